What follows belongs to an exercise in optimizing a design on an open flow for small area; a production flow would make more cautious choices.
Function was checked by simulation only, so behaviour that the tests miss may differ from the original.
Order is by start time. A run may have started before the one above it ended, and the first run may already hold edits.
Some runs may be left out. An edit can pass the tests and still lose a function that they never use.
The clock port is modelled as an ideal driver; clocking choices that lean on that would not hold on a real chip.

==> flow/design.v <==
package flanger_pkg;
  typedef struct packed {
    logic signed [15:0] left;
    logic signed [15:0] right;
  } sample_t;
  typedef enum logic [2:0] {
    CLEAR,
    IDLE,
    READ,
    MIX,
    OUT_REQ,
    OUT_DONE,
    IN_ACK
  } ctrl_state_t;
endpackage
`timescale 1ns/1ps
module flanger_ctrl (
  input  logic clk,
  input  logic n_rst,
  input  logic in_req,
  input  logic out_ack,
  input  logic wrapped,
  output logic in_ack,
  output logic out_req,
  output logic wr_en,
  output logic clear_step,
  output logic advance,
  output logic mix_load,
  output logic clearing
);
  flanger_pkg::ctrl_state_t state;
  flanger_pkg::ctrl_state_t next_state;
  always_ff @(posedge clk, negedge n_rst) begin
    if (!n_rst) begin
      state <= flanger_pkg::CLEAR;
    end else begin
      state <= next_state;
    end
  end
  always_comb begin
    next_state = state;
    case (state)
      flanger_pkg::CLEAR: begin
        if (wrapped) begin
          next_state = flanger_pkg::IDLE;
        end
      end
      flanger_pkg::IDLE: begin
        if (in_req) begin
          next_state = flanger_pkg::READ;
        end
      end
      flanger_pkg::READ: begin
        next_state = flanger_pkg::MIX;
      end
      flanger_pkg::MIX: begin
        next_state = flanger_pkg::OUT_REQ;
      end
      flanger_pkg::OUT_REQ: begin
        if (out_ack) begin
          next_state = flanger_pkg::OUT_DONE;
        end
      end
      flanger_pkg::OUT_DONE: begin
        if (!out_ack) begin
          next_state = flanger_pkg::IN_ACK;
        end
      end
      flanger_pkg::IN_ACK: begin
        if (!in_req) begin
          next_state = flanger_pkg::IDLE;
        end
      end
      default: begin
        next_state = flanger_pkg::CLEAR;
      end
    endcase
  end
  assign clearing   = (state == flanger_pkg::CLEAR);
  assign clear_step = clearing;
  assign wr_en      = clearing || (state == flanger_pkg::READ);
  assign advance    = (state == flanger_pkg::MIX);
  assign mix_load   = (state == flanger_pkg::MIX);
  assign out_req    = (state == flanger_pkg::OUT_REQ);
  assign in_ack     = (state == flanger_pkg::IN_ACK);
endmodule
`timescale 1ns/1ps
module sweep_addr_gen (
  input  logic               clk,
  input  logic               n_rst,
  input  logic               clear_step,
  input  logic               advance,
  output logic               wrapped,
  output logic [6-1:0] wr_addr,
  output logic [6-1:0] rd_addr
);
  localparam int STEP_W = $clog2(8);
  logic [6-1:0] wr_ptr;
  logic [6-1:0] delay;
  logic [STEP_W-1:0]  step_cnt;
  logic               dir_up;
  assign wrapped = (wr_ptr == 6'(64 - 1));
  assign wr_addr = wr_ptr;
  assign rd_addr = wr_ptr - delay;
  always_ff @(posedge clk, negedge n_rst) begin
    if (!n_rst) begin
      wr_ptr <= '0;
    end else if (clear_step || advance) begin
      if (wrapped) begin
        wr_ptr <= '0;
      end else begin
        wr_ptr <= wr_ptr + 1'b1;
      end
    end
  end
  always_ff @(posedge clk, negedge n_rst) begin
    if (!n_rst) begin
      step_cnt <= '0;
      delay    <= 6'(4);
      dir_up   <= 1'b1;
    end else if (advance) begin
      if (step_cnt == STEP_W'(8 - 1)) begin
        step_cnt <= '0;
        if (dir_up) begin
          delay <= delay + 1'b1;
          if (delay + 1'b1 == 6'(40)) begin
            dir_up <= 1'b0;
          end
        end else begin
          delay <= delay - 1'b1;
          if (delay - 1'b1 == 6'(4)) begin
            dir_up <= 1'b1;
          end
        end
      end else begin
        step_cnt <= step_cnt + 1'b1;
      end
    end
  end
endmodule
`timescale 1ns/1ps
module delay_line_ram (
  input  logic                 clk,
  input  logic                 n_rst,
  input  logic                 wr_en,
  input  logic [6-1:0]   wr_addr,
  input  logic [6-1:0]   rd_addr,
  input  flanger_pkg::sample_t wr_data,
  output flanger_pkg::sample_t rd_data
);
  logic [31:0] mem [0:64-1];
  always_ff @(posedge clk) begin
    if (wr_en) begin
      mem[wr_addr] <= wr_data;
    end
  end
  always_ff @(posedge clk, negedge n_rst) begin
    if (!n_rst) begin
      rd_data <= '0;
    end else begin
      rd_data <= mem[rd_addr];
    end
  end
endmodule
`timescale 1ns/1ps
module flanger_mixer (
  input  logic                 clk,
  input  logic                 n_rst,
  input  logic                 mix_load,
  input  logic                 flanger_en,
  input  flanger_pkg::sample_t dry,
  input  flanger_pkg::sample_t wet,
  output flanger_pkg::sample_t mix_out
);
  function automatic logic signed [15:0] avg(
    input logic signed [15:0] a,
    input logic signed [15:0] b
  );
    logic signed [16:0] sum;
    sum = {a[15], a} + {b[15], b};
    avg = sum[16:1];
  endfunction
  always_ff @(posedge clk, negedge n_rst) begin
    if (!n_rst) begin
      mix_out <= '0;
    end else if (mix_load) begin
      if (flanger_en) begin
        mix_out.left  <= avg(dry.left, wet.left);
        mix_out.right <= avg(dry.right, wet.right);
      end else begin
        mix_out <= dry;
      end
    end
  end
endmodule
`timescale 1ns/1ps
module flanger_top (
  input  logic                 clk,
  input  logic                 n_rst,
  input  logic                 flanger_en,
  input  logic                 in_req,
  input  logic                 out_ack,
  input  flanger_pkg::sample_t in_data,
  output logic                 in_ack,
  output logic                 out_req,
  output flanger_pkg::sample_t out_data
);
  logic                 wr_en;
  logic                 clear_step;
  logic                 advance;
  logic                 mix_load;
  logic                 clearing;
  logic                 wrapped;
  logic [6-1:0]   wr_addr;
  logic [6-1:0]   rd_addr;
  flanger_pkg::sample_t wr_data;
  flanger_pkg::sample_t rd_data;
  assign wr_data = clearing ? '0 : in_data;
  flanger_ctrl u_ctrl (
    .clk        (clk),
    .n_rst      (n_rst),
    .in_req     (in_req),
    .out_ack    (out_ack),
    .wrapped    (wrapped),
    .in_ack     (in_ack),
    .out_req    (out_req),
    .wr_en      (wr_en),
    .clear_step (clear_step),
    .advance    (advance),
    .mix_load   (mix_load),
    .clearing   (clearing)
  );
  sweep_addr_gen u_addr (
    .clk        (clk),
    .n_rst      (n_rst),
    .clear_step (clear_step),
    .advance    (advance),
    .wrapped    (wrapped),
    .wr_addr    (wr_addr),
    .rd_addr    (rd_addr)
  );
  delay_line_ram u_ram (
    .clk     (clk),
    .n_rst   (n_rst),
    .wr_en   (wr_en),
    .wr_addr (wr_addr),
    .rd_addr (rd_addr),
    .wr_data (wr_data),
    .rd_data (rd_data)
  );
  flanger_mixer u_mixer (
    .clk        (clk),
    .n_rst      (n_rst),
    .mix_load   (mix_load),
    .flanger_en (flanger_en),
    .dry        (in_data),
    .wet        (rd_data),
    .mix_out    (out_data)
  );
endmodule
==> flow/run.sh <==
#!/bin/bash
# synth_recipe.tcl (not shown) runs the flow's synth.tcl, then flattens the netlist and writes it again
# the make line also repeats each setting of config.mk as NAME=value (left out here)
make -C /OpenROAD-flow-scripts/flow DESIGN_CONFIG=/design/flow/config.mk WORK_HOME=/design/flow/orfs CLKGATE_MAP_FILE= SYNTH_SCRIPT=/design/flow/synth_recipe.tcl finish
==> flow/config.mk <==
export PLATFORM = sky130hd
export DESIGN_NAME = flanger_top
export DESIGN_NICKNAME = flanger_top
export VERILOG_FILES = /design/flow/design.v
export SDC_FILE = /design/flow/constraint.sdc
export NUM_CORES = 4
export LEC_CHECK = 0
export CAP_MARGIN = 20
export CORE_MARGIN = 2
export CORE_UTILIZATION = 40
export PLACE_DENSITY = 0.6
export SLEW_MARGIN = 20
==> flow/constraint.sdc <==
create_clock -name core_clock -period 6.0 [get_ports {clk}]
set_input_delay 1.2000 -clock core_clock [delete_from_list [all_inputs] [get_ports {clk}]]
set_output_delay 1.2000 -clock core_clock [all_outputs]
set_load 0.01 [all_outputs]
==> notes.md, run 1 <==
Setup crit end kind - register
met3 WL - 24680 um
clk slew on worst S/H paths - 70 ps
setup_tns - 0 ps
initial antenna violation count - 22
top cell type's share of synthesized area - 73.61%
syn nets - 4398
RSZ-0062 raised after global routing - false
highest routed metal layer - met5
cell count after synthesis - 4316
input/output buffers - 70
RR Startpoint - u_addr.wr_ptr[0]
GPL Wtd Cong - 0.8836
sequential share of the synthesized area - 76.10%
endpoints failing hold - 0
clk_skew - 31.67 ps
CP Max Fanout - 36
Slew Limit Fails - 0
placed insts - 7105
CTS sink cnt - 2131
Hold Crit Start - u_mixer.mix_out[17]
post-placement worst setup slack - 1190 ps
CP Launch Point - u_addr.wr_ptr[0]
fin nets - 4615
outcome - finished clean
register area - 63580 um2
fill count - 17380
CP arrival - 5500 ps
TritonCTS Buffers - 211
crit start category - register
final antenna-violating net count - 0
maxcap violations - 0
M1 WL - 98770 um
post-cts hold buffer count - 0
number of flops mapped to enable cells by yosys - 2048
root buf cell - clkbuf_16
Worst-Margin Slew - 1158 ps
crit path kind - reg -> reg
vias in the first global route - 43150
Die Height - 461.0 um
num rows - 167
WL per Instance - 31.57 um
ys async rst share - 3.895%
ranking of synthesized cells by area - edfxtp_1 (74%), mux4_2 (14%), dfrtp_1 (2.4%)
Synth Register Bits - 2131
Top FF cell, synth - edfxtp_1
max reg flops - 2048
CP max stage delay - 850 ps
starting density of the core - 40.31%
number of synthesis warnings - 4
worst hold path type - reg -> reg
Reg with most FFs - u_ram.mem
PostCTS Resize Cnt - 0
Routed WL - 236900 um
Die ar. - 212500 um2
maximum number of pins on one net before global-route repair - 124
# Post-CTS Setup Buffers - 0
post-synth design cell area - 83550 um2
Die X - 461.0 um
Pre-Repair DR Iteration Count - 6
area of the core - 207300 um2
Longest Clk Path Bufs - 3
post-synth cell types - 66
Setup violations, final - 0
share of cells above drive strength 1 - 23.46%
Slew headroom - 22.79%
period utilization - 79.96%
drt drc - 0
Worst-Skew Late Latency - 840 ps
Buf/Inv on CP - 3
overall routing resource usage - 22.24%
met2 wire length - 107300 um
Setup WS post-layout - 1203 ps
drt first-iter violations - 6224
f_max - 208.4 MHz
TritonCTS clock tree - done
CP delay by family, top - simple AND/OR/NAND/NOR gates
routed vias/inst - 5.862
H-Tree Level Count - 4
GRT Residual Overflow - 0
post-synth top area cell - edfxtp_1
minimum clock period - 4797 ps
first-pass GRT wire length - 333100 um
Area Growth Syn to Fin - 14.76%
CP required - 6700 ps
footprint of the multi-input gates - 19670 um2
CP cell instances - inv_1 > ha_4 > fa_4 > inv_2 > a21o_1 > a21oi_2 > xnor2_2 > and2_2 > buf_4 > nand3_1 > nand4_1 > o22ai_1
Avg Synthesized Cell Area - 19.36 um2
Final Util - 46.26%
I/O pin count - 71
Slowest-stage cell, CP - xnor2_2
biggest regs - u_ram.mem x2048, u_mixer.mix_out x32, u_ram.rd_data x32
post-route insts no fill - 7505
vias - 44000
dpl hpwl - 141800 um
-- final cells by class --
cell class,instances,share of cell area [%]
repair buffers,236,2.310
well taps,2788,3.638
clock buffers,275,5.995
flip-flops and latches,2131,66.31
clock inverters,115,1.150
inverters,17,0.06655
multi-input cells,1936,20.51
diodes,7,0.01827
-- path summary, 6_finish.rpt --
path / to / slack [ps] / depth (start not counted)
max: u_ram.rd_data[31] / 1200 / 12
min: u_mixer.mix_out[17] / 470 / 2
max reg2reg: u_ram.rd_data[31] / 1200 / 12
min reg2reg: u_mixer.mix_out[17] / 470 / 2
max in group asynchronous: u_mixer.mix_out[5] / 4220 / 2
min in group asynchronous: u_addr.step_cnt[2] / 480 / 1
-- stage by stage --
| step | hold slack [ps] | cell area, um2 |
|---|---|---|
| 2_1_floorplan | 449.8 | 83550 |
| 3_3_place_gp | 462.0 | 88910 |
| 3_5_place_dp | 472.3 | 88950 |
| 4_1_cts | 485.5 | 95800 |
| 5_1_grt | 521.9 | 95870 |
| 6_report | 474.1 | 95880 |
-- cell families (layout without fill, tap and decap cells) --
| kind of cell | Yosys count | in the layout | synth area share (%) |
|---|---|---|---|
| xor gates and xnor gates | 41 | 41 | 0.4478 |
| other | 0 | 7 | 0 |
| AOI/OAI and AO/OA | 227 | 227 | 1.641 |
| DFF | 2131 | 2131 | 76.10 |
| buffers and inverters | 249 | 643 | 1.327 |
| muxes | 537 | 537 | 14.10 |
| and+or+nand+nor | 1086 | 1086 | 5.683 |
| adders and majority gates | 45 | 45 | 0.7009 |
-- cell usage in the layout, fill, tap and decap left out, types with 4 or more instances in the layout --
master,netlist,layout
edfxtp_1,2048,2048
nand2_1,517,516
mux4_2,512,512
nand3_1,242,241
clkbuf_16,0,217
buf_4,6,146
nor2_1,184,119
dfrtp_1,81,81
clkdlybuf4s50_1,0,69
nor2_4,0,65
clkbuf_1,108,48
a21oi_1,47,47
o21ai_0,47,47
clkinv_1,0,42
ha_1,42,41
clkinv_2,0,40
nand4_1,37,37
and3_1,32,32
nor2b_4,0,32
o22ai_1,30,30
o21ai_1,26,26
mux2i_1,25,25
xnor2_1,26,25
a31oi_1,24,24
a21o_1,23,23
buf_12,0,20
bufinv_16,0,19
inv_1,15,15
xor2_1,13,12
clkbuf_8,0,10
diode_2,0,7
or3_1,7,7
nand2b_1,7,7
nor3_1,7,6
and2_1,7,4
inv_6,0,4
-- layer usage --
layer | track usage [%] | vias to the layer above
met5 | 0 | -
met4 | 6.386 | 12
met3 | 5.195 | 333
met2 | 33.32 | 2244
met1 | 32.54 | 23620
li1 | - | 17790
-- worst min-delay path, cell delays in order, from the launching register on --
cell and delay (ps):
dfrtp_1 340, nand2_1 40, o21ai_0 60
-- Yosys cell counts (3+ instances only) --
| cell | instances |
|---|---|
| buf_2 | 108 |
| nor2_1 | 184 |
| buf_1 | 7 |
| o21bai_1 | 3 |
| nor3_1 | 7 |
| and2_1 | 7 |
| and3_1 | 32 |
| fa_1 | 3 |
| o21ai_1 | 26 |
| xnor2_1 | 26 |
| or3_1 | 7 |
| mux4_2 | 512 |
| a21oi_1 | 47 |
| a31oi_1 | 24 |
| o22ai_1 | 30 |
| clkbuf_1 | 108 |
| ha_1 | 42 |
| nand4_1 | 37 |
| nor2b_1 | 33 |
| nand2_1 | 517 |
| edfxtp_1 | 2048 |
| o21ai_0 | 47 |
| a21o_1 | 23 |
| xor2_1 | 13 |
| buf_4 | 6 |
| mux2i_1 | 25 |
| dfrtp_1 | 81 |
| nand2b_1 | 7 |
| nand3_1 | 242 |
| inv_1 | 15 |
Power of run 1 is not shown: the default activity estimate is doubtful for this run.
==> run 2, diff against run 1 <==
==> flow/design.v (replaced) <==
package flanger_pkg;
  typedef struct packed {
    logic signed [15:0] left;
    logic signed [15:0] right;
  } sample_t;
  typedef enum logic [2:0] {
    IDLE,
    READ,
    WRITE,
    OUT_REQ,
    OUT_DONE,
    IN_ACK
  } ctrl_state_t;
endpackage
`timescale 1ns/1ps
module flanger_ctrl (
  input  logic clk,
  input  logic n_rst,
  input  logic in_req,
  input  logic out_ack,
  input  logic at_tap,
  input  logic at_wr,
  output logic in_ack,
  output logic out_req,
  output logic wr_en,
  output logic advance,
  output logic mix_load
);
  flanger_pkg::ctrl_state_t state;
  flanger_pkg::ctrl_state_t next_state;
  always_ff @(posedge clk, negedge n_rst) begin
    if (!n_rst) begin
      state <= flanger_pkg::IDLE;
    end else begin
      state <= next_state;
    end
  end
  always_comb begin
    next_state = state;
    case (state)
      flanger_pkg::IDLE: begin
        if (in_req) begin
          next_state = flanger_pkg::READ;
        end
      end
      flanger_pkg::READ: begin
        if (at_tap) begin
          next_state = at_wr ? flanger_pkg::OUT_REQ : flanger_pkg::WRITE;
        end
      end
      flanger_pkg::WRITE: begin
        if (at_wr) begin
          next_state = flanger_pkg::OUT_REQ;
        end
      end
      flanger_pkg::OUT_REQ: begin
        if (out_ack) begin
          next_state = flanger_pkg::OUT_DONE;
        end
      end
      flanger_pkg::OUT_DONE: begin
        if (!out_ack) begin
          next_state = flanger_pkg::IN_ACK;
        end
      end
      flanger_pkg::IN_ACK: begin
        if (!in_req) begin
          next_state = flanger_pkg::IDLE;
        end
      end
      default: begin
        next_state = flanger_pkg::IDLE;
      end
    endcase
  end
  assign mix_load = (state == flanger_pkg::READ) && at_tap;
  assign wr_en    = ((state == flanger_pkg::READ) || (state == flanger_pkg::WRITE)) && at_wr
                    && (at_tap || (state == flanger_pkg::WRITE));
  assign advance  = wr_en;
  assign out_req  = (state == flanger_pkg::OUT_REQ);
  assign in_ack   = (state == flanger_pkg::IN_ACK);
endmodule
`timescale 1ns/1ps
module sweep_addr_gen (
  input  logic               clk,
  input  logic               n_rst,
  input  logic               advance,
  output logic               at_tap,
  output logic               at_wr,
  output logic               no_wet
);
  localparam int STEP_W = $clog2(8);
  localparam logic [6-1:0] TAP_LO = 6'(40 + 1 - 40);
  localparam logic [6-1:0] TAP_HI = 6'(40 + 1 - 4);
  logic [6-1:0] pos;
  logic [6-1:0] tap;
  logic [STEP_W-1:0] step_cnt;
  logic              dir_up;
  logic              first;
  assign at_tap = (pos == tap);
  assign at_wr  = (pos == 6'(1));
  assign no_wet = first;
  always_ff @(posedge clk, negedge n_rst) begin
    if (!n_rst) begin
      pos <= '0;
    end else if (!advance) begin
      pos <= (pos == 6'(40 - 1)) ? '0 : pos + 1'b1;
    end
  end
  always_ff @(posedge clk, negedge n_rst) begin
    if (!n_rst) begin
      step_cnt <= '0;
      tap      <= TAP_HI;
      dir_up   <= 1'b1;
      first    <= 1'b1;
    end else if (advance) begin
      step_cnt <= step_cnt + 1'b1;
      if (step_cnt == STEP_W'(4 - 1)) begin
        first <= 1'b0;
      end
      if (step_cnt == STEP_W'(8 - 1)) begin
        if (dir_up) begin
          tap <= tap - 1'b1;
          if (tap - 1'b1 == TAP_LO) begin
            dir_up <= 1'b0;
          end
        end else begin
          tap <= tap + 1'b1;
          if (tap + 1'b1 == TAP_HI) begin
            dir_up <= 1'b1;
          end
        end
      end
    end
  end
endmodule
`timescale 1ns/1ps
module delay_line_ram (
  input  logic                 clk,
  input  logic                 wr_en,
  input  flanger_pkg::sample_t wr_data,
  output flanger_pkg::sample_t rd_data
);
  logic [31:0] ring [0:40-1];
  always_ff @(posedge clk) begin
    ring[0] <= wr_en ? wr_data : ring[40-1];
    for (int i = 1; i < 40; i++) begin
      ring[i] <= ring[i-1];
    end
  end
  assign rd_data = ring[40-1];
endmodule
`timescale 1ns/1ps
module flanger_mixer (
  input  logic                 clk,
  input  logic                 mix_load,
  input  logic                 flanger_en,
  input  logic                 no_wet,
  input  flanger_pkg::sample_t dry,
  input  flanger_pkg::sample_t wet,
  output flanger_pkg::sample_t mix_out
);
  function automatic logic signed [15:0] avg(
    input logic signed [15:0] a,
    input logic signed [15:0] b
  );
    logic signed [16:0] sum;
    sum = {a[15], a} + {b[15], b};
    avg = sum[16:1];
  endfunction
  flanger_pkg::sample_t w;
  assign w = no_wet ? '0 : wet;
  always_ff @(posedge clk) begin
    if (mix_load) begin
      if (flanger_en) begin
        mix_out.left  <= avg(dry.left, w.left);
        mix_out.right <= avg(dry.right, w.right);
      end else begin
        mix_out <= dry;
      end
    end
  end
endmodule
`timescale 1ns/1ps
module flanger_top (
  input  logic                 clk,
  input  logic                 n_rst,
  input  logic                 flanger_en,
  input  logic                 in_req,
  input  logic                 out_ack,
  input  flanger_pkg::sample_t in_data,
  output logic                 in_ack,
  output logic                 out_req,
  output flanger_pkg::sample_t out_data
);
  logic                 wr_en;
  logic                 advance;
  logic                 mix_load;
  logic                 at_tap;
  logic                 at_wr;
  logic                 no_wet;
  flanger_pkg::sample_t rd_data;
  flanger_ctrl u_ctrl (
    .clk      (clk),
    .n_rst    (n_rst),
    .in_req   (in_req),
    .out_ack  (out_ack),
    .at_tap   (at_tap),
    .at_wr    (at_wr),
    .in_ack   (in_ack),
    .out_req  (out_req),
    .wr_en    (wr_en),
    .advance  (advance),
    .mix_load (mix_load)
  );
  sweep_addr_gen u_addr (
    .clk     (clk),
    .n_rst   (n_rst),
    .advance (advance),
    .at_tap  (at_tap),
    .at_wr   (at_wr),
    .no_wet  (no_wet)
  );
  delay_line_ram u_ram (
    .clk     (clk),
    .wr_en   (wr_en),
    .wr_data (in_data),
    .rd_data (rd_data)
  );
  flanger_mixer u_mixer (
    .clk        (clk),
    .mix_load   (mix_load),
    .flanger_en (flanger_en),
    .no_wet     (no_wet),
    .dry        (in_data),
    .wet        (rd_data),
    .mix_out    (out_data)
  );
endmodule
==> notes.md, run 2 <==
CTS sink cnt - 1332
post-synthesis adder-cell area fraction - 1.684%
TritonCTS clock tree - done
number of flops mapped to enable cells by yosys - 32
maxcap violations - 0
cell count after synthesis - 1834
drt drc - 0
top cell type's share of synthesized area - 83.70%
post-placement worst setup slack - 2105 ps
vias in the first global route - 13220
number of synthesis warnings - 5
main combinational cell family by area after synthesis - compound AO/OA/AOI/OAI gates
starting density of the core - 40.37%
Area Growth Syn to Fin - 18.22%
CP Max Fanout - 11
f_max - 303.0 MHz
biggest regs - u_ram.ring x1280, u_mixer.mix_out x32
maximum number of pins on one net before global-route repair - 43
# Post-CTS Setup Buffers - 0
Setup WS post-layout - 2700 ps
post-synth design cell area - 30610 um2
root buf cell - clkbuf_16
initial antenna violation count - 4
Routed WL - 42840 um
crit path kind - reg -> out
WHS - 282.5 ps
Reg with most FFs - u_ram.ring
final antenna-violating net count - 0
max reg flops - 1280
num rows - 101
overall routing resource usage - 11.18%
RSZ-0062 raised after global routing - false
post-synth top area cell - dfxtp_1
endpoints failing hold - 0
Synth top cells by count - dfxtp_1 (1280), nand2_1 (46), ha_1 (38)
top-count cell post-synth - dfxtp_1
GPL Wtd Cong - 0.8500
TritonCTS Buffers - 114
CP arrival - 2100 ps
ys async rst share - 1.502%
crit start category - register
ant diodes - 0
CP required - 4800 ps
post-cts hold buffer count - 0
Pre-Repair DR Iteration Count - 5
syn nets - 1911
clk_skew - 46.00 ps
post-synthesis mux area share - 1.422%
Worst-Margin Slew - 933.1 ps
Die Height - 280.6 um
Synth Register Bits - 1332
minimum clock period - 3300 ps
Slew Limit Fails - 0
post-synth cell types - 69
Buf/Inv on CP - 1
simple-gate portion of the synthesized area - 3.433%
xor and xnor fraction of the mapped netlist area - 0.6008%
setup_tns - 0 ps
sequential share of the synthesized area - 88.50%
Setup crit end kind - output port
Setup violations, final - 0
clk slew on worst S/H paths - 70 ps
CP delay by family, top - buffers and inverters
Top FF cell, synth - dfxtp_1
CP max stage delay - 560 ps
vias - 12870
Die ar. - 78760 um2
Worst-Skew Late Latency - 670 ps
drt first-iter violations - 860
most frequent cells in the layout - dfxtp_1 (1280), clkbuf_16 (114), clkdlybuf4s50_1 (69)
area of the core - 75820 um2
Longest Clk Path Bufs - 3
worst hold path type - reg -> reg
outcome - finished clean
PostCTS Resize Cnt - 0
I/O pin count - 71
Slew headroom - 37.60%
CP cell instances - nand2b_1 > nor2_1 > clkdlybuf4s50_1
Slowest-stage cell, CP - clkdlybuf4s50_1
ranking of synthesized cells by area - dfxtp_1 (84%), edfxtp_1 (3.1%), ha_1 (1.6%)
WL per Instance - 13.97 um
most common cell after layout, fill and taps aside - dfxtp_1
routed vias/inst - 4.197
GRT Residual Overflow - 0
H-Tree Level Count - 3
post-synthesis compound-gate area fraction - 3.638%
first-pass GRT wire length - 69990 um
Avg Synthesized Cell Area - 16.69 um2
share of cells above drive strength 1 - 11.06%
Die X - 280.6 um
input/output buffers - 70
period utilization - 55.01%
fin nets - 2069
dpl hpwl - 24510 um
## run 2: cell count changes in the layout (fill, tap and decap cells not counted), moves of 94 or more
cell	previous run	this run
clkbuf_16	217	114
nand3_1	241	14
dfxtp_1	0	1280
nand2_1	516	46
edfxtp_1	2048	32
mux4_2	512	0
buf_4	146	2
nor2_1	119	25
## run 2: logic make-up after synthesis
kind of cell | count (synthesis)
and+or+nand+nor | 196
adders and majority gates | 40
muxes | 39
xor gates and xnor gates | 21
DFF | 1332
buffers and inverters | 48
AOI/OAI and AO/OA | 158
## run 2: area by class of cell
cell class                      count  area [um2]
Clock buffer                      170        3333
Fill cell                        6308       39630
Timing Repair Buffer               72       710.7
Inverter                           18       67.56
Multi-Input combinational cell    454        3304
Clock inverter                     43       460.4
Tap cell                          978        1224
Sequential cell                  1332       27090
## run 2: routing by layer
metal	global-route usage [%]	wire length, um
met1	16.06	22300
met2	15.48	16920
met3	3.422	2353
met4	4.744	1217
met5	0	52
## run 2: through the flow
stage | instances | utilization [%] | area [um2]
3_5_place_dp | 2854 | 42.73 | 32400
2_1_floorplan | 1834 | - | 30610
6_report | 3067 | 47.73 | 36190
4_1_cts | 3067 | 47.73 | 36190
5_1_grt | 3067 | 47.73 | 36190
3_3_place_gp | 2854 | 42.73 | 32400
## run 2: final timing paths
| check | start | cells after the start | slack (ps) | to |
|---|---|---|---|---|
| worst max register to register | u_addr.first | 7 | 2700 | u_mixer.mix_out[11] |
| worst max-delay path | u_ctrl.state[2] | 3 | 2700 | out_req |
| worst min-delay path | u_ram.ring[38][29] | 0 | 280 | u_ram.ring[39][29] |
| max in group asynchronous | n_rst | 1 | 4350 | u_addr.tap[1] |
| min in group asynchronous | n_rst | 1 | 1060 | u_addr.pos[3] |
| worst min register to register | u_ram.ring[38][29] | 0 | 280 | u_ram.ring[39][29] |
Power of run 2 is not shown: the default activity estimate is doubtful for this run.
==> run 3, diff against run 2 <==
==> flow/design.v (replaced) <==
package flanger_pkg;
  typedef struct packed {
    logic signed [15:0] left;
    logic signed [15:0] right;
  } sample_t;
  typedef enum logic [2:0] {
    IDLE,
    BUSY,
    FIN,
    OUT_REQ,
    OUT_DONE,
    IN_ACK
  } ctrl_state_t;
endpackage
`timescale 1ns/1ps
module flanger_ctrl (
  input  logic clk,
  input  logic n_rst,
  input  logic in_req,
  input  logic out_ack,
  input  logic slot_end,
  input  logic at_tap,
  input  logic at_wr,
  output logic in_ack,
  output logic out_req,
  output logic wr_en,
  output logic rd_en,
  output logic stall
);
  flanger_pkg::ctrl_state_t state;
  flanger_pkg::ctrl_state_t next_state;
  logic rd_done;
  logic wr_done;
  assign rd_en = (state == flanger_pkg::BUSY) && !rd_done && at_tap;
  assign wr_en = (state == flanger_pkg::BUSY) && !wr_done && at_wr;
  assign stall = (state == flanger_pkg::BUSY) && slot_end && (rd_done || rd_en) && (wr_done || wr_en);
  always_ff @(posedge clk, negedge n_rst) begin
    if (!n_rst) begin
      state <= flanger_pkg::IDLE;
    end else begin
      state <= next_state;
    end
  end
  always_ff @(posedge clk) begin
    if (state == flanger_pkg::IDLE) begin
      rd_done <= 1'b0;
      wr_done <= 1'b0;
    end else if (slot_end) begin
      rd_done <= rd_done || rd_en;
      wr_done <= wr_done || wr_en;
    end
  end
  always_comb begin
    next_state = state;
    case (state)
      flanger_pkg::IDLE: begin
        if (in_req && slot_end) begin
          next_state = flanger_pkg::BUSY;
        end
      end
      flanger_pkg::BUSY: begin
        if (stall) begin
          next_state = flanger_pkg::FIN;
        end
      end
      flanger_pkg::FIN: begin
        next_state = flanger_pkg::OUT_REQ;
      end
      flanger_pkg::OUT_REQ: begin
        if (out_ack) begin
          next_state = flanger_pkg::OUT_DONE;
        end
      end
      flanger_pkg::OUT_DONE: begin
        if (!out_ack) begin
          next_state = flanger_pkg::IN_ACK;
        end
      end
      flanger_pkg::IN_ACK: begin
        if (!in_req) begin
          next_state = flanger_pkg::IDLE;
        end
      end
      default: begin
        next_state = flanger_pkg::IDLE;
      end
    endcase
  end
  assign out_req = (state == flanger_pkg::OUT_REQ);
  assign in_ack  = (state == flanger_pkg::IN_ACK);
endmodule
`timescale 1ns/1ps
module sweep_addr_gen (
  input  logic               clk,
  input  logic               n_rst,
  input  logic               stall,
  output logic [3-1:0]  dig,
  output logic               slot_end,
  output logic               at_tap,
  output logic               at_wr,
  output logic               no_wet
);
  localparam int STEP_W = $clog2(8);
  localparam logic [6-1:0] TAP_LO = 6'(40 + 1 - 40);
  localparam logic [6-1:0] TAP_HI = 6'(40 + 1 - 4);
  logic [6-1:0] pos;
  logic [6-1:0] tap;
  logic [STEP_W-1:0] step_cnt;
  logic              dir_up;
  logic              first;
  assign slot_end = (dig == 3'(8 - 1));
  assign at_tap   = (pos == tap);
  assign at_wr    = (pos == 6'(1));
  assign no_wet   = first;
  always_ff @(posedge clk, negedge n_rst) begin
    if (!n_rst) begin
      dig <= '0;
      pos <= '0;
    end else begin
      dig <= dig + 1'b1;
      if (slot_end && !stall) begin
        pos <= (pos == 6'(40 - 1)) ? '0 : pos + 1'b1;
      end
    end
  end
  always_ff @(posedge clk, negedge n_rst) begin
    if (!n_rst) begin
      step_cnt <= '0;
      tap      <= TAP_HI;
      dir_up   <= 1'b1;
      first    <= 1'b1;
    end else if (stall) begin
      step_cnt <= step_cnt + 1'b1;
      if (step_cnt == STEP_W'(4 - 1)) begin
        first <= 1'b0;
      end
      if (step_cnt == STEP_W'(8 - 1)) begin
        if (dir_up) begin
          tap <= tap - 1'b1;
          if (tap - 1'b1 == TAP_LO) begin
            dir_up <= 1'b0;
          end
        end else begin
          tap <= tap + 1'b1;
          if (tap + 1'b1 == TAP_HI) begin
            dir_up <= 1'b1;
          end
        end
      end
    end
  end
endmodule
`timescale 1ns/1ps
module delay_line_ram (
  input  logic                clk,
  input  logic                wr_en,
  input  logic [4-1:0]   wr_digit,
  output logic [4-1:0]   rd_digit
);
  localparam int STAGES = 40 * 8;
  logic [4-1:0] ring [0:STAGES-1];
  always_ff @(posedge clk) begin
    ring[0] <= wr_en ? wr_digit : ring[STAGES-1];
    for (int i = 1; i < STAGES; i++) begin
      ring[i] <= ring[i-1];
    end
  end
  assign rd_digit = ring[STAGES-1];
endmodule
`timescale 1ns/1ps
module flanger_mixer (
  input  logic                 clk,
  input  logic                 rd_en,
  input  logic [3-1:0]    dig,
  input  logic                 flanger_en,
  input  logic                 no_wet,
  input  logic [4-1:0]    dry,
  input  logic [4-1:0]    wet,
  output flanger_pkg::sample_t mix_out
);
  logic [4-1:0] b;
  logic              first_dig;
  logic              last_dig;
  logic              fin;
  logic              cy_r;
  logic              cy_l;
  logic              h_r;
  logic              h_l;
  assign b = flanger_en ? (no_wet ? '0 : wet) : dry;
  assign first_dig = (dig == '0);
  assign last_dig  = (dig == 3'(8 - 1));
  logic c0_r, s0_r, c1_r, s1_r, x_r;
  logic c0_l, s0_l, c1_l, s1_l, x_l;
  always_comb begin
    {c0_r, s0_r} = dry[0] + b[0] + (cy_r & !first_dig);
    {c1_r, s1_r} = dry[1] + b[1] + c0_r;
    {c0_l, s0_l} = dry[2] + b[2] + (cy_l & !first_dig);
    {c1_l, s1_l} = dry[3] + b[3] + c0_l;
    x_r = dry[1] ^ b[1] ^ c1_r;
    x_l = dry[3] ^ b[3] ^ c1_l;
  end
  always_ff @(posedge clk) begin
    fin  <= rd_en && last_dig;
    cy_r <= last_dig ? x_r : c1_r;
    cy_l <= last_dig ? x_l : c1_l;
    if (rd_en) begin
      h_r <= s1_r;
      h_l <= s1_l;
    end
    if (fin) begin
      mix_out.right <= {cy_r, h_r, mix_out.right[15:2]};
      mix_out.left  <= {cy_l, h_l, mix_out.left[15:2]};
    end else if (rd_en && !first_dig) begin
      mix_out.right <= {s0_r, h_r, mix_out.right[15:2]};
      mix_out.left  <= {s0_l, h_l, mix_out.left[15:2]};
    end
  end
endmodule
`timescale 1ns/1ps
module flanger_top (
  input  logic                 clk,
  input  logic                 n_rst,
  input  logic                 flanger_en,
  input  logic                 in_req,
  input  logic                 out_ack,
  input  flanger_pkg::sample_t in_data,
  output logic                 in_ack,
  output logic                 out_req,
  output flanger_pkg::sample_t out_data
);
  logic                wr_en;
  logic                rd_en;
  logic                stall;
  logic                slot_end;
  logic                at_tap;
  logic                at_wr;
  logic                no_wet;
  logic [3-1:0]   dig;
  logic [4-1:0]   in_digit;
  logic [4-1:0]   rd_digit;
  assign in_digit = {in_data.left[2*dig+1], in_data.left[2*dig],
                     in_data.right[2*dig+1], in_data.right[2*dig]};
  flanger_ctrl u_ctrl (
    .clk      (clk),
    .n_rst    (n_rst),
    .in_req   (in_req),
    .out_ack  (out_ack),
    .slot_end (slot_end),
    .at_tap   (at_tap),
    .at_wr    (at_wr),
    .in_ack   (in_ack),
    .out_req  (out_req),
    .wr_en    (wr_en),
    .rd_en    (rd_en),
    .stall    (stall)
  );
  sweep_addr_gen u_addr (
    .clk      (clk),
    .n_rst    (n_rst),
    .stall    (stall),
    .dig      (dig),
    .slot_end (slot_end),
    .at_tap   (at_tap),
    .at_wr    (at_wr),
    .no_wet   (no_wet)
  );
  delay_line_ram u_ram (
    .clk      (clk),
    .wr_en    (wr_en),
    .wr_digit (in_digit),
    .rd_digit (rd_digit)
  );
  flanger_mixer u_mixer (
    .clk        (clk),
    .rd_en      (rd_en),
    .dig        (dig),
    .flanger_en (flanger_en),
    .no_wet     (no_wet),
    .dry        (in_digit),
    .wet        (rd_digit),
    .mix_out    (out_data)
  );
endmodule
==> notes.md, run 3 <==
outcome - finished clean
Avg Synthesized Cell Area - 18.86 um2
top-count cell post-synth - dfxtp_1
Longest Clk Path Bufs - 3
period utilization - 52.56%
biggest regs - u_ram.ring x1280, u_mixer.mix_out x32
endpoints failing hold - 0
CP Max Fanout - 6
Slew Limit Fails - 0
top cell type's share of synthesized area - 89.14%
post-synth cell types - 53
Setup crit end kind - output port
worst hold path type - reg -> reg
footprint of the multi-input gates - 1389 um2
Setup violations, final - 0
post-synth design cell area - 28860 um2
GRT Residual Overflow - 0
vias - 10280
TritonCTS Buffers - 113
final antenna-violating net count - 0
share of cells above drive strength 1 - 12.26%
area of the core - 71490 um2
clk slew on worst S/H paths - 70 ps
Synth top cells by count - dfxtp_1 (1285), edfxtp_1 (34), inv_1 (19)
CP max stage delay - 540 ps
post-synth top area cell - dfxtp_1
I/O pin count - 71
Routed WL - 31340 um
TritonCTS clock tree - done
Worst-Margin Slew - 546.7 ps
ranking of synthesized cells by area - dfxtp_1 (89%), edfxtp_1 (3.5%), dfrtp_1 (1.6%)
WL per Instance - 11.39 um
Pre-Repair DR Iteration Count - 4
Top FF cell, synth - dfxtp_1
H-Tree Level Count - 3
Reg with most FFs - u_ram.ring
clk_skew - 19.41 ps
input/output buffers - 70
ys async rst share - 1.714%
first-pass GRT wire length - 53950 um
max reg flops - 1280
RSZ-0062 raised after global routing - false
dpl hpwl - 15250 um
Buf/Inv on CP - 1
vias in the first global route - 10790
fin nets - 1759
post-cts hold buffer count - 0
Hold Crit Start - u_ram.ring[67][1]
crit start category - register
setup_tns - 0 ps
register area - 27330 um2
Synth Register Bits - 1342
number of flops mapped to enable cells by yosys - 34
drt drc - 0
CP arrival - 1950 ps
minimum clock period - 3153 ps
CTS sink cnt - 1342
cell count after synthesis - 1530
Final Util - 48.53%
number of synthesis warnings - 5
starting density of the core - 40.37%
CP Launch Point - u_ctrl.state[1]
CP delay by family, top - buffers and inverters
f_max - 317.1 MHz
maxcap violations - 0
Slowest-stage cell, CP - clkdlybuf4s50_1
root buf cell - clkbuf_16
syn nets - 1584
Area Growth Syn to Fin - 20.21%
PostCTS Resize Cnt - 0
ant diodes - 0
maximum number of pins on one net before global-route repair - 33
RR Startpoint - u_addr.dig[0]
overall routing resource usage - 8.792%
initial antenna violation count - 0
# Post-CTS Setup Buffers - 0
drt first-iter violations - 458
CP cell instances - nor2b_1 > and2_1 > clkdlybuf4s50_1
routed vias/inst - 3.735
num rows - 98
GPL Wtd Cong - 0.7060
most common cell after layout, fill and taps aside - dfxtp_1
Die ar. - 74320 um2
crit path kind - reg -> out
sequential share of the synthesized area - 94.69%
CP required - 4800 ps
fill count - 5797
Die X - 272.6 um
Slew headroom - 63.55%
Die Height - 272.6 um
Worst-Skew Late Latency - 650 ps
most frequent cells in the layout - dfxtp_1 (1285), clkbuf_16 (118), clkdlybuf4s50_1 (69)
## run 3: cell count changes after synthesis, moves of 16 or more
| cell | before | now |
|---|---|---|
| nand2_1 | 46 | 16 |
| a21oi_1 | 31 | 6 |
| nor2b_1 | 32 | 2 |
| nor3_1 | 17 | 1 |
| mux2_2 | 31 | 3 |
| ha_1 | 38 | 11 |
| o21ai_0 | 28 | 12 |
## run 3: stage by stage
step	setup slack (ps)	cell area (um2)	hold slack, ps	cells
2_1_floorplan	3020	28860	309.6	1530
3_3_place_gp	2466	30680	311.9	2540
3_5_place_dp	2347	30680	312.1	2540
4_1_cts	2789	34700	311.1	2752
5_1_grt	2742	34690	310.9	2752
6_report	2847	34690	306.4	2752
## run 3: final timing paths
| kind | end | slack, ps | cells past startpoint |
|---|---|---|---|
| worst max-delay path | in_ack | 2850 | 3 |
| worst min-delay path | u_ram.ring[68][1] | 310 | 0 |
| worst max register to register | u_mixer.cy_r | 3190 | 8 |
| worst min register to register | u_ram.ring[68][1] | 310 | 0 |
| max in group asynchronous | u_addr.pos[5] | 5090 | 1 |
| min in group asynchronous | u_addr.tap[1] | 540 | 1 |
## run 3: area by class of cell
cell class | count | share of cell area (%)
clock buffer | 159 | 9.561
clock inverter | 53 | 2.009
inverter | 19 | 0.2056
multi-input combinational | 158 | 4.003
sequential | 1342 | 78.77
tap | 950 | 3.426
timing repair buffer | 71 | 2.027
## run 3: logic make-up (layout without fill, tap and decap cells)
kind of cell / after synthesis / after routing / synth area share, %
AOI/OAI and AO/OA: 41 / 41 / 1.054
buffers and inverters: 30 / 302 / 0.4986
and+or+nand+nor: 64 / 64 / 1.322
muxes: 21 / 21 / 1.088
adders and majority gates: 17 / 17 / 0.8931
DFF: 1342 / 1342 / 94.69
xor gates and xnor gates: 15 / 15 / 0.4552
## run 3: routing by layer
layer,GRT usage [%],wire [um],up-vias
met4,4.815,886,0
met2,12.24,12690,190
met5,0,0,-
li1,-,-,5204
met1,12.24,16120,4817
met3,2.627,1638,69
Power of run 3 is not shown: the default activity estimate is doubtful for this run.
==> run 4, diff against run 3 <==
==> flow/flow/run.sh (new file) <==
#!/bin/bash
# Standard layout (standard.sh, unchanged synthesis) with two changes:
# a clock tree of fewer, larger leaf clusters without dummy loads, and the
# smallest buffer on each port.
set -e
export CTS_ARGS="-sink_clustering_enable -repair_clock_nets -sink_clustering_size 20 -sink_clustering_max_diameter 50 -buf_list sky130_fd_sc_hd__clkbuf_8 -root_buf sky130_fd_sc_hd__clkbuf_16 -sink_buffer_max_cap_derate 1.0 -dont_use_dummy_load"
export BUFFER_PORTS_ARGS="-buffer_cell sky130_fd_sc_hd__buf_1"
bash standard.sh > standard.log 2>&1
==> flow/standard.sh (new file) <==
#!/bin/bash
# synth_recipe.tcl (not shown) runs the flow's synth.tcl, then flattens the netlist and writes it again
# the make line also repeats each setting of config.mk as NAME=value (left out here)
make -C /OpenROAD-flow-scripts/flow DESIGN_CONFIG=/design/flow/config.mk WORK_HOME=/design/flow/orfs CLKGATE_MAP_FILE= SYNTH_SCRIPT=/design/flow/synth_recipe.tcl "${@:-finish}"
removed: flow/run.sh
==> notes.md, run 4 <==
TritonCTS clock tree - done
Slew headroom - 63.42%
Slew Limit Fails - 0
# Post-CTS Setup Buffers - 0
drt first-iter violations - 525
share of cells above drive strength 1 - 7.036%
TritonCTS Buffers - 86
Avg Synthesized Cell Area - 18.86 um2
biggest regs - u_ram.ring x1280, u_mixer.mix_out x32
maximum number of pins on one net before global-route repair - 33
input/output buffers - 70
number of flops mapped to enable cells by yosys - 34
Longest Clk Path Bufs - 3
f_max - 363.1 MHz
Pre-Repair DR Iteration Count - 4
CP cell instances - mux4_2 > mux2i_1 > nor2_1 > a31oi_1 > fa_1 > inv_1 > fa_1 > mux2i_1
CP max stage delay - 690 ps
period utilization - 45.90%
Buf/Inv on CP - 1
Die X - 272.6 um
WHS - 283.1 ps
setup_tns - 0 ps
Slowest-stage cell, CP - dfrtp_1
CTS sink cnt - 1342
ant diodes - 0
Setup crit end kind - register
CP required - 6470 ps
most common cell after layout, fill and taps aside - dfxtp_1
CP delay by family, top - multiplexers
Die ar. - 74320 um2
H-Tree Level Count - 3
crit path kind - reg -> reg
fin nets - 1733
ys async rst share - 1.714%
CP arrival - 3230 ps
syn nets - 1584
RSZ-0062 raised after global routing - false
overall routing resource usage - 8.412%
Worst-Margin Slew - 548.7 ps
Hold Crit Start - u_ram.ring[283][0]
Hold Path Stages - 0
CP Max Fanout - 10
initial antenna violation count - 0
CP Launch Point - u_addr.dig[0]
endpoints failing hold - 0
Worst-Skew Late Latency - 590 ps
post-synth top area cell - dfxtp_1
starting density of the core - 40.37%
post-synth cell types - 53
dpl hpwl - 15140 um
number of synthesis warnings - 5
Routed WL - 30030 um
Top FF cell, synth - dfxtp_1
outcome - finished clean
clk_skew - 58.12 ps
crit start category - register
most frequent cells in the layout - dfxtp_1 (1285), clkbuf_8 (77), buf_1 (70)
sequential share of the synthesized area - 94.69%
first-pass GRT wire length - 51870 um
top-count cell post-synth - dfxtp_1
max reg flops - 1280
post-synth design cell area - 28860 um2
final antenna-violating net count - 0
Synth Register Bits - 1342
Setup violations, final - 0
area of the core - 71490 um2
GPL Wtd Cong - 0.7187
Reg with most FFs - u_ram.ring
root buf cell - clkbuf_16
PostCTS Resize Cnt - 0
cell count along the critical path - 8
WL per Instance - 11.43 um
clk slew on worst S/H paths - 100 ps
post-cts hold buffer count - 0
Die Height - 272.6 um
routed vias/inst - 3.792
Area Growth Syn to Fin - 9.282%
I/O pin count - 71
num rows - 98
cell count after synthesis - 1530
top cell type's share of synthesized area - 89.14%
ranking of synthesized cells by area - dfxtp_1 (89%), edfxtp_1 (3.5%), dfrtp_1 (1.6%)
vias in the first global route - 10450
vias - 9962
worst hold path type - reg -> reg
minimum clock period - 2754 ps
maxcap violations - 0
drt drc - 0
worst reg-to-reg path cell count - 8
GRT Residual Overflow - 0
RR Startpoint - u_addr.dig[0]
Synth top cells by count - dfxtp_1 (1285), edfxtp_1 (34), inv_1 (19)
[run 4: layout make-up]
type                       instances  area [um2]
clock buffer                      86        1285
sequential                      1342       27330
fill                            6107       39950
inverter                          19       71.32
tap                              950        1189
timing repair buffer              72       277.8
multi-input combinational        158        1389
[run 4: worst paths after layout]
check | to | slack, ps
worst max-delay path | u_mixer.cy_r | 3250
max in group asynchronous | u_addr.dir_up | 5060
min in group asynchronous | u_addr.tap[1] | 590
worst min-delay path | u_ram.ring[284][0] | 280
worst max register to register | u_mixer.cy_r | 3250
worst min register to register | u_ram.ring[284][0] | 280
[run 4: per-layer routing]
layer  vias up  routed length [um]  global-route usage [%]
li1       5050                   -                       -
met1      4664               15640                   12.04
met2       175               11910                   11.61
met3        73                1528                   2.390
met4         0                 944                   4.222
met5         -                   0                       0
[run 4: metrics by stage]
stage / cells / cell area, um2 / setup slack, ps / util [%]
floorplan: 1530 / 28860 / 3020 / -
global placement: 2541 / 30250 / 2834 / 42.32
detailed placement: 2541 / 30250 / 2750 / 42.32
CTS: 2627 / 31540 / 3220 / 44.12
global route: 2627 / 31540 / 2984 / 44.12
finish: 2627 / 31540 / 3246 / 44.12
[run 4: cells by family after synthesis]
family | synth area share (%)
adders and majority gates | 0.8931
xor gates and xnor gates | 0.4552
buffers and inverters | 0.4986
muxes | 1.088
and+or+nand+nor | 1.322
DFF | 94.69
AOI/OAI and AO/OA | 1.054
Power of run 4 is not shown: the default activity estimate is doubtful for this run.
==> run 5, diff against run 4 <==
--- a/flow/design.v
+++ b/flow/design.v
@@ -5,9 +5,10 @@
   } sample_t;
   typedef enum logic [2:0] {
     IDLE,
-    BUSY,
+    READ,
     FIN,
     OUT_REQ,
+    SWAP,
     OUT_DONE,
     IN_ACK
   } ctrl_state_t;
@@ -20,20 +21,21 @@
   input  logic out_ack,
   input  logic slot_end,
   input  logic at_tap,
-  input  logic at_wr,
+  input  logic tap_reg,
+  input  logic at_swap,
   output logic in_ack,
   output logic out_req,
-  output logic wr_en,
   output logic rd_en,
+  output logic fin,
+  output logic swap,
   output logic stall
 );
   flanger_pkg::ctrl_state_t state;
   flanger_pkg::ctrl_state_t next_state;
-  logic rd_done;
-  logic wr_done;
-  assign rd_en = (state == flanger_pkg::BUSY) && !rd_done && at_tap;
-  assign wr_en = (state == flanger_pkg::BUSY) && !wr_done && at_wr;
-  assign stall = (state == flanger_pkg::BUSY) && slot_end && (rd_done || rd_en) && (wr_done || wr_en);
+  assign rd_en = (state == flanger_pkg::READ) && (tap_reg || at_tap);
+  assign fin   = (state == flanger_pkg::FIN);
+  assign swap  = (state == flanger_pkg::SWAP) && at_swap;
+  assign stall = swap && slot_end;
   always_ff @(posedge clk, negedge n_rst) begin
     if (!n_rst) begin
       state <= flanger_pkg::IDLE;
@@ -41,25 +43,16 @@
       state <= next_state;
     end
   end
-  always_ff @(posedge clk) begin
-    if (state == flanger_pkg::IDLE) begin
-      rd_done <= 1'b0;
-      wr_done <= 1'b0;
-    end else if (slot_end) begin
-      rd_done <= rd_done || rd_en;
-      wr_done <= wr_done || wr_en;
-    end
-  end
   always_comb begin
     next_state = state;
     case (state)
       flanger_pkg::IDLE: begin
         if (in_req && slot_end) begin
-          next_state = flanger_pkg::BUSY;
-        end
-      end
-      flanger_pkg::BUSY: begin
-        if (stall) begin
+          next_state = flanger_pkg::READ;
+        end
+      end
+      flanger_pkg::READ: begin
+        if (rd_en && slot_end) begin
           next_state = flanger_pkg::FIN;
         end
       end
@@ -67,7 +60,12 @@
         next_state = flanger_pkg::OUT_REQ;
       end
       flanger_pkg::OUT_REQ: begin
-        if (out_ack) begin
+        if (out_ack && slot_end) begin
+          next_state = flanger_pkg::SWAP;
+        end
+      end
+      flanger_pkg::SWAP: begin
+        if (stall) begin
           next_state = flanger_pkg::OUT_DONE;
         end
       end
@@ -97,20 +95,22 @@
   output logic [3-1:0]  dig,
   output logic               slot_end,
   output logic               at_tap,
-  output logic               at_wr,
+  output logic               tap_reg,
+  output logic               at_swap,
   output logic               no_wet
 );
   localparam int STEP_W = $clog2(8);
-  localparam logic [6-1:0] TAP_LO = 6'(40 + 1 - 40);
-  localparam logic [6-1:0] TAP_HI = 6'(40 + 1 - 4);
+  localparam logic [6-1:0] TAP_LO = 6'(40 - 40);
+  localparam logic [6-1:0] TAP_HI = 6'(40 - 4);
   logic [6-1:0] pos;
   logic [6-1:0] tap;
   logic [STEP_W-1:0] step_cnt;
   logic              dir_up;
   logic              first;
   assign slot_end = (dig == 3'(8 - 1));
+  assign tap_reg  = (tap == TAP_LO);
   assign at_tap   = (pos == tap);
-  assign at_wr    = (pos == 6'(1));
+  assign at_swap  = (pos == 6'(1));
   assign no_wet   = first;
   always_ff @(posedge clk, negedge n_rst) begin
     if (!n_rst) begin
@@ -119,7 +119,7 @@
     end else begin
       dig <= dig + 1'b1;
       if (slot_end && !stall) begin
-        pos <= (pos == 6'(40 - 1)) ? '0 : pos + 1'b1;
+        pos <= (pos == 6'((40 - 1) - 1)) ? '0 : pos + 1'b1;
       end
     end
   end
@@ -157,7 +157,7 @@
   input  logic [4-1:0]   wr_digit,
   output logic [4-1:0]   rd_digit
 );
-  localparam int STAGES = 40 * 8;
+  localparam int STAGES = (40 - 1) * 8;
   logic [4-1:0] ring [0:STAGES-1];
   always_ff @(posedge clk) begin
     ring[0] <= wr_en ? wr_digit : ring[STAGES-1];
@@ -171,21 +171,29 @@
 module flanger_mixer (
   input  logic                 clk,
   input  logic                 rd_en,
+  input  logic                 fin,
+  input  logic                 swap,
+  input  logic                 wet_reg,
   input  logic [3-1:0]    dig,
   input  logic                 flanger_en,
   input  logic                 no_wet,
   input  logic [4-1:0]    dry,
-  input  logic [4-1:0]    wet,
+  input  logic [4-1:0]    ring_digit,
   output flanger_pkg::sample_t mix_out
 );
+  logic [4-1:0] fr [0:8-1];
+  logic [4-1:0] wet;
   logic [4-1:0] b;
+  logic [4-1:0] res;
+  logic [4-1:0] fr_in;
   logic              first_dig;
   logic              last_dig;
-  logic              fin;
+  logic              shift;
   logic              cy_r;
   logic              cy_l;
   logic              h_r;
   logic              h_l;
+  assign wet = wet_reg ? fr[8-1] : ring_digit;
   assign b = flanger_en ? (no_wet ? '0 : wet) : dry;
   assign first_dig = (dig == '0);
   assign last_dig  = (dig == 3'(8 - 1));
@@ -199,20 +207,29 @@
     x_r = dry[1] ^ b[1] ^ c1_r;
     x_l = dry[3] ^ b[3] ^ c1_l;
   end
+  assign res   = fin ? {cy_l, h_l, cy_r, h_r} : {s0_l, h_l, s0_r, h_r};
+  assign fr_in = swap ? ring_digit : res;
+  assign shift = swap || fin || (rd_en && (wet_reg || !first_dig));
   always_ff @(posedge clk) begin
-    fin  <= rd_en && last_dig;
     cy_r <= last_dig ? x_r : c1_r;
     cy_l <= last_dig ? x_l : c1_l;
     if (rd_en) begin
       h_r <= s1_r;
       h_l <= s1_l;
     end
-    if (fin) begin
-      mix_out.right <= {cy_r, h_r, mix_out.right[15:2]};
-      mix_out.left  <= {cy_l, h_l, mix_out.left[15:2]};
-    end else if (rd_en && !first_dig) begin
-      mix_out.right <= {s0_r, h_r, mix_out.right[15:2]};
-      mix_out.left  <= {s0_l, h_l, mix_out.left[15:2]};
+    if (shift) begin
+      fr[0] <= fr_in;
+      for (int i = 1; i < 8; i++) begin
+        fr[i] <= fr[i-1];
+      end
+    end
+  end
+  always_comb begin
+    for (int k = 0; k < 8; k++) begin
+      mix_out.right[2*k]   = fr[8-1-k][0];
+      mix_out.right[2*k+1] = fr[8-1-k][1];
+      mix_out.left[2*k]    = fr[8-1-k][2];
+      mix_out.left[2*k+1]  = fr[8-1-k][3];
     end
   end
 endmodule
@@ -228,12 +245,14 @@
   output logic                 out_req,
   output flanger_pkg::sample_t out_data
 );
-  logic                wr_en;
   logic                rd_en;
+  logic                fin;
+  logic                swap;
   logic                stall;
   logic                slot_end;
   logic                at_tap;
-  logic                at_wr;
+  logic                tap_reg;
+  logic                at_swap;
   logic                no_wet;
   logic [3-1:0]   dig;
   logic [4-1:0]   in_digit;
@@ -247,11 +266,13 @@
     .out_ack  (out_ack),
     .slot_end (slot_end),
     .at_tap   (at_tap),
-    .at_wr    (at_wr),
+    .tap_reg  (tap_reg),
+    .at_swap  (at_swap),
     .in_ack   (in_ack),
     .out_req  (out_req),
-    .wr_en    (wr_en),
     .rd_en    (rd_en),
+    .fin      (fin),
+    .swap     (swap),
     .stall    (stall)
   );
   sweep_addr_gen u_addr (
@@ -261,23 +282,27 @@
     .dig      (dig),
     .slot_end (slot_end),
     .at_tap   (at_tap),
-    .at_wr    (at_wr),
+    .tap_reg  (tap_reg),
+    .at_swap  (at_swap),
     .no_wet   (no_wet)
   );
   delay_line_ram u_ram (
     .clk      (clk),
-    .wr_en    (wr_en),
+    .wr_en    (swap),
     .wr_digit (in_digit),
     .rd_digit (rd_digit)
   );
   flanger_mixer u_mixer (
     .clk        (clk),
     .rd_en      (rd_en),
+    .fin        (fin),
+    .swap       (swap),
+    .wet_reg    (tap_reg),
     .dig        (dig),
     .flanger_en (flanger_en),
     .no_wet     (no_wet),
     .dry        (in_digit),
-    .wet        (rd_digit),
+    .ring_digit (rd_digit),
     .mix_out    (out_data)
   );
 endmodule
==> notes.md, run 5 <==
dpl hpwl - 15790 um
max reg flops - 1248
CP arrival - 1980 ps
Slowest-stage cell, CP - dfrtp_1
CP required - 4800 ps
WL per Instance - 11.87 um
CP delay by family, top - simple AND/OR/NAND/NOR gates
H-Tree Level Count - 3
num rows - 97
GRT Residual Overflow - 0
f_max - 314.5 MHz
maxcap violations - 0
CP cell instances - nor2b_1 > and2_1 > buf_1
Synth Register Bits - 1307
Synth top cells by count - dfxtp_1 (1250), edfxtp_1 (34), dfrtp_1 (19)
Longest Clk Path Bufs - 3
outcome - finished clean
Final Util - 44.20%
final antenna-violating net count - 0
period utilization - 52.99%
Die Height - 269.4 um
sequential share of the synthesized area - 94.51%
Area Growth Syn to Fin - 9.682%
root buf cell - clkbuf_16
post-route insts no fill - 2591
area of the core - 69910 um2
CP max stage delay - 510 ps
clk_skew - 57.65 ps
Slew headroom - 63.79%
ys async rst share - 1.760%
starting density of the core - 40.30%
GPL Wtd Cong - 0.7722
cell count after synthesis - 1503
Routed WL - 30750 um
drt first-iter violations - 491
post-synth top area cell - dfxtp_1
# Post-CTS Setup Buffers - 0
initial antenna violation count - 0
Worst-Skew Late Latency - 600 ps
vias - 9929
Die ar. - 72570 um2
endpoints failing hold - 0
clk slew on worst S/H paths - 110 ps
minimum clock period - 3179 ps
most common cell after layout, fill and taps aside - dfxtp_1
top cell type's share of synthesized area - 88.83%
top-count cell post-synth - dfxtp_1
Worst-Margin Slew - 543.1 ps
routed vias/inst - 3.832
Pre-Repair DR Iteration Count - 5
ant diodes - 0
Setup crit end kind - output port
TritonCTS Buffers - 90
RSZ-0062 raised after global routing - false
vias in the first global route - 10320
worst reg-to-reg path cell count - 6
placed insts - 2501
setup_tns - 0 ps
Setup violations, final - 0
Avg Synthesized Cell Area - 18.74 um2
post-cts hold buffer count - 0
Reg with most FFs - u_ram.ring
cell count along the critical path - 3
ranking of synthesized cells by area - dfxtp_1 (89%), edfxtp_1 (3.6%), dfrtp_1 (1.7%)
crit start category - register
crit path kind - reg -> out
number of synthesis warnings - 6
input/output buffers - 70
share of cells above drive strength 1 - 7.087%
worst hold path type - reg -> reg
first-pass GRT wire length - 52780 um
I/O pin count - 71
drt drc - 0
PostCTS Resize Cnt - 0
overall routing resource usage - 8.746%
biggest regs - u_ram.ring x1248, u_mixer.fr x32
maximum number of pins on one net before global-route repair - 33
post-synth cell types - 54
Die X - 269.4 um
Slew Limit Fails - 0
post-synth design cell area - 28170 um2
number of flops mapped to enable cells by yosys - 34
fin nets - 1708
fill count - 6138
Hold Path Stages - 0
CTS sink cnt - 1307
Buf/Inv on CP - 1
CP Max Fanout - 11
most frequent cells in the layout - dfxtp_1 (1250), clkbuf_8 (81), buf_1 (70)
Top FF cell, synth - dfxtp_1
syn nets - 1558
TritonCTS clock tree - done
[run 5: cell types whose count changed after synthesis, moves of 6 or more]
cell     before   now
nand2_1      16    10
xor2_1        2    11
and2_1        1     7
xnor2_1      13     2
dfxtp_1    1285  1250
[run 5: metrics by stage]
step / setup slack, ps / instance area [um2] / hold WS (ps)
2_1_floorplan: 2797 / 28170 / 309.6
3_3_place_gp: 2573 / 29560 / 310.8
3_5_place_dp: 2531 / 29560 / 312.1
4_1_cts: 2740 / 30900 / 253.6
5_1_grt: 2647 / 30900 / 246.6
6_report: 2821 / 30900 / 262.1
[run 5: worst paths after layout]
| path | to | startpoint | slack [ps] |
|---|---|---|---|
| setup / recovery | in_ack | u_ctrl.state[2] | 2820 |
| hold / removal | u_ram.ring[177][1] | u_ram.ring[176][1] | 260 |
| setup reg to reg | u_mixer.cy_r | u_addr.dig[0] | 3020 |
| hold reg to reg | u_ram.ring[177][1] | u_ram.ring[176][1] | 260 |
| max in group asynchronous | u_addr.tap[5] | n_rst | 5080 |
| min in group asynchronous | u_addr.pos[5] | n_rst | 570 |
[run 5: cells by family (layout without fill, tap and decap cells)]
| logic type | count (synthesis) | in the layout | share of synthesized area [%] |
|---|---|---|---|
| buffers and inverters | 32 | 180 | 0.4752 |
| DFF | 1307 | 1307 | 94.51 |
| xor gates and xnor gates | 13 | 13 | 0.4042 |
| and+or+nand+nor | 62 | 62 | 1.306 |
| adders and majority gates | 18 | 18 | 0.9594 |
| muxes | 24 | 24 | 1.230 |
| AOI/OAI and AO/OA | 47 | 47 | 1.110 |
[run 5: layer usage]
metal	vias up	share of wire (%)	track usage (%)
met2	148	39	11.73
li1	4977	-	-
met3	76	4.4	2.583
met1	4728	53	12.86
met4	0	3.4	4.079
met5	-	0	0
[run 5: area by class of cell]
| type | count | area, um2 | area share, % |
|---|---|---|---|
| sequential | 1307 | 26630 | 86.17 |
| multi-input combinational | 164 | 1411 | 4.568 |
| clock buffer | 90 | 1340 | 4.337 |
| tap | 940 | 1176 | 3.806 |
| timing repair buffer | 72 | 277.8 | 0.8990 |
| inverter | 18 | 67.56 | 0.2187 |
Power of run 5 is not shown: the default activity estimate is doubtful for this run.
==> run 6, diff against run 5 <==
--- a/flow/design.v
+++ b/flow/design.v
@@ -100,33 +100,42 @@
   output logic               no_wet
 );
   localparam int STEP_W = $clog2(8);
-  localparam logic [6-1:0] TAP_LO = 6'(40 - 40);
-  localparam logic [6-1:0] TAP_HI = 6'(40 - 4);
-  logic [6-1:0] pos;
-  logic [6-1:0] tap;
+  localparam logic [5:0] L0  = 6'b000001;
+  localparam logic [5:0] L1  = 6'b000010;
+  localparam logic [5:0] L35 = 6'b001011;    
+  localparam logic [5:0] L36 = 6'b010110;    
+  localparam logic [5:0] L38 = 6'b011011;    
+  function automatic logic [5:0] step(input logic [5:0] x);
+    step = {x[4:0], x[5] ^ x[4]};
+  endfunction
+  function automatic logic [5:0] unstep(input logic [5:0] x);
+    unstep = {x[0] ^ x[5], x[5:1]};
+  endfunction
+  logic [5:0]        pos;
+  logic [5:0]        tap;
   logic [STEP_W-1:0] step_cnt;
   logic              dir_up;
   logic              first;
   assign slot_end = (dig == 3'(8 - 1));
-  assign tap_reg  = (tap == TAP_LO);
+  assign tap_reg  = (tap == L0);
   assign at_tap   = (pos == tap);
-  assign at_swap  = (pos == 6'(1));
+  assign at_swap  = (pos == L1);
   assign no_wet   = first;
   always_ff @(posedge clk, negedge n_rst) begin
     if (!n_rst) begin
       dig <= '0;
-      pos <= '0;
+      pos <= L0;
     end else begin
       dig <= dig + 1'b1;
       if (slot_end && !stall) begin
-        pos <= (pos == 6'((40 - 1) - 1)) ? '0 : pos + 1'b1;
+        pos <= (pos == L38) ? L0 : step(pos);
       end
     end
   end
   always_ff @(posedge clk, negedge n_rst) begin
     if (!n_rst) begin
       step_cnt <= '0;
-      tap      <= TAP_HI;
+      tap      <= L36;
       dir_up   <= 1'b1;
       first    <= 1'b1;
     end else if (stall) begin
@@ -136,13 +145,13 @@
       end
       if (step_cnt == STEP_W'(8 - 1)) begin
         if (dir_up) begin
-          tap <= tap - 1'b1;
-          if (tap - 1'b1 == TAP_LO) begin
+          tap <= unstep(tap);
+          if (tap == L1) begin
             dir_up <= 1'b0;
           end
         end else begin
-          tap <= tap + 1'b1;
-          if (tap + 1'b1 == TAP_HI) begin
+          tap <= step(tap);
+          if (tap == L35) begin
             dir_up <= 1'b1;
           end
         end
@@ -213,10 +222,8 @@
   always_ff @(posedge clk) begin
     cy_r <= last_dig ? x_r : c1_r;
     cy_l <= last_dig ? x_l : c1_l;
-    if (rd_en) begin
-      h_r <= s1_r;
-      h_l <= s1_l;
-    end
+    h_r  <= s1_r;
+    h_l  <= s1_l;
     if (shift) begin
       fr[0] <= fr_in;
       for (int i = 1; i < 8; i++) begin
==> flow/flow/run.sh (replaced) <==
#!/bin/bash
# Standard layout (standard.sh, unchanged synthesis) with two changes:
# a clock tree of fewer, larger leaf clusters without dummy loads, and the
# smallest buffer on each port.
set -e
export CTS_ARGS="-sink_clustering_enable -repair_clock_nets -sink_clustering_size 20 -sink_clustering_max_diameter 100 -buf_list sky130_fd_sc_hd__clkbuf_8 -root_buf sky130_fd_sc_hd__clkbuf_16 -sink_buffer_max_cap_derate 1.0 -dont_use_dummy_load"
export BUFFER_PORTS_ARGS="-buffer_cell sky130_fd_sc_hd__buf_1"
bash standard.sh > standard.log 2>&1
==> notes.md, run 6 <==
post-placement worst setup slack - 2562 ps
fill count - 6096
CP required - 4800 ps
Slew Limit Fails - 0
area of the core - 69660 um2
Slew headroom - 54.56%
Area Growth Syn to Fin - 8.986%
post-synth cell types - 48
post-synth design cell area - 28000 um2
number of flops mapped to enable cells by yosys - 32
vias - 9650
Reg with most FFs - u_ram.ring
ant diodes - 0
Final Util - 43.81%
WL per Instance - 11.72 um
Setup crit end kind - output port
post-cts hold buffer count - 0
TritonCTS Buffers - 75
Worst-Margin Slew - 681.6 ps
most common cell after layout, fill and taps aside - dfxtp_1
CTS sink cnt - 1307
outcome - finished clean
num rows - 97
dpl hpwl - 15210 um
footprint of the multi-input gates - 1252 um2
# Post-CTS Setup Buffers - 0
H-Tree Level Count - 3
period utilization - 49.78%
M1 GR Usage - 13.02%
drt first-iter violations - 426
root buf cell - clkbuf_16
crit start category - register
Setup violations, final - 0
first-pass GRT wire length - 51120 um
I/O pin count - 71
top-count cell post-synth - dfxtp_1
Longest Clk Path Bufs - 3
post-synth top area cell - dfxtp_1
WHS - 287.7 ps
overall routing resource usage - 8.755%
max reg flops - 1248
Pre-Repair DR Iteration Count - 4
GRT Residual Overflow - 0
top cell type's share of synthesized area - 89.51%
drt drc - 0
routed vias/inst - 3.777
final antenna-violating net count - 0
initial antenna violation count - 0
register area - 26610 um2
busiest grt layer - met1
Setup WS post-layout - 3013 ps
clk slew on worst S/H paths - 110 ps
sequential share of the synthesized area - 95.03%
Die ar. - 72130 um2
number of synthesis warnings - 6
share of cells above drive strength 1 - 6.440%
Synth Register Bits - 1307
CP arrival - 1790 ps
Synth top cells by count - dfxtp_1 (1252), edfxtp_1 (32), inv_1 (20)
cell count after synthesis - 1481
maximum number of pins on one net before global-route repair - 33
most frequent cells in the layout - dfxtp_1 (1252), buf_1 (69), clkbuf_8 (66)
ranking of synthesized cells by area - dfxtp_1 (90%), edfxtp_1 (3.4%), dfrtp_1 (1.5%)
worst hold path type - reg -> reg
Die X - 268.6 um
RSZ-0062 raised after global routing - false
minimum clock period - 2987 ps
fin nets - 1669
endpoints failing hold - 0
PostCTS Resize Cnt - 0
Routed WL - 29960 um
f_max - 334.8 MHz
syn nets - 1533
maxcap violations - 0
Top FF cell, synth - dfxtp_1
GPL Wtd Cong - 0.7765
TritonCTS clock tree - done
crit path kind - reg -> out
CP Max Fanout - 11
grt met2 use - 11.59%
input/output buffers - 70
clk_skew - 39.15 ps
Avg Synthesized Cell Area - 18.91 um2
setup_tns - 0 ps
ys async rst share - 1.760%
GRT met3 Usage - 2.566%
Worst-Skew Late Latency - 590 ps
Die Height - 268.6 um
biggest regs - u_ram.ring x1248, u_mixer.fr x32
vias in the first global route - 10020
starting density of the core - 40.19%
run 6: cell types whose count changed after synthesis, sizes merged, moves of 3 or more:
cell   delta
a21oi     -7
a31oi     +3
and2      -4
ha        -3
mux2i     +4
nand2     +5
nor2      -7
o21ai     +5
xnor2     +5
xor2     -11
run 6: worst max-delay path: stages (launching register included):
cell and delay [ps]:
dfrtp_1 550, inv_1 140, nor3b_1 290, buf_1 240
run 6: kinds of logic after synthesis:
| logic type | after synthesis | share of synthesized area, % |
|---|---|---|
| AOI/OAI and AO/OA | 38 | 0.8401 |
| DFF | 1307 | 95.03 |
| buffers and inverters | 32 | 0.5004 |
| muxes | 30 | 1.461 |
| and+or+nand+nor | 52 | 1.122 |
| xor gates and xnor gates | 7 | 0.2190 |
| adders and majority gates | 15 | 0.8312 |
run 6: path summary, 6_finish.rpt:
kind	endpoint	slack (ps)	cells past startpoint	startpoint
worst max-delay path	out_req	3010	3	u_ctrl.state[0]
worst min-delay path	u_ram.ring[139][2]	290	0	u_ram.ring[138][2]
worst max register to register	u_mixer.cy_r	3130	6	u_addr.dig[0]
worst min register to register	u_ram.ring[139][2]	290	0	u_ram.ring[138][2]
max in group asynchronous	u_addr.pos[4]	4920	1	n_rst
min in group asynchronous	u_addr.pos[3]	630	1	n_rst
run 6: cell type report:
type                            count  share of cell area, %
Tap cell                          940                  3.854
Sequential cell                  1307                  87.19
Clock buffer                       75                  3.715
Timing Repair Buffer               71                 0.8897
Multi-Input combinational cell    142                  4.104
Inverter                           20                 0.2460
run 6: stage by stage:
step	area [um2]	std cells
after floorplan	28000	1481
after global placement	29380	2480
after detailed placement	29380	2480
after CTS	30520	2555
after global routing	30520	2555
final	30520	2555
run 6: metal layers:
| layer | vias up | wire, um |
|---|---|---|
| met4 | 0 | 1008 |
| li1 | 4871 | - |
| met5 | - | 0 |
| met1 | 4599 | 16340 |
| met3 | 74 | 1162 |
| met2 | 106 | 11450 |
Power of run 6 is not shown: the default activity estimate is doubtful for this run.
==> run 7, diff against run 6 <==
==> flow/flow/run.sh (replaced) <==
#!/bin/bash
# Standard layout (standard.sh, unchanged synthesis) with two changes:
# a clock tree of fewer, larger leaf clusters without dummy loads, and the
# smallest buffer on each port.
set -e
export CTS_ARGS="-sink_clustering_enable -repair_clock_nets -sink_clustering_size 20 -sink_clustering_max_diameter 100 -buf_list sky130_fd_sc_hd__clkbuf_8 -root_buf sky130_fd_sc_hd__clkbuf_8 -sink_buffer_max_cap_derate 1.0 -dont_use_dummy_load"
export BUFFER_PORTS_ARGS="-buffer_cell sky130_fd_sc_hd__buf_1"
bash standard.sh > standard.log 2>&1
==> notes.md, run 7 <==
post-route insts no fill - 2556
Worst-Skew Late Latency - 670 ps
drt first-iter violations - 431
post-synthesis compound-gate area fraction - 0.8401%
crit path kind - reg -> out
ranking of synthesized cells by area - dfxtp_1 (90%), edfxtp_1 (3.4%), dfrtp_1 (1.5%)
Reg2Reg Setup Slack - 3130 ps
CP Max Fanout - 11
Pre-Repair DR Iteration Count - 4
Synth top cells by count - dfxtp_1 (1252), edfxtp_1 (32), inv_1 (20)
share of cells above drive strength 1 - 6.440%
r2r endpoint - u_mixer.cy_r
most frequent cells in the layout - dfxtp_1 (1252), clkbuf_8 (75), buf_1 (69)
post-cts hold buffer count - 0
Avg Synthesized Cell Area - 18.91 um2
Area Growth Syn to Fin - 8.633%
post-synth cell types - 48
Slew headroom - 54.43%
drt drc - 0
main combinational cell family by area after synthesis - multiplexers
ys async rst share - 1.760%
CTS sink cnt - 1307
post-synthesis mux area share - 1.461%
root buf cell - clkbuf_8
final antenna-violating net count - 0
top cell type's share of synthesized area - 89.51%
CP cell instances - inv_1 > nor3b_1 > buf_1
CP max stage delay - 550 ps
routed vias/inst - 3.788
overall routing resource usage - 8.757%
PostCTS Resize Cnt - 0
Setup crit end kind - output port
Reg with most FFs - u_ram.ring
WL per Instance - 11.68 um
vias in the first global route - 10020
# Post-CTS Setup Buffers - 0
number of synthesis warnings - 6
sequential share of the synthesized area - 95.03%
I/O pin count - 71
Die X - 268.6 um
input/output buffers - 70
num rows - 97
Routed WL - 29870 um
TritonCTS Buffers - 75
most common cell after layout, fill and taps aside - dfxtp_1
initial antenna violation count - 1
RSZ-0062 raised after global routing - false
vias - 9683
CP arrival - 1850 ps
GPL Wtd Cong - 0.7765
TritonCTS clock tree - done
period utilization - 50.91%
area of the core - 69660 um2
first-pass GRT wire length - 51030 um
crit start category - register
WHS - 281.6 ps
max reg flops - 1248
Slowest-stage cell, CP - dfrtp_1
fin nets - 1669
Die ar. - 72130 um2
CP required - 4800 ps
setup_tns - 0 ps
CP delay by family, top - flip-flops
Longest Clk Path Bufs - 3
CP Launch Point - u_ctrl.state[0]
biggest regs - u_ram.ring x1248, u_mixer.fr x32
cell count after synthesis - 1481
cell count along the critical path - 3
Die Height - 268.6 um
crit path to - out_req
endpoints failing hold - 0
maximum number of pins on one net before global-route repair - 33
outcome - finished clean
post-synth top area cell - dfxtp_1
top-count cell post-synth - dfxtp_1
post-synth design cell area - 28000 um2
clk_skew - 58.36 ps
H-Tree Level Count - 3
clk slew on worst S/H paths - 110 ps
Synth Register Bits - 1307
f_max - 327.4 MHz
maxcap violations - 0
RR Startpoint - u_addr.dig[0]
worst reg-to-reg path cell count - 6
Slew Limit Fails - 0
post-synthesis adder-cell area fraction - 0.8311%
minimum clock period - 3055 ps
syn nets - 1533
simple-gate portion of the synthesized area - 1.122%
Setup violations, final - 0
worst hold path type - reg -> reg
Buf/Inv on CP - 2
dpl hpwl - 15210 um
starting density of the core - 40.19%
Final Util - 43.66%
Worst-Margin Slew - 683.5 ps
Top FF cell, synth - dfxtp_1
GRT Residual Overflow - 0
number of flops mapped to enable cells by yosys - 32
xor and xnor fraction of the mapped netlist area - 0.2190%
placed insts - 2480
[run 7: per-stage QoR]
stage | worst slack (ps) | instance area, um2
6_report | 2945 | 30420
5_1_grt | 2753 | 30420
4_1_cts | 2826 | 30420
3_5_place_dp | 2562 | 29380
3_3_place_gp | 2617 | 29380
2_1_floorplan | 2869 | 28000
[run 7: kinds of logic (layout without fill, tap and decap cells)]
group	count (synthesis)	count (layout)
other	0	1
AO/OA/AOI/OAI	38	38
adder cells (fa/ha/maj)	15	15
XOR/XNOR	7	7
AND/OR/NAND/NOR	52	52
flip-flops	1307	1307
multiplexers	30	30
buffers and inverters	32	166
[run 7: cell type report]
class | instances | area [um2]
antenna | 1 | 2.502
clock buffer | 75 | 1032
fill | 6113 | 39250
inverter | 20 | 75.07
multi-input combinational | 142 | 1252
sequential | 1307 | 26610
tap | 940 | 1176
timing repair buffer | 71 | 271.5
[run 7: per-layer routing]
metal | part of all wire (%) | vias up | track usage [%] | routed length (um)
met4 | 3.4 | 0 | 4.279 | 1024
met5 | 0 | - | 0 | 0
met1 | 54 | 4619 | 13.01 | 16250
met2 | 38 | 113 | 11.51 | 11400
met3 | 4.0 | 83 | 2.594 | 1183
li1 | - | 4868 | - | -
[run 7: worst min-delay path by stage]
stage	start	endpoint	cells after the start
after floorplan	u_ram.ring[99][0]	u_ram.ring[100][0]	0
after global placement	u_ram.ring[200][2]	u_ram.ring[201][2]	0
after detailed placement	u_ram.ring[136][1]	u_ram.ring[137][1]	0
after CTS	u_ram.ring[298][0]	u_ram.ring[299][0]	0
after global routing	u_ram.ring[142][2]	u_ram.ring[143][2]	0
final	u_ram.ring[25][2]	u_ram.ring[26][2]	0
[run 7: worst reg2reg max path, cell delays in order (launching register included)]
cell	delay, ps
dfrtp_1	670
mux4_2	580
mux2i_1	300
inv_1	110
fa_1	480
fa_1	390
mux2_2	270
Power of run 7 is not shown: the default activity estimate is doubtful for this run.
==> run 8, diff against run 7 <==
==> flow/flow/run.sh (replaced) <==
#!/bin/bash
# Standard layout (standard.sh, unchanged synthesis) with two changes:
# a clock tree of fewer, larger leaf clusters driven by buf_12 (about the
# drive of clkbuf_16 at less area) without dummy loads, and the smallest
# buffer on each port.
set -e
export CTS_ARGS="-sink_clustering_enable -repair_clock_nets -sink_clustering_size 32 -sink_clustering_max_diameter 100 -buf_list sky130_fd_sc_hd__buf_12 -root_buf sky130_fd_sc_hd__buf_12 -sink_buffer_max_cap_derate 1.0 -dont_use_dummy_load"
export BUFFER_PORTS_ARGS="-buffer_cell sky130_fd_sc_hd__buf_1"
bash standard.sh > standard.log 2>&1
==> notes.md, run 8 <==
footprint of the multi-input gates - 1252 um2
xor and xnor fraction of the mapped netlist area - 0.2190%
PostCTS Resize Cnt - 0
area of the core - 69660 um2
Top FF cell, synth - dfxtp_1
clk_skew - 72.02 ps
Reg2Reg Setup Slack - 3020 ps
number of synthesis warnings - 6
CTS sink cnt - 1307
period utilization - 49.72%
post-synth design cell area - 28000 um2
WL per Instance - 11.68 um
CP required - 6390 ps
I/O pin count - 71
Hold Path Stages - 0
num rows - 97
TritonCTS Buffers - 47
Synth Register Bits - 1307
maximum number of pins on one net before global-route repair - 33
minimum clock period - 2983 ps
Area Growth Syn to Fin - 8.298%
ys async rst share - 1.760%
crit start category - register
maxcap violations - 0
Pre-Repair DR Iteration Count - 4
most common cell after layout, fill and taps aside - dfxtp_1
sequential share of the synthesized area - 95.03%
Slowest-stage cell, CP - dfrtp_1
root buf cell - buf_12
overall routing resource usage - 8.459%
Setup crit end kind - register
CP Max Fanout - 10
ranking of synthesized cells by area - dfxtp_1 (90%), edfxtp_1 (3.4%), dfrtp_1 (1.5%)
top-count cell post-synth - dfxtp_1
register area - 26610 um2
vias - 9498
Worst-Margin Slew - 680.4 ps
Avg Synthesized Cell Area - 18.91 um2
first-pass GRT wire length - 49820 um
CP max stage delay - 680 ps
max reg flops - 1248
simple-gate portion of the synthesized area - 1.122%
input/output buffers - 70
biggest regs - u_ram.ring x1248, u_mixer.fr x32
Slew headroom - 54.64%
GPL Wtd Cong - 0.7765
number of flops mapped to enable cells by yosys - 32
share of cells above drive strength 1 - 4.789%
post-synthesis compound-gate area fraction - 0.8401%
crit-path most repeated cell - fa_1
CP Launch Point - u_addr.dig[0]
Longest Clk Path Bufs - 3
crit path to - u_mixer.cy_r
drt drc - 0
starting density of the core - 40.19%
fin nets - 1641
Reg with most FFs - u_ram.ring
r2r endpoint - u_mixer.cy_r
CP arrival - 3370 ps
outcome - finished clean
Routed WL - 29530 um
cell count after synthesis - 1481
TritonCTS clock tree - done
routed vias/inst - 3.759
f_max - 335.2 MHz
ant diodes - 0
top cell type's share of synthesized area - 89.51%
final antenna-violating net count - 0
main combinational cell family by area after synthesis - multiplexers
Worst-Skew Late Latency - 560 ps
dpl hpwl - 15210 um
CP cell instances - mux4_2 > mux2i_1 > inv_1 > fa_1 > fa_1 > mux2_2
RSZ-0062 raised after global routing - false
drt first-iter violations - 469
Die Height - 268.6 um
setup_tns - 0 ps
worst reg-to-reg path cell count - 6
post-synth cell types - 48
fill count - 6115
Setup violations, final - 0
crit path kind - reg -> reg
endpoints failing hold - 0
most frequent cells in the layout - dfxtp_1 (1252), buf_1 (69), buf_12 (47)
GRT Residual Overflow - 0
Synth top cells by count - dfxtp_1 (1252), edfxtp_1 (32), inv_1 (20)
syn nets - 1533
RR Startpoint - u_addr.dig[0]
initial antenna violation count - 0
worst hold path type - reg -> reg
vias in the first global route - 9698
H-Tree Level Count - 2
clk slew on worst S/H paths - 110 ps
post-synth top area cell - dfxtp_1
post-synthesis mux area share - 1.461%
Die ar. - 72130 um2
Die X - 268.6 um
# Post-CTS Setup Buffers - 0
post-synthesis adder-cell area fraction - 0.8311%
Slew Limit Fails - 0
post-cts hold buffer count - 0
==> run 8: cell types whose count changed in the layout (fill, tap and decap cells not counted), sizes merged <==
cell / before / now
clkbuf: 76 / 1
diode: 1 / 0
buf: 70 / 117
==> run 8: per-layer routing <==
metal	global-route usage [%]	vias to the layer above	part of all wire [%]
li1	-	4824	-
met5	0	-	0
met2	11.33	90	38
met1	13.02	4527	56
met4	3.589	0	2.9
met3	1.872	57	3.3
==> run 8: worst min path at each step <==
stage / slack, ps / start / to
detailed placement: 310 / u_ram.ring[136][1] / u_ram.ring[137][1]
floorplan: 310 / u_ram.ring[99][0] / u_ram.ring[100][0]
CTS: 270 / u_ram.ring[132][3] / u_ram.ring[133][3]
finish: 270 / u_ram.ring[132][3] / u_ram.ring[133][3]
global placement: 310 / u_ram.ring[200][2] / u_ram.ring[201][2]
global route: 260 / u_ram.ring[140][3] / u_ram.ring[141][3]
==> run 8: stage by stage <==
step	instances	area, um2	util (%)	hold WS, ps	setup slack [ps]
3_5_place_dp	2480	29380	42.18	312.1	2562
2_1_floorplan	1481	28000	-	309.6	2869
5_1_grt	2527	30320	43.53	259.9	2857
6_report	2527	30320	43.53	266.6	3017
3_3_place_gp	2480	29380	42.18	310.7	2617
4_1_cts	2527	30320	43.53	268.4	2941
==> run 8: layout make-up <==
class	count	share of cell area (%)
repair buffers	71	0.8954
inverters	20	0.2476
clock buffers	47	3.103
multi-input cells	142	4.130
flip-flops and latches	1307	87.75
well taps	940	3.879
==> run 8: worst max-delay path: cells and delay by family, from the launching register on <==
family                   cells  cell delay [ps]
adder cells (fa/ha/maj)      2              870
flip-flops                   1              680
multiplexers                 3             1150
buffers and inverters        1              110
==> run 8: cells by family (layout without fill, tap and decap cells) <==
logic type / count (synthesis) / after routing
AO/OA/AOI/OAI: 38 / 38
buffers and inverters: 32 / 138
AND/OR/NAND/NOR: 52 / 52
flip-flops: 1307 / 1307
XOR/XNOR: 7 / 7
adder cells (fa/ha/maj): 15 / 15
multiplexers: 30 / 30
Power of run 8 is not shown: the default activity estimate is doubtful for this run.
==> run 9, diff against run 8 <==
--- a/flow/design.v
+++ b/flow/design.v
@@ -100,31 +100,32 @@
   output logic               no_wet
 );
   localparam int STEP_W = $clog2(8);
-  localparam logic [5:0] L0  = 6'b000001;
-  localparam logic [5:0] L1  = 6'b000010;
-  localparam logic [5:0] L35 = 6'b001011;    
-  localparam logic [5:0] L36 = 6'b010110;    
-  localparam logic [5:0] L38 = 6'b011011;    
+  localparam logic [5:0] L0  = 6'b000101;
+  localparam logic [5:0] L1  = 6'b001011;
+  localparam logic [5:0] L36 = 6'b000000;    
+  localparam logic [5:0] L38 = 6'b000011;    
   function automatic logic [5:0] step(input logic [5:0] x);
-    step = {x[4:0], x[5] ^ x[4]};
+    step = {x[4:0], ~(x[5] ^ x[4])};
   endfunction
   function automatic logic [5:0] unstep(input logic [5:0] x);
-    unstep = {x[0] ^ x[5], x[5:1]};
+    unstep = {~(x[0] ^ x[5]), x[5:1]};
   endfunction
   logic [5:0]        pos;
   logic [5:0]        tap;
   logic [STEP_W-1:0] step_cnt;
-  logic              dir_up;
-  logic              first;
+  logic              dir_dn;
+  logic              at_end;
+  logic              turn_dn;
+  logic              started;
   assign slot_end = (dig == 3'(8 - 1));
   assign tap_reg  = (tap == L0);
   assign at_tap   = (pos == tap);
   assign at_swap  = (pos == L1);
-  assign no_wet   = first;
+  assign no_wet   = !started;
   always_ff @(posedge clk, negedge n_rst) begin
     if (!n_rst) begin
       dig <= '0;
-      pos <= L0;
+      pos <= L36;
     end else begin
       dig <= dig + 1'b1;
       if (slot_end && !stall) begin
@@ -132,29 +133,22 @@
       end
     end
   end
+  assign at_end  = dir_dn ? (tap == L36) : tap_reg;
+  assign turn_dn = dir_dn ^ at_end;
   always_ff @(posedge clk, negedge n_rst) begin
     if (!n_rst) begin
       step_cnt <= '0;
       tap      <= L36;
-      dir_up   <= 1'b1;
-      first    <= 1'b1;
+      dir_dn   <= 1'b0;
+      started  <= 1'b0;
     end else if (stall) begin
       step_cnt <= step_cnt + 1'b1;
       if (step_cnt == STEP_W'(4 - 1)) begin
-        first <= 1'b0;
+        started <= 1'b1;
       end
       if (step_cnt == STEP_W'(8 - 1)) begin
-        if (dir_up) begin
-          tap <= unstep(tap);
-          if (tap == L1) begin
-            dir_up <= 1'b0;
-          end
-        end else begin
-          tap <= step(tap);
-          if (tap == L35) begin
-            dir_up <= 1'b1;
-          end
-        end
+        tap    <= turn_dn ? step(tap) : unstep(tap);
+        dir_dn <= turn_dn;
       end
     end
   end
==> flow/flow/run.sh (replaced) <==
#!/bin/bash
# Standard layout (standard.sh, unchanged synthesis) with three changes:
# the combinational logic re-mapped for area after floorplanning
# (restructure.tcl), a clock tree of fewer, larger leaf clusters driven by
# buf_12 (about the drive of clkbuf_16 at less area) without dummy loads,
# and the smallest buffer on each port. ORFS writes each step's log under
# orfs/logs; make's own output goes to standard.log.
set -e
export POST_FLOORPLAN_TCL="$PWD/flow/restructure.tcl"
export CTS_ARGS="-sink_clustering_enable -repair_clock_nets -sink_clustering_size 32 -sink_clustering_max_diameter 100 -buf_list sky130_fd_sc_hd__buf_12 -root_buf sky130_fd_sc_hd__buf_12 -sink_buffer_max_cap_derate 1.0 -dont_use_dummy_load"
export BUFFER_PORTS_ARGS="-buffer_cell sky130_fd_sc_hd__buf_1"
bash standard.sh > standard.log 2>&1
==> flow/flow/restructure.tcl (new file) <==
# Run after floorplanning: re-map the combinational logic for area with
# OpenROAD's restructure (ABC). Registers and their names are left alone.
set lib $::env(PLATFORM_DIR)/lib/sky130_fd_sc_hd__tt_025C_1v80.lib
set rmp_dir $::env(RESULTS_DIR)/rmp
file mkdir $rmp_dir
restructure -target area -liberty_file $lib \
  -tielo_port sky130_fd_sc_hd__conb_1/LO -tiehi_port sky130_fd_sc_hd__conb_1/HI \
  -work_dir $rmp_dir
report_design_area
==> notes.md, run 9 <==
outcome - finished clean
overall routing resource usage - 8.456%
max reg flops - 1248
drt first-iter violations - 445
input/output buffers - 70
setup_tns - 0 ps
Slew Limit Fails - 0
vias in the first global route - 9750
worst hold path endpoint - u_ram.ring[298][1]
H-Tree Level Count - 2
# Post-CTS Setup Buffers - 0
clk slew on worst S/H paths - 110 ps
num rows - 96
number of flops mapped to enable cells by yosys - 32
biggest regs - u_ram.ring x1248, u_mixer.fr x32
Slowest-stage cell, CP - or4_1
Reg with most FFs - u_ram.ring
TritonCTS clock tree - done
Die Height - 268.5 um
ant diodes - 0
Longest Clk Path Bufs - 3
RR Startpoint - u_addr.pos[3]
CTS sink cnt - 1307
Buf/Inv on CP - 4
post-synth cell types - 44
post-synth design cell area - 27980 um2
vias - 9759
CP Max Fanout - 15
share of cells above drive strength 1 - 2.968%
WL per Instance - 11.75 um
minimum clock period - 3880 ps
Hold Crit Start - u_ram.ring[297][1]
cell count after synthesis - 1479
Final Util - 43.61%
dpl hpwl - 15500 um
Synth top cells by count - dfxtp_1 (1252), edfxtp_1 (32), dfrtp_1 (23)
top-count cell post-synth - dfxtp_1
ranking of synthesized cells by area - dfxtp_1 (90%), edfxtp_1 (3.4%), dfrtp_1 (2.1%)
maximum number of pins on one net before global-route repair - 33
crit path kind - reg -> reg
fill count - 6046
most frequent cells in the layout - dfxtp_1 (1252), buf_1 (70), buf_12 (46)
worst hold path type - reg -> reg
Area Growth Syn to Fin - 7.449%
Synth Register Bits - 1307
r2r endpoint - u_addr.tap[4]
Hold Path Stages - 0
starting density of the core - 40.59%
GPL Wtd Cong - 0.7729
Setup crit end kind - register
final antenna-violating net count - 0
first-pass GRT wire length - 50120 um
GRT met3 Usage - 1.909%
I/O pin count - 71
CP required - 6440 ps
CP max stage delay - 560 ps
post-synth top area cell - dfxtp_1
Avg Synthesized Cell Area - 18.92 um2
GRT Residual Overflow - 0
grt met2 use - 11.30%
CP delay by family, top - simple AND/OR/NAND/NOR gates
routed vias/inst - 3.830
RSZ-0062 raised after global routing - false
initial antenna violation count - 0
root buf cell - buf_12
most common cell after layout, fill and taps aside - dfxtp_1
area of the core - 68950 um2
top cell type's share of synthesized area - 89.56%
drt drc - 0
Die X - 268.5 um
crit-path most repeated cell - clkinv_1
sequential share of the synthesized area - 95.05%
f_max - 257.7 MHz
Top FF cell, synth - dfxtp_1
number of synthesis warnings - 6
Worst-Skew Late Latency - 570 ps
Slew headroom - 53.61%
maxcap violations - 0
CP arrival - 4320 ps
TritonCTS Buffers - 46
Die ar. - 72090 um2
Routed WL - 29930 um
Worst-Margin Slew - 690.6 ps
period utilization - 64.67%
crit start category - register
Setup violations, final - 0
syn nets - 1530
M1 GR Usage - 13.01%
Pre-Repair DR Iteration Count - 5
post-cts hold buffer count - 0
clk_skew - 52.59 ps
worst reg-to-reg path cell count - 9
PostCTS Resize Cnt - 0
busiest grt layer - met1
ys async rst share - 1.760%
CP cell instances - clkinv_1 > or4_1 > nor3_1 > clkinv_1 > nor3_1 > clkinv_1 > nor2_1 > clkinv_1 > o22ai_1
endpoints failing hold - 0
fin nets - 1656
Reg2Reg Setup Slack - 2120 ps
[run 9: changes by cell type after synthesis, moves of 3 or more]
cell	delta
nand3b_1	+3
dfstp_2	-6
nand2_1	-7
xnor2_1	-6
nor3_1	+3
nor2_1	+9
a21oi_1	+10
o21ai_0	-9
nand4_1	-4
nand3_1	-9
xor2_1	+6
dfrtp_1	+6
[run 9: cell type report]
class / instances / area, um2 / area share (%)
clock buffers: 46 / 920.9 / 3.063
well taps: 931 / 1165 / 3.874
repair buffers: 72 / 277.8 / 0.9238
multi-input cells: 154 / 962.2 / 3.200
flip-flops and latches: 1307 / 26600 / 88.47
inverters: 38 / 142.6 / 0.4744
[run 9: worst max path at each step]
stage                     cells after the start          endpoint           from
after floorplan                               7  u_mixer.fr[0][0]  u_addr.tap[5]
after global placement                       10     u_addr.tap[2]  u_addr.pos[4]
after detailed placement                      9     u_addr.tap[4]  u_addr.pos[3]
after CTS                                     9     u_addr.tap[4]  u_addr.pos[3]
after global routing                          9     u_addr.tap[4]  u_addr.pos[0]
final                                         9     u_addr.tap[4]  u_addr.pos[3]
[run 9: logic make-up (layout without fill, tap and decap cells)]
| kind of cell | after synthesis | after routing | share of synthesized area [%] |
|---|---|---|---|
| DFF | 1307 | 1307 | 95.05 |
| AOI/OAI and AO/OA | 47 | 105 | 1.104 |
| buffers and inverters | 30 | 156 | 0.4247 |
| muxes | 31 | 0 | 1.547 |
| adders and majority gates | 14 | 0 | 0.7869 |
| and+or+nand+nor | 43 | 48 | 0.8629 |
| xor gates and xnor gates | 7 | 1 | 0.2191 |
[run 9: per-layer routing]
layer | share of wire (%) | wire [um] | vias to the layer above
li1 | - | - | 4981
met1 | 55 | 16540 | 4605
met2 | 38 | 11250 | 111
met3 | 4.0 | 1187 | 62
met4 | 3.2 | 951 | 0
met5 | 0 | 0 | -
[run 9: metrics by stage]
step,setup slack [ps],hold slack [ps],std cells,instance area (um2)
3_5_place_dp,2222,312.1,2502,29150
3_3_place_gp,2512,312.1,2502,29150
4_1_cts,2203,283.4,2548,30070
2_1_floorplan,2000,309.6,1479,27980
6_report,2120,291.0,2548,30070
5_1_grt,1846,291.2,2548,30070
Power of run 9 is not shown: the default activity estimate is doubtful for this run.
==> run 10, diff against run 9 <==
--- a/flow/flow/run.sh
+++ b/flow/flow/run.sh
@@ -7,6 +7,6 @@
 # orfs/logs; make's own output goes to standard.log.
 set -e
 export POST_FLOORPLAN_TCL="$PWD/flow/restructure.tcl"
-export CTS_ARGS="-sink_clustering_enable -repair_clock_nets -sink_clustering_size 32 -sink_clustering_max_diameter 100 -buf_list sky130_fd_sc_hd__buf_12 -root_buf sky130_fd_sc_hd__buf_12 -sink_buffer_max_cap_derate 1.0 -dont_use_dummy_load"
+export CTS_ARGS="-sink_clustering_enable -repair_clock_nets -sink_clustering_size 34 -sink_clustering_max_diameter 100 -buf_list sky130_fd_sc_hd__buf_12 -root_buf sky130_fd_sc_hd__buf_12 -sink_buffer_max_cap_derate 1.0 -dont_use_dummy_load"
 export BUFFER_PORTS_ARGS="-buffer_cell sky130_fd_sc_hd__buf_1"
 bash standard.sh > standard.log 2>&1
==> notes.md, run 10 <==
f_max - 257.4 MHz
Die X - 268.5 um
area of the core - 68950 um2
GRT Residual Overflow - 0
CTS sink cnt - 1307
cell count after synthesis - 1479
Hold Path Stages - 0
crit start category - register
RSZ-0062 raised after global routing - false
GPL Wtd Cong - 0.7729
maxcap violations - 0
# Post-CTS Setup Buffers - 0
Hold Crit Start - u_ram.ring[71][0]
root buf cell - buf_12
most common cell after layout, fill and taps aside - dfxtp_1
Top FF cell, synth - dfxtp_1
minimum clock period - 3885 ps
vias - 9778
CP Launch Point - u_addr.pos[3]
number of flops mapped to enable cells by yosys - 32
post-synth cell types - 44
grt met2 use - 11.17%
fin nets - 1654
drt first-iter violations - 468
syn nets - 1530
Setup crit end kind - register
starting density of the core - 40.59%
r2r endpoint - u_addr.tap[4]
period utilization - 64.75%
top-count cell post-synth - dfxtp_1
ranking of synthesized cells by area - dfxtp_1 (90%), edfxtp_1 (3.4%), dfrtp_1 (2.1%)
Setup violations, final - 0
Pre-Repair DR Iteration Count - 4
clk_skew - 80.83 ps
placed insts - 2502
final antenna-violating net count - 0
top cell type's share of synthesized area - 89.56%
dpl hpwl - 15500 um
I/O pin count - 71
TritonCTS Buffers - 44
Reg with most FFs - u_ram.ring
Die ar. - 72090 um2
worst hold path type - reg -> reg
Die Height - 268.5 um
most frequent cells in the layout - dfxtp_1 (1252), buf_1 (70), buf_12 (44)
maximum number of pins on one net before global-route repair - 35
post-route insts no fill - 2546
input/output buffers - 70
busiest grt layer - met1
num rows - 96
PostCTS Resize Cnt - 0
post-cts hold buffer count - 0
Synth Register Bits - 1307
sequential share of the synthesized area - 95.05%
overall routing resource usage - 8.384%
share of cells above drive strength 1 - 2.848%
Synth top cells by count - dfxtp_1 (1252), edfxtp_1 (32), dfrtp_1 (23)
TritonCTS clock tree - done
outcome - finished clean
Slew headroom - 52.50%
ys async rst share - 1.760%
RR Startpoint - u_addr.pos[3]
drt drc - 0
CP required - 6430 ps
ant diodes - 0
Final Cell Area - 30030 um2
CP Max Fanout - 15
crit path kind - reg -> reg
post-synth design cell area - 27980 um2
Longest Clk Path Bufs - 3
biggest regs - u_ram.ring x1248, u_mixer.fr x32
Worst-Margin Slew - 707.1 ps
CP arrival - 4310 ps
number of synthesis warnings - 6
Avg Synthesized Cell Area - 18.92 um2
vias in the first global route - 9661
worst hold path endpoint - u_ram.ring[72][0]
clk slew on worst S/H paths - 120 ps
M1 GR Usage - 12.98%
H-Tree Level Count - 2
max reg flops - 1248
Final Util - 43.55%
Post-DP Area - 29150 um2
GRT met3 Usage - 1.872%
Area Growth Syn to Fin - 7.306%
routed vias/inst - 3.841
Routed WL - 29620 um
post-synth top area cell - dfxtp_1
setup_tns - 0 ps
first-pass GRT wire length - 49760 um
Worst-Skew Late Latency - 570 ps
Slew Limit Fails - 0
WL per Instance - 11.63 um
Reg2Reg Setup Slack - 2110 ps
initial antenna violation count - 0
worst reg-to-reg path cell count - 9
endpoints failing hold - 0
-- run 10: cell types whose count changed in the layout (fill, tap and decap cells not counted), sizes merged --
cell,previous run,this run
buf,118,116
-- run 10: cell type report --
cell class / count / area, um2
inverters: 38 / 142.6
multi-input cells: 154 / 962.2
clock buffers: 44 / 880.8
well taps: 931 / 1165
flip-flops and latches: 1307 / 26600
fillers: 6036 / 38920
repair buffers: 72 / 277.8
-- run 10: cell families (layout without fill, tap and decap cells) --
group	Yosys count	after routing	synth area share, %
DFF	1307	1307	95.05
AOI/OAI and AO/OA	47	105	1.104
adders and majority gates	14	0	0.7869
muxes	31	0	1.547
xor gates and xnor gates	7	1	0.2191
and+or+nand+nor	43	48	0.8629
buffers and inverters	30	154	0.4247
-- run 10: worst max-delay path by stage --
stage          cells past startpoint               end  slack (ps)
2_1_floorplan                      7  u_mixer.fr[0][0]        2000
3_3_place_gp                      10     u_addr.tap[2]        2510
3_5_place_dp                       9     u_addr.tap[4]        2220
4_1_cts                           10     u_addr.tap[4]        2220
5_1_grt                           10     u_addr.tap[4]        1860
6_report                           9     u_addr.tap[4]        2110
-- run 10: routing by layer --
layer	wire (um)	part of all wire (%)
met1	16490	56
met2	11160	38
met4	954	3.2
met5	0	0
met3	1012	3.4
-- run 10: critical path, stage by stage (launching register included) --
cell and delay (ps):
dfrtp_1 400, clkinv_1 140, or4_1 570, nor3_1 570, clkinv_1 550, nor3_1 390
clkinv_1 150, nor2_1 450, clkinv_1 320, o22ai_1 270
-- run 10: metrics by stage --
step                setup slack [ps]  hold WS [ps]
global route                    1857         286.5
CTS                             2217         275.5
floorplan                       2000         309.6
global placement                2512         312.1
finish                          2115         284.9
detailed placement              2222         312.1
Power of run 10 is not shown: the default activity estimate is doubtful for this run.
==> run 11, diff against run 10 <==
--- a/flow/design.v
+++ b/flow/design.v
@@ -116,12 +116,11 @@
   logic              dir_dn;
   logic              at_end;
   logic              turn_dn;
-  logic              started;
   assign slot_end = (dig == 3'(8 - 1));
   assign tap_reg  = (tap == L0);
   assign at_tap   = (pos == tap);
   assign at_swap  = (pos == L1);
-  assign no_wet   = !started;
+  assign no_wet   = !dir_dn && (tap == L36) && !step_cnt[STEP_W-1];
   always_ff @(posedge clk, negedge n_rst) begin
     if (!n_rst) begin
       dig <= '0;
@@ -140,12 +139,8 @@
       step_cnt <= '0;
       tap      <= L36;
       dir_dn   <= 1'b0;
-      started  <= 1'b0;
     end else if (stall) begin
       step_cnt <= step_cnt + 1'b1;
-      if (step_cnt == STEP_W'(4 - 1)) begin
-        started <= 1'b1;
-      end
       if (step_cnt == STEP_W'(8 - 1)) begin
         tap    <= turn_dn ? step(tap) : unstep(tap);
         dir_dn <= turn_dn;
==> flow/flow/restructure.tcl (replaced) <==
# Run after floorplanning: re-map the combinational logic for area with
# OpenROAD's restructure (ABC). Registers and their names are left alone.
# restructure reads a liberty file directly and ignores set_dont_use, so it
# gets a copy of the platform's library without the don't-use cells.
proc write_lib_without {src dst patterns} {
  set in [open $src r]
  set out [open $dst w]
  set skip 0
  set depth 0
  while {[gets $in line] >= 0} {
    if {!$skip && [regexp {^\s*cell\s*\(\s*"?([A-Za-z0-9_]+)"?\s*\)} $line -> name]} {
      foreach p $patterns {
        if {[string match $p $name]} {
          set skip 1
          set depth 0
          break
        }
      }
    }
    if {$skip} {
      incr depth [expr {[regexp -all {\{} $line] - [regexp -all {\}} $line]}]
      if {$depth <= 0 && [string first "\}" $line] >= 0} {
        set skip 0
      }
      continue
    }
    puts $out $line
  }
  close $in
  close $out
}

set rmp_dir $::env(RESULTS_DIR)/rmp
file mkdir $rmp_dir
set lib $rmp_dir/restructure.lib
write_lib_without $::env(PLATFORM_DIR)/lib/sky130_fd_sc_hd__tt_025C_1v80.lib $lib $::env(DONT_USE_CELLS)
restructure -target area -liberty_file $lib \
  -tielo_port sky130_fd_sc_hd__conb_1/LO -tiehi_port sky130_fd_sc_hd__conb_1/HI \
  -work_dir $rmp_dir
report_design_area
==> notes.md, run 11 <==
drt drc - 0
area of the core - 68830 um2
vias - 9752
ant diodes - 0
drt first-iter violations - 659
Longest Clk Path Bufs - 3
most common cell after layout, fill and taps aside - dfxtp_1
ranking of synthesized cells by area - dfxtp_1 (90%), edfxtp_1 (3.4%), dfrtp_1 (2.0%)
post-synthesis compound-gate area fraction - 1.258%
crit path kind - reg -> reg
post-synth cell types - 51
worst hold path endpoint - u_ram.ring[201][0]
period utilization - 53.41%
sequential share of the synthesized area - 95.08%
minimum clock period - 3204 ps
biggest regs - u_ram.ring x1248, u_mixer.fr x32
CTS sink cnt - 1306
Hold Path Stages - 0
Setup violations, final - 0
Synth Register Bits - 1306
initial antenna violation count - 0
RR Startpoint - u_addr.dig[1]
r2r endpoint - u_addr.dir_dn
Final Cell Area - 29990 um2
starting density of the core - 40.61%
final antenna-violating net count - 0
crit start category - register
worst reg-to-reg path cell count - 9
cell count after synthesis - 1473
main combinational cell family by area after synthesis - multiplexers
post-synth design cell area - 27950 um2
Hold Crit Start - u_ram.ring[200][0]
Avg Synthesized Cell Area - 18.97 um2
syn nets - 1523
max reg flops - 1248
TritonCTS clock tree - done
Setup crit end kind - register
number of synthesis warnings - 6
endpoints failing hold - 0
Worst-Skew Late Latency - 570 ps
WL per Instance - 11.51 um
dpl hpwl - 14740 um
top-count cell post-synth - dfxtp_1
outcome - finished clean
num rows - 96
Synth top cells by count - dfxtp_1 (1252), edfxtp_1 (32), dfrtp_1 (22)
post-synthesis mux area share - 1.450%
Routed WL - 29200 um
Slew headroom - 46.55%
routed vias/inst - 3.844
Die X - 268.3 um
I/O pin count - 71
Top FF cell, synth - dfxtp_1
PostCTS Resize Cnt - 0
post-cts hold buffer count - 0
Final Util - 43.57%
share of cells above drive strength 1 - 2.927%
Pre-Repair DR Iteration Count - 5
post-synth top area cell - dfxtp_1
most frequent cells in the layout - dfxtp_1 (1252), buf_1 (70), buf_12 (44)
Post-DP Area - 29110 um2
simple-gate portion of the synthesized area - 0.8506%
clk slew on worst S/H paths - 120 ps
xor and xnor fraction of the mapped netlist area - 0.2194%
vias in the first global route - 9494
maxcap violations - 0
root buf cell - buf_12
maximum number of pins on one net before global-route repair - 35
fin nets - 1645
Die Height - 268.3 um
setup_tns - 0 ps
TritonCTS Buffers - 44
# Post-CTS Setup Buffers - 0
number of flops mapped to enable cells by yosys - 32
WHS - 272.9 ps
overall routing resource usage - 8.154%
Die ar. - 72000 um2
GPL Wtd Cong - 0.7334
worst hold path type - reg -> reg
Reg2Reg Setup Slack - 2800 ps
Worst-Margin Slew - 791.5 ps
RSZ-0062 raised after global routing - false
CP Max Fanout - 18
CP arrival - 3620 ps
Slew Limit Fails - 0
fill count - 5897
top cell type's share of synthesized area - 89.68%
GRT Residual Overflow - 0
f_max - 312.1 MHz
input/output buffers - 70
Area Growth Syn to Fin - 7.292%
Reg with most FFs - u_ram.ring
ys async rst share - 1.685%
post-synthesis adder-cell area fraction - 0.7431%
clk_skew - 67.23 ps
H-Tree Level Count - 2
CP required - 6420 ps
first-pass GRT wire length - 48470 um
-- run 11: cell count changes in the layout (fill, tap and decap cells not counted), moves of 6 or more --
cell,delta
o22ai_1,+9
o221ai_1,-9
a221o_1,-8
a221oi_1,+10
a31oi_1,-6
o22a_1,+10
-- run 11: layer usage --
metal / track usage (%) / wire, um
met1: 12.49 / 16020
met5: 0 / 0
met2: 10.82 / 10750
met4: 3.634 / 948
met3: 1.915 / 1472
-- run 11: cell type report --
cell class | count | area (um2) | area share (%)
clock buffer | 44 | 880.8 | 2.937
inverter | 34 | 127.6 | 0.4256
multi-input combinational | 150 | 960.9 | 3.204
sequential | 1306 | 26580 | 88.62
tap | 931 | 1165 | 3.885
timing repair buffer | 72 | 277.8 | 0.9263
-- run 11: worst max path at each step --
stage | startpoint | end | slack [ps] | cells past startpoint
floorplan | in_data[14] | u_mixer.cy_r | 2660 | 7
global placement | in_data[8] | u_mixer.cy_r | 2760 | 9
detailed placement | in_data[8] | u_mixer.cy_r | 2560 | 9
CTS | u_addr.dig[1] | u_addr.dir_dn | 2840 | 9
global route | u_addr.dig[1] | u_addr.dir_dn | 2460 | 9
finish | u_addr.dig[1] | u_addr.dir_dn | 2800 | 9
-- run 11: metrics by stage --
stage | setup WS (ps) | std cells
finish | 2796 | 2537
global route | 2459 | 2537
CTS | 2843 | 2537
detailed placement | 2560 | 2493
global placement | 2755 | 2493
floorplan | 2659 | 1473
-- run 11: critical path, cell delays in order (launching register included) --
cell	delay, ps
dfrtp_1	690
clkinv_1	550
nor2_1	340
nand2_1	280
clkinv_1	270
and3_1	230
and2_0	200
nand2_1	220
o21ai_0	210
o21ai_0	100
-- run 11: cells by family after synthesis --
logic type      after synthesis
fa+ha+maj                    13
mux                          29
buf+inv                      27
xor+xnor                      7
flops                      1306
compound gates               50
simple gates                 41
Power of run 11 is not shown: the default activity estimate is doubtful for this run.
==> run 12, diff against run 11 <==
--- a/flow/design.v
+++ b/flow/design.v
@@ -6,7 +6,6 @@
   typedef enum logic [2:0] {
     IDLE,
     READ,
-    FIN,
     OUT_REQ,
     SWAP,
     OUT_DONE,
@@ -26,14 +25,12 @@
   output logic in_ack,
   output logic out_req,
   output logic rd_en,
-  output logic fin,
   output logic swap,
   output logic stall
 );
   flanger_pkg::ctrl_state_t state;
   flanger_pkg::ctrl_state_t next_state;
   assign rd_en = (state == flanger_pkg::READ) && (tap_reg || at_tap);
-  assign fin   = (state == flanger_pkg::FIN);
   assign swap  = (state == flanger_pkg::SWAP) && at_swap;
   assign stall = swap && slot_end;
   always_ff @(posedge clk, negedge n_rst) begin
@@ -53,11 +50,8 @@
       end
       flanger_pkg::READ: begin
         if (rd_en && slot_end) begin
-          next_state = flanger_pkg::FIN;
-        end
-      end
-      flanger_pkg::FIN: begin
-        next_state = flanger_pkg::OUT_REQ;
+          next_state = flanger_pkg::OUT_REQ;
+        end
       end
       flanger_pkg::OUT_REQ: begin
         if (out_ack && slot_end) begin
@@ -169,7 +163,6 @@
 module flanger_mixer (
   input  logic                 clk,
   input  logic                 rd_en,
-  input  logic                 fin,
   input  logic                 swap,
   input  logic                 wet_reg,
   input  logic [3-1:0]    dig,
@@ -182,15 +175,11 @@
   logic [4-1:0] fr [0:8-1];
   logic [4-1:0] wet;
   logic [4-1:0] b;
-  logic [4-1:0] res;
   logic [4-1:0] fr_in;
   logic              first_dig;
   logic              last_dig;
-  logic              shift;
   logic              cy_r;
   logic              cy_l;
-  logic              h_r;
-  logic              h_l;
   assign wet = wet_reg ? fr[8-1] : ring_digit;
   assign b = flanger_en ? (no_wet ? '0 : wet) : dry;
   assign first_dig = (dig == '0);
@@ -205,15 +194,13 @@
     x_r = dry[1] ^ b[1] ^ c1_r;
     x_l = dry[3] ^ b[3] ^ c1_l;
   end
-  assign res   = fin ? {cy_l, h_l, cy_r, h_r} : {s0_l, h_l, s0_r, h_r};
-  assign fr_in = swap ? ring_digit : res;
-  assign shift = swap || fin || (rd_en && (wet_reg || !first_dig));
+  assign fr_in = swap ? ring_digit : {s1_l, s0_l, s1_r, s0_r};
   always_ff @(posedge clk) begin
-    cy_r <= last_dig ? x_r : c1_r;
-    cy_l <= last_dig ? x_l : c1_l;
-    h_r  <= s1_r;
-    h_l  <= s1_l;
-    if (shift) begin
+    if (rd_en) begin
+      cy_r <= last_dig ? x_r : c1_r;
+      cy_l <= last_dig ? x_l : c1_l;
+    end
+    if (swap || rd_en) begin
       fr[0] <= fr_in;
       for (int i = 1; i < 8; i++) begin
         fr[i] <= fr[i-1];
@@ -222,11 +209,15 @@
   end
   always_comb begin
     for (int k = 0; k < 8; k++) begin
-      mix_out.right[2*k]   = fr[8-1-k][0];
-      mix_out.right[2*k+1] = fr[8-1-k][1];
-      mix_out.left[2*k]    = fr[8-1-k][2];
-      mix_out.left[2*k+1]  = fr[8-1-k][3];
-    end
+      mix_out.right[2*k] = fr[8-1-k][1];
+      mix_out.left[2*k]  = fr[8-1-k][3];
+    end
+    for (int k = 0; k < 8-1; k++) begin
+      mix_out.right[2*k+1] = fr[8-2-k][0];
+      mix_out.left[2*k+1]  = fr[8-2-k][2];
+    end
+    mix_out.right[15] = cy_r;
+    mix_out.left[15]  = cy_l;
   end
 endmodule
 `timescale 1ns/1ps
@@ -242,7 +233,6 @@
   output flanger_pkg::sample_t out_data
 );
   logic                rd_en;
-  logic                fin;
   logic                swap;
   logic                stall;
   logic                slot_end;
@@ -267,7 +257,6 @@
     .in_ack   (in_ack),
     .out_req  (out_req),
     .rd_en    (rd_en),
-    .fin      (fin),
     .swap     (swap),
     .stall    (stall)
   );
@@ -291,7 +280,6 @@
   flanger_mixer u_mixer (
     .clk        (clk),
     .rd_en      (rd_en),
-    .fin        (fin),
     .swap       (swap),
     .wet_reg    (tap_reg),
     .dig        (dig),
==> flow/flow/run.sh (replaced) <==
#!/bin/bash
# Standard layout (standard.sh, unchanged synthesis) with these changes:
# - after floorplanning, the combinational logic is re-mapped for area
#   (restructure.tcl);
# - the clock tree has fewer, larger leaf clusters driven by buf_12 (about
#   the drive of clkbuf_16 at less area), no dummy loads, and after CTS a
#   leaf buffer with an unusually slow clock edge is upsized (upsize.tcl);
# - each port gets the smallest buffer.
# ORFS writes each step's full log under orfs/logs; make's own output goes
# to standard.log.
set -e
export POST_FLOORPLAN_TCL="$PWD/flow/restructure.tcl"
export POST_CTS_TCL="$PWD/flow/upsize.tcl"
export CTS_ARGS="-sink_clustering_enable -repair_clock_nets -sink_clustering_size 34 -sink_clustering_max_diameter 100 -buf_list sky130_fd_sc_hd__buf_12 -root_buf sky130_fd_sc_hd__buf_12 -sink_buffer_max_cap_derate 1.0 -dont_use_dummy_load"
export BUFFER_PORTS_ARGS="-buffer_cell sky130_fd_sc_hd__buf_1"
bash standard.sh > standard.log 2>&1
==> flow/flow/upsize.tcl (new file) <==
# Run after CTS: a leaf clock buffer whose flip-flop clock pins would see a
# slow edge (an unusually spread-out cluster) is replaced by a stronger one,
# then the placement is legalised again.
set limit 0.128
estimate_parasitics -placement
set n 0
foreach inst [get_cells clkbuf_leaf_*] {
  set out [get_pins -of_objects $inst -filter "direction == output"]
  set worst 0
  foreach pin [get_pins -of_objects [get_nets -of_objects $out] -filter "direction == input"] {
    set s [get_property $pin slew_max]
    if {$s > $worst} { set worst $s }
  }
  if {$worst > $limit} {
    puts "upsize.tcl: [get_full_name $inst] worst clock pin slew $worst"
    replace_cell $inst sky130_fd_sc_hd__clkbuf_16
    incr n
  }
}
puts "upsize.tcl: upsized $n leaf clock buffers"
if {$n > 0} {
  detailed_placement
  check_placement -verbose
}
==> notes.md, run 12 <==
clk slew on worst S/H paths - 120 ps
Area Growth Syn to Fin - 6.675%
grt met2 use - 11.37%
CTS sink cnt - 1304
TritonCTS clock tree - done
endpoints failing hold - 0
dpl hpwl - 15460 um
M1 GR Usage - 12.28%
I/O pin count - 71
CP required - 6440 ps
f_max - 267.2 MHz
maximum number of pins on one net before global-route repair - 35
outcome - finished clean
routed vias/inst - 3.829
number of flops mapped to enable cells by yosys - 34
register area - 26560 um2
vias in the first global route - 9656
ranking of synthesized cells by area - dfxtp_1 (89%), edfxtp_1 (3.6%), dfrtp_1 (2.0%)
GRT met3 Usage - 2.046%
max reg flops - 1248
crit path kind - reg -> reg
ys async rst share - 1.687%
clk_skew - 46.62 ps
syn nets - 1532
worst hold path type - reg -> reg
WL per Instance - 11.64 um
Worst-Margin Slew - 1081 ps
Die Height - 268.7 um
vias - 9700
Routed WL - 29480 um
Slew headroom - 27.39%
GRT Residual Overflow - 0
Setup violations, final - 0
starting density of the core - 40.22%
maxcap violations - 0
share of cells above drive strength 1 - 2.888%
biggest regs - u_ram.ring x1248, u_mixer.fr x32
fin nets - 1632
Avg Synthesized Cell Area - 18.91 um2
post-synth top area cell - dfxtp_1
post-synth cell types - 57
top-count cell post-synth - dfxtp_1
sequential share of the synthesized area - 94.77%
num rows - 97
footprint of the multi-input gates - 877.1 um2
Worst-Skew Late Latency - 570 ps
Synth Register Bits - 1304
final antenna-violating net count - 0
busiest grt layer - met1
minimum clock period - 3742 ps
overall routing resource usage - 8.202%
most common cell after layout, fill and taps aside - dfxtp_1
drt first-iter violations - 541
setup_tns - 0 ps
crit start category - register
Die ar. - 72190 um2
most frequent cells in the layout - dfxtp_1 (1248), buf_1 (70), buf_12 (43)
RSZ-0062 raised after global routing - false
top cell type's share of synthesized area - 89.16%
post-synth design cell area - 28020 um2
Die X - 268.7 um
CP Max Fanout - 19
number of synthesis warnings - 6
Top FF cell, synth - dfxtp_1
ant diodes - 0
area of the core - 69660 um2
Pre-Repair DR Iteration Count - 5
Synth top cells by count - dfxtp_1 (1248), edfxtp_1 (34), nand2_1 (24)
cell count after synthesis - 1482
input/output buffers - 70
fill count - 6016
drt drc - 0
GPL Wtd Cong - 0.7842
initial antenna violation count - 0
Slew Limit Fails - 0
CP arrival - 4180 ps
Setup crit end kind - register
period utilization - 62.37%
Reg with most FFs - u_ram.ring
first-pass GRT wire length - 48800 um
## run 12: logic make-up after synthesis
family,synth area share [%]
buf+inv,0.5804
flops,94.77
xor+xnor,0.2188
compound gates,1.206
mux,1.299
fa+ha+maj,0.7412
simple gates,1.188
## run 12: routing by layer
layer | up-vias | wire length, um
li1 | 4900 | -
met3 | 72 | 1495
met2 | 204 | 11170
met5 | - | 0
met4 | 0 | 878
met1 | 4524 | 15940
## run 12: worst max-delay path, cell delays in order (launching register included)
cell      delay, ps
dfrtp_1         730
clkinv_1        590
nor2_1          320
nand2_1         260
clkinv_1        240
and3_1          230
nand2_1         100
nor2_1          430
clkinv_1        360
a31oi_1         260
o22ai_1         110
## run 12: through the flow
step | cells | hold WS, ps | util, % | setup slack, ps | area, um2
finish | 2533 | 286.1 | 42.91 | 2258 | 29890
global route | 2533 | 283.3 | 42.91 | 1923 | 29890
detailed placement | 2489 | 312.1 | 41.64 | 2370 | 29010
global placement | 2489 | 311.9 | 41.63 | 2290 | 29000
floorplan | 1482 | 309.6 | - | 1811 | 28020
## run 12: final timing paths
check	from	to	slack (ps)	cells past startpoint
hold / removal	u_ram.ring[149][2]	u_ram.ring[150][2]	290	0
hold reg to reg	u_ram.ring[149][2]	u_ram.ring[150][2]	290	0
max in group asynchronous	n_rst	u_addr.dig[1]	5160	2
setup reg to reg	u_addr.dig[1]	u_addr.tap[5]	2260	10
min in group asynchronous	n_rst	u_ctrl.state[1]	580	2
setup / recovery	u_addr.dig[1]	u_addr.tap[5]	2260	10
## run 12: cell type report
cell class	count	share of cell area [%]
multi-input combinational	140	2.934
tap	940	3.935
inverter	34	0.4269
clock buffer	44	2.963
timing repair buffer	71	0.9041
sequential	1304	88.84
Power of run 12 is not shown: the default activity estimate is doubtful for this run.

what the ideal ports hide:
Ports are ideal in the flow. The routed layouts listed here were re-timed in OpenROAD.
Step 1 (the two cells are an assumption about what drives the block):
set clk [get_ports {clk}]
set_driving_cell -lib_cell sky130_fd_sc_hd__clkbuf_16 $clk
set_driving_cell -lib_cell sky130_fd_sc_hd__buf_2 [delete_from_list [all_inputs] $clk]
Step 2, shift: input delay + t, output delay - t, t = (earliest + latest rising clock arrival at the registers) / 2. This alone moves slack from input paths to output paths.
Slacks: ideal / step 1 / step 2; pairs: ideal / step 1.
| run | shift t [ns] | setup WS [ns] | pins driven straight from the clock port |
|---|---|---|---|
| run 1 | 0.913 | 1.203 / 1.203 / 1.203 | 1 |
| run 2 | 0.710 | 2.700 / 2.637 / 1.993 | 1 |
| run 3 | 0.694 | 2.847 / 2.791 / 2.338 | 1 |
| run 4 | 0.619 | 3.246 / 3.246 / 2.723 | 1 |
| run 5 | 0.627 | 2.821 / 2.765 / 2.523 | 1 |
| run 6 | 0.631 | 3.013 / 2.955 / 2.612 | 1 |
| run 7 | 0.702 | 2.945 / 2.893 / 2.613 | 1 |
| run 8 | 0.586 | 3.017 / 2.964 / 2.538 | 1 |
| run 9 | 0.599 | 2.120 / 2.120 / 2.120 | 1 |
| run 10 | 0.581 | 2.115 / 2.115 / 2.115 | 1 |
| run 11 | 0.600 | 2.796 / 2.796 / 2.518 | 1 |
| run 12 | 0.589 | 2.258 / 2.258 / 2.258 | 1 |
After both steps setup and hold are still met in every run listed. For run 2, which loses most, drivers alone change the setup slack by -0.063 ns; drivers and shift together by -0.707 ns.
